This design comes from an exercise in tuning for small area, a short achievable clock period and few clock cycles per item on the open sky130 flow, not from production work.
At most, simulation tests tie the RTL to the original design; equivalence was not proved.
The runs stand in the order in which they began. Some may have run side by side, so a run need not build on the results above it, and the first need not be the original design.
The series may have gaps, and a smaller design here may also do less where the tests do not look.
Function not checked in runs 3 and 4: the RTL went through the layout flow alone.
Power figures rest on the tool's default switching activity, not on a simulated workload.

**flow/config.mk**
```make
export PLATFORM = sky130hd
export DESIGN_NAME = sorted_term_accumulator
export DESIGN_NICKNAME = sorted_term_accumulator
export VERILOG_FILES = /design/flow/design.v
export SDC_FILE = /design/flow/constraint.sdc
export NUM_CORES = 4
export LEC_CHECK = 0
export CAP_MARGIN = 20
export CORE_MARGIN = 2
export CORE_UTILIZATION = 40
export SLEW_MARGIN = 20
```
**flow/constraint.sdc**
```tcl
create_clock -name core_clock -period 8.0 [get_ports {clk}]
set_input_delay 1.6000 -clock core_clock [delete_from_list [all_inputs] [get_ports {clk}]]
set_output_delay 1.6000 -clock core_clock [all_outputs]
set_load 0.01 [all_outputs]
```
**flow/design.v**
```verilog
`timescale 1ns / 1ps
package sta_pkg;
	localparam int COEF_W        = 32;
	localparam int EXP_W         = 16;
	localparam int CNT_W         = 7;
	localparam int DEF_MAX_TERMS = 64;
	typedef struct packed {
		logic signed [COEF_W-1:0] coef;
		logic signed [EXP_W-1:0]  expo;
	} term_t;
	typedef enum logic [2:0] {
		WS_NEW_CUR,
		WS_CARRY_CUR,
		WS_CARRY_CNT,
		WS_SUM_CUR,
		WS_RDATA_PREV
	} wr_sel_t;
	typedef struct packed {
		logic    load;
		logic    rd_en;
		logic    wr_en;
		wr_sel_t wr_sel;
		logic    carry_new;
		logic    carry_rdata;
		logic    sum_load;
		logic    cnt_inc;
		logic    cnt_dec;
		logic    set_drop;
		logic    out_load;
		logic    out_term;
	} sta_cmd_t;
	typedef struct packed {
		logic op_dump;
		logic empty;
		logic full;
		logic at_end;
		logic exp_lt;
		logic exp_eq;
		logic sum_zero;
		logic out_free;
	} sta_status_t;
endpackage
`timescale 1ns / 1ps
module sta_ctrl
(
	input  logic        clk,
	input  logic        arst_n,
	input  logic        in_valid,
	output logic        in_stall,
	input  sta_pkg::sta_status_t st,
	output sta_pkg::sta_cmd_t    cmd
);
	typedef enum logic [3:0] {
		S_IDLE,
		S_START,
		S_ADD_CMP,
		S_ADD_SHIFT,
		S_ADD_END,
		S_ADD_SUM,
		S_DEL,
		S_RESULT,
		S_DUMP
	} state_t;
	state_t state_q;
	state_t state_d;
	always_comb begin
		cmd     = '0;
		state_d = state_q;
		unique case (state_q)
			S_IDLE: begin
				if (in_valid) begin
					cmd.load = 1'b1;
					state_d  = S_START;
				end
			end
			S_START: begin
				priority if (st.op_dump) begin
					if (st.empty) begin
						state_d = S_RESULT;
					end else begin
						cmd.rd_en = 1'b1;
						state_d   = S_DUMP;
					end
				end else if (st.empty) begin
					cmd.carry_new = 1'b1;
					state_d       = S_ADD_END;
				end else begin
					cmd.rd_en = 1'b1;
					state_d   = S_ADD_CMP;
				end
			end
			S_ADD_CMP: begin
				priority if (st.exp_eq) begin
					cmd.sum_load = 1'b1;
					state_d      = S_ADD_SUM;
				end else if (st.exp_lt) begin
					priority if (!st.at_end) begin
						cmd.rd_en = 1'b1;
					end else if (st.full) begin
						cmd.set_drop = 1'b1;
						state_d      = S_RESULT;
					end else begin
						cmd.carry_new = 1'b1;
						state_d       = S_ADD_END;
					end
				end else if (st.full) begin
					cmd.set_drop = 1'b1;
					state_d      = S_RESULT;
				end else begin
					cmd.wr_en       = 1'b1;
					cmd.wr_sel      = sta_pkg::WS_NEW_CUR;
					cmd.carry_rdata = 1'b1;
					if (st.at_end) begin
						state_d = S_ADD_END;
					end else begin
						cmd.rd_en = 1'b1;
						state_d   = S_ADD_SHIFT;
					end
				end
			end
			S_ADD_SHIFT: begin
				cmd.wr_en       = 1'b1;
				cmd.wr_sel      = sta_pkg::WS_CARRY_CUR;
				cmd.carry_rdata = 1'b1;
				if (st.at_end) begin
					state_d = S_ADD_END;
				end else begin
					cmd.rd_en = 1'b1;
				end
			end
			S_ADD_END: begin
				cmd.wr_en   = 1'b1;
				cmd.wr_sel  = sta_pkg::WS_CARRY_CNT;
				cmd.cnt_inc = 1'b1;
				state_d     = S_RESULT;
			end
			S_ADD_SUM: begin
				priority if (!st.sum_zero) begin
					cmd.wr_en  = 1'b1;
					cmd.wr_sel = sta_pkg::WS_SUM_CUR;
					state_d    = S_RESULT;
				end else if (st.at_end) begin
					cmd.cnt_dec = 1'b1;
					state_d     = S_RESULT;
				end else begin
					cmd.rd_en = 1'b1;
					state_d   = S_DEL;
				end
			end
			S_DEL: begin
				cmd.wr_en  = 1'b1;
				cmd.wr_sel = sta_pkg::WS_RDATA_PREV;
				if (st.at_end) begin
					cmd.cnt_dec = 1'b1;
					state_d     = S_RESULT;
				end else begin
					cmd.rd_en = 1'b1;
				end
			end
			S_RESULT: begin
				if (st.out_free) begin
					cmd.out_load = 1'b1;
					state_d      = S_IDLE;
				end
			end
			S_DUMP: begin
				if (st.out_free) begin
					cmd.out_load = 1'b1;
					cmd.out_term = 1'b1;
					if (st.at_end) begin
						state_d = S_IDLE;
					end else begin
						cmd.rd_en = 1'b1;
					end
				end
			end
			default: begin
				state_d = S_IDLE;
			end
		endcase
	end
	always_ff @(posedge clk or negedge arst_n) begin
		if (!arst_n) begin
			state_q <= S_IDLE;
		end else begin
			state_q <= state_d;
		end
	end
	assign in_stall = (state_q != S_IDLE);
endmodule
`timescale 1ns / 1ps
module sta_dp
#(
	parameter int MAX_TERMS = sta_pkg::DEF_MAX_TERMS
) (
	input  logic                     clk,
	input  logic                     arst_n,
	input  sta_pkg::sta_cmd_t                 cmd,
	output sta_pkg::sta_status_t              st,
	input  logic                     op,
	input  logic signed [sta_pkg::COEF_W-1:0] coefficient,
	input  logic signed [sta_pkg::EXP_W-1:0]  exponent,
	output logic signed [sta_pkg::COEF_W-1:0] term_coefficient,
	output logic signed [sta_pkg::EXP_W-1:0]  term_exponent,
	output logic                     term_valid,
	output logic                     last,
	output logic                     dropped,
	output logic [sta_pkg::CNT_W-1:0]         term_count,
	output logic                     out_valid,
	input  logic                     out_stall
);
	localparam int AW = (MAX_TERMS > 1) ? $clog2(MAX_TERMS) : 1;
	localparam logic [sta_pkg::CNT_W-1:0] FULL_CNT = sta_pkg::CNT_W'(MAX_TERMS);
	logic [sta_pkg::COEF_W+sta_pkg::EXP_W-1:0] mem [0:MAX_TERMS-1];
	logic                     op_q;
	logic signed [sta_pkg::COEF_W-1:0] coef_q;
	logic signed [sta_pkg::EXP_W-1:0]  exp_q;
	logic [sta_pkg::CNT_W-1:0]         idx_q;
	logic [AW-1:0]            cur_q;
	logic [sta_pkg::CNT_W-1:0]         count_q;
	sta_pkg::term_t                    carry_q;
	sta_pkg::term_t                    rdata_q;
	logic signed [sta_pkg::COEF_W-1:0] sum_q;
	logic                     dropped_q;
	logic                     out_valid_q;
	sta_pkg::term_t                    out_term_q;
	logic                     out_tv_q;
	logic                     out_last_q;
	logic                     out_drop_q;
	logic [sta_pkg::CNT_W-1:0]         out_cnt_q;
	logic [AW-1:0]            wa;
	sta_pkg::term_t                    wd;
	logic signed [sta_pkg::COEF_W:0]   sum_wide;
	logic signed [sta_pkg::COEF_W-1:0] sum_sat;
	assign sum_wide = {rdata_q.coef[sta_pkg::COEF_W-1], rdata_q.coef} + {coef_q[sta_pkg::COEF_W-1], coef_q};
	always_comb begin
		if (sum_wide[sta_pkg::COEF_W] != sum_wide[sta_pkg::COEF_W-1]) begin
			sum_sat = sum_wide[sta_pkg::COEF_W] ? {1'b1, {(sta_pkg::COEF_W-1){1'b0}}} : {1'b0, {(sta_pkg::COEF_W-1){1'b1}}};
		end else begin
			sum_sat = sum_wide[sta_pkg::COEF_W-1:0];
		end
	end
	always_comb begin
		unique case (cmd.wr_sel)
			sta_pkg::WS_NEW_CUR: begin
				wa = cur_q;
				wd = {coef_q, exp_q};
			end
			sta_pkg::WS_CARRY_CUR: begin
				wa = cur_q;
				wd = carry_q;
			end
			sta_pkg::WS_CARRY_CNT: begin
				wa = count_q[AW-1:0];
				wd = carry_q;
			end
			sta_pkg::WS_SUM_CUR: begin
				wa = cur_q;
				wd = {sum_q, exp_q};
			end
			sta_pkg::WS_RDATA_PREV: begin
				wa = cur_q - AW'(1);
				wd = rdata_q;
			end
			default: begin
				wa = cur_q;
				wd = carry_q;
			end
		endcase
	end
	always_ff @(posedge clk) begin
		if (cmd.wr_en) begin
			mem[wa] <= wd;
		end
		if (cmd.rd_en) begin
			rdata_q <= mem[idx_q[AW-1:0]];
		end
	end
	always_ff @(posedge clk) begin
		if (cmd.load) begin
			op_q   <= op;
			coef_q <= coefficient;
			exp_q  <= exponent;
		end
		if (cmd.carry_new) begin
			carry_q <= {coef_q, exp_q};
		end else if (cmd.carry_rdata) begin
			carry_q <= rdata_q;
		end
		if (cmd.sum_load) begin
			sum_q <= sum_sat;
		end
		if (cmd.out_load) begin
			out_term_q <= cmd.out_term ? rdata_q : '0;
			out_tv_q   <= cmd.out_term;
			out_last_q <= cmd.out_term ? st.at_end : 1'b1;
			out_drop_q <= cmd.out_term ? 1'b0 : dropped_q;
			out_cnt_q  <= count_q;
		end
	end
	always_ff @(posedge clk or negedge arst_n) begin
		if (!arst_n) begin
			idx_q       <= '0;
			cur_q       <= '0;
			count_q     <= '0;
			dropped_q   <= 1'b0;
			out_valid_q <= 1'b0;
		end else begin
			if (cmd.load) begin
				idx_q     <= '0;
				dropped_q <= 1'b0;
			end else if (cmd.rd_en) begin
				idx_q <= idx_q + sta_pkg::CNT_W'(1);
				cur_q <= idx_q[AW-1:0];
			end
			if (cmd.set_drop) begin
				dropped_q <= 1'b1;
			end
			if (cmd.cnt_inc) begin
				count_q <= count_q + sta_pkg::CNT_W'(1);
			end else if (cmd.cnt_dec) begin
				count_q <= count_q - sta_pkg::CNT_W'(1);
			end
			if (cmd.out_load) begin
				out_valid_q <= 1'b1;
			end else if (!out_stall) begin
				out_valid_q <= 1'b0;
			end
		end
	end
	always_comb begin
		st.op_dump  = op_q;
		st.empty    = (count_q == '0);
		st.full     = (count_q == FULL_CNT);
		st.at_end   = (idx_q == count_q);
		st.exp_lt   = ($signed(rdata_q.expo) < $signed(exp_q));
		st.exp_eq   = (rdata_q.expo == exp_q);
		st.sum_zero = (sum_q == '0);
		st.out_free = !out_valid_q || !out_stall;
	end
	assign term_coefficient = out_term_q.coef;
	assign term_exponent    = out_term_q.expo;
	assign term_valid       = out_tv_q;
	assign last             = out_last_q;
	assign dropped          = out_drop_q;
	assign term_count       = out_cnt_q;
	assign out_valid        = out_valid_q;
endmodule
`timescale 1ns / 1ps
module sorted_term_accumulator
#(
	parameter int MAX_TERMS = sta_pkg::DEF_MAX_TERMS
) (
	input  logic                     clk,
	input  logic                     arst_n,
	input  logic                     in_valid,
	output logic                     in_stall,
	input  logic                     op,
	input  logic signed [sta_pkg::COEF_W-1:0] coefficient,
	input  logic signed [sta_pkg::EXP_W-1:0]  exponent,
	output logic                     out_valid,
	input  logic                     out_stall,
	output logic signed [sta_pkg::COEF_W-1:0] term_coefficient,
	output logic signed [sta_pkg::EXP_W-1:0]  term_exponent,
	output logic                     term_valid,
	output logic                     last,
	output logic                     dropped,
	output logic [sta_pkg::CNT_W-1:0]         term_count
);
	sta_pkg::sta_cmd_t    cmd;
	sta_pkg::sta_status_t st;
	sta_ctrl u_ctrl (
		.clk      (clk),
		.arst_n   (arst_n),
		.in_valid (in_valid),
		.in_stall (in_stall),
		.st       (st),
		.cmd      (cmd)
	);
	sta_dp #(
		.MAX_TERMS (MAX_TERMS)
	) u_dp (
		.clk              (clk),
		.arst_n           (arst_n),
		.cmd              (cmd),
		.st               (st),
		.op               (op),
		.coefficient      (coefficient),
		.exponent         (exponent),
		.term_coefficient (term_coefficient),
		.term_exponent    (term_exponent),
		.term_valid       (term_valid),
		.last             (last),
		.dropped          (dropped),
		.term_count       (term_count),
		.out_valid        (out_valid),
		.out_stall        (out_stall)
	);
endmodule
```
**flow/run.sh**
```bash
#!/bin/bash
# synth_recipe.tcl (not shown) runs the flow's synth.tcl, then flattens the netlist and writes it again
# the make line also repeats each setting of config.mk as NAME=value (left out here)
make -C /OpenROAD-flow-scripts/flow DESIGN_CONFIG=/design/flow/config.mk WORK_HOME=/design/flow/orfs CLKGATE_MAP_FILE= SYNTH_SCRIPT=/design/flow/synth_recipe.tcl finish
```
==> Flow_metrics.wiki, run 1 <==
{| class="wikitable"
! Metric !! Value
|-
| Post-synthesis share of cell area spent on xor and xnor gates || 0.269%
|-
| Area growth syn-to-layout || 14.5%
|-
| EDFF count, synth || 3,307
|-
| Flip-flop and latch count after synthesis || 3,333
|-
| Data required time at the worst endpoint || 8.56 ns
|-
| Pin count of the biggest net entering global routing || 133
|-
| Clock-pin transition on the worst setup and hold timing paths || 0.06 ns
|-
| Clock Skew || 0.0556 ns
|-
| Buffers inserted by post-CTS timing repair || 0
|-
| Transition time at the pin with the least slew margin || 1.14 ns
|-
| Total routing resource utilization after global routing || 20.9%
|-
| Endpoint with the worst hold slack || u_dp.idx_q[6]$_DFFE_PN0P_
|-
| Count of nets after finishing || 6,012
|-
| Routed length per instance || 33.1 um
|-
| Reported leakage power || 0.0460 uW
|-
| Number of global-route vias before repair || 61,294
|-
| Fraction of the mapped netlist area in compound gates || 1.20%
|-
| Buffer and inverter count on the worst path || 1
|-
| Share of synthesized registers carrying an async set or reset || 0.780%
|-
| Gate Count Post-Synth || 5,571
|-
| Clock buffer count from CTS || 348
|-
| Summed negative setup slack over all endpoints || 0 ns
|-
| Number of gates resized after cts || 0
|-
| Antenna violations before repair || 41
|-
| Overall power || 61,500 uW
|-
| Total standard cell area after synthesis || 130,000 um^2
|-
| Data arrival time of the worst path || 6.01 ns
|-
| Most numerous cell on the critical path || sky130_fd_sc_hd__nor4_4
|-
| CTS Root Buffer Type || sky130_fd_sc_hd__clkbuf_16
|-
| Mux contribution to synthesized area || 18.1%
|-
| Via count || 62,340
|-
| Path category of the worst min-delay check || reg -> reg
|-
| Y dimension of the die || 574 um
|-
| Timing-limited maximum frequency || 183 MHz
|-
| Main synth FF type || sky130_fd_sc_hd__edfxtp_1
|-
| Clock tree from TritonCTS || done
|-
| Setup repair after global routing missed its margin || false
|-
| Area of the core region || 324,000 um^2
|-
| Most frequent cells in the layout || 3,307 x sky130_fd_sc_hd__edfxtp_1, 1,008 x sky130_fd_sc_hd__mux4_2, 353 x sky130_fd_sc_hd__clkbuf_16
|-
| Post-synthesis adder-cell area fraction || 0.827%
|-
| Logic pwr share || 32.9%
|-
| Number of cells traversed by the worst register-to-register path || 10
|-
| Power density over the cells || 413 nW/um^2
|-
| Chip width || 574 um
|-
| Leading cell type in the layout, fill and taps excluded || sky130_fd_sc_hd__edfxtp_1
|-
| Floorplan die area || 330,000 um^2
|-
| Largest family of logic cells by synthesized area || multiplexers
|-
| First-iteration detailed-routing DRC count || 9,162
|-
| Final Wtd Congestion || 0.832
|-
| VDD IR-drop max || 0.324 mV
|-
| Int Power || 40,600 uW
|-
| Number of stages on the worst hold path || 1
|-
| Post-DP HPWL || 210 mm
|-
| Run status || no timing/DRC/antenna violations
|-
| Routed vias/inst || 5.93
|-
| Count of synthesis-stage warnings from yosys || 2
|-
| Count of clock tree sinks || 3,333
|-
| Standard cell with the maximum stage delay on the critical path || sky130_fd_sc_hd__nor2_4
|-
| Top delay family on crit path || simple AND/OR/NAND/NOR gates
|-
| Number of design rule violations left after detail routing || 0
|-
| Part of the power in registers || 41.1%
|-
| Crit path capture type || register
|-
| Register-to-Register Setup Slack || 2.55 ns
|-
| Global-route wire length before repair || 490 mm
|-
| Crit Path Category || reg -> reg
|-
| Number of nets with antenna violations after detailed routing || 0
|-
| Simple-gate portion of the synthesized area || 1.67%
|-
| Final count of pins violating max slew || 0
|-
| Finish-stage setup viols || 0
|-
| CP max FO || 28
|-
| Clock network fraction of design power || 26.1%
|-
| Drt total wl || 348 mm
|-
| Level count of the clock H-tree || 5
|-
| Portion of the clock cycle consumed by the worst path in the final layout || 68.2%
|-
| Largest incremental delay on the critical path || 1.05 ns
|-
| Total net switching power || 20,900 uW
|-
| Fraction of final layout cells with drive strength greater than 1 || 29.9%
|-
| Worst r2r dst || u_dp.mem[12][8]$_DFFE_PP_
|-
| Max-slew headroom at the worst pin || 23.8%
|-
| Post-CTS Hold Fix Bufs || 0
|-
| Number of library cell types mapped by synthesis || 76
|-
| Top-level port count || 113
|-
| Type of element launching the critical path || register
|-
| Synthesized Nets || 5,684
|-
| Final number of hold-violating endpoints || 0
|-
| Number of optimization iterations in the first detailed-route pass || 6
|-
| Cell-by-cell listing of the critical path || ha_1 -> nand4_1 -> nor4_1 -> a21boi_2 -> nor4_4 -> nor4_4 -> o21ai_1 -> nand2b_1 -> nor2_4 -> buf_4
|-
| Time the worst path needs with I/O delays and setup || 5.45 ns
|-
| Input/output buffers || 112
|-
| Post-synthesis average cell area || 23.4 um^2
|-
| Switching share of power || 34.0%
|-
| Effective utilization at floorplan || 40.2%
|-
| Clock latency reported for the late side of the worst-skew pair || 0.94 ns
|-
| Beginning of the worst hold path || u_dp.idx_q[6]$_DFFE_PN0P_
|-
| Seq/Total Area, Yosys || 76.8%
|-
| Maximum root-to-sink buffer count || 4
|-
| Row count || 209
|-
| Max capacitance violation total || 0
|-
| Worst R2R Start || u_dp.rdata_q[15]$_DFFE_PP_
|-
| GR Overflow Total || 0
|}
[worst reg2reg max path: stages, from the launching register on]
cell                       delay, ns
sky130_fd_sc_hd__edfxtp_1       0.43
sky130_fd_sc_hd__ha_1           0.37
sky130_fd_sc_hd__nand4_1        0.19
sky130_fd_sc_hd__nor4_1         0.64
sky130_fd_sc_hd__a21boi_2       0.36
sky130_fd_sc_hd__nor4_4         0.14
sky130_fd_sc_hd__nor4_4         0.38
sky130_fd_sc_hd__o21ai_1        0.29
sky130_fd_sc_hd__nand2b_1       0.68
sky130_fd_sc_hd__nor2_4         1.07
sky130_fd_sc_hd__buf_4          0.53
[per-layer routing]
metal,vias to the layer above,GRT usage [%],share of wire [%]
met4,8,4.32,1.9
met3,405,3.59,8.6
met2,2960,31.4,46
met1,34383,32.2,44
li1,24584,-,-
met5,-,0,0.016
[metrics by stage]
stage | hold WS, ns | area [um^2] | worst slack [ns] | instances | util (%)
finish | 0.519 | 149000 | 2.55 | 10512 | 46.0
global route | 0.544 | 149000 | 2.35 | 10502 | 46.0
CTS | 0.529 | 149000 | 2.61 | 10498 | 46.0
detailed placement | 0.515 | 138000 | 2.65 | 9872 | 42.5
global placement | 0.512 | 138000 | 2.77 | 9872 | 42.5
floorplan | 0.441 | 130000 | 2.93 | 5571 | -
[cells in the mapped netlist, types with 31 or more instances]
library cell / number / area, um^2
sky130_fd_sc_hd__a21oi_1: 73 / 365
sky130_fd_sc_hd__a22oi_1: 32 / 240
sky130_fd_sc_hd__and3_1: 53 / 332
sky130_fd_sc_hd__buf_1: 36 / 135
sky130_fd_sc_hd__buf_2: 80 / 400
sky130_fd_sc_hd__clkbuf_1: 177 / 664
sky130_fd_sc_hd__edfxtp_1: 3307 / 99300
sky130_fd_sc_hd__ha_1: 58 / 726
sky130_fd_sc_hd__inv_1: 41 / 154
sky130_fd_sc_hd__maj3_1: 31 / 310
sky130_fd_sc_hd__mux2_4: 40 / 601
sky130_fd_sc_hd__mux4_2: 1008 / 22700
sky130_fd_sc_hd__nand2_1: 112 / 420
sky130_fd_sc_hd__nand3_1: 56 / 280
sky130_fd_sc_hd__nor2_1: 156 / 586
[how the worst max path moves through the flow]
stage	startpoint	endpoint	slack, ns	cells past startpoint
6_report	u_dp.rdata_q[15]$_DFFE_PP_	u_dp.mem[12][8]$_DFFE_PP_	2.55	10
5_1_grt	u_dp.rdata_q[15]$_DFFE_PP_	u_dp.mem[43][28]$_DFFE_PP_	2.35	10
4_1_cts	u_dp.rdata_q[15]$_DFFE_PP_	u_dp.mem[45][37]$_DFFE_PP_	2.61	10
3_5_place_dp	u_dp.rdata_q[15]$_DFFE_PP_	u_dp.mem[45][20]$_DFFE_PP_	2.65	10
3_3_place_gp	u_dp.rdata_q[15]$_DFFE_PP_	u_dp.mem[47][20]$_DFFE_PP_	2.77	10
2_1_floorplan	u_dp.rdata_q[7]$_DFFE_PP_	u_dp.mem[33][0]$_DFFE_PP_	2.93	10
[cell families after synthesis]
logic type      count (synthesis)
flops                        3333
buf+inv                       341
simple gates                  458
compound gates                230
fa+ha+maj                      91
xor+xnor                       40
mux                          1078
[final cells by class]
class                   count  area (um^2)
diodes                     12         30.0
clock buffers             416         9070
fillers                 26291       175000
clock inverters           210         2190
inverters                  41          154
flip-flops and latches   3333       100000
repair buffers            278         2620
multi-input cells        1897        29600
well taps                4325         5410
[flip-flops by register name, summed over array words and instances (netlist names), 4 cells and up]
| signal | flops |
|---|---|
| u_dp.cur_q | 6 |
| u_dp.coef_q | 32 |
| u_dp.idx_q | 7 |
| u_dp.out_term_q | 48 |
| u_dp.exp_q | 16 |
| u_dp.carry_q | 48 |
| u_dp.sum_q | 32 |
| u_dp.out_cnt_q | 7 |
| u_dp.mem | 3072 |
| u_ctrl.state_q | 4 |
| u_dp.rdata_q | 48 |
| u_dp.count_q | 7 |
[power by group through the flow]
| stage | logic [uW] | clock network, uW | registers [uW] |
|---|---|---|---|
| 2_1_floorplan | 11700 | 0 | 25200 |
| 3_3_place_gp | 20000 | 0 | 25500 |
| 3_5_place_dp | 20300 | 0 | 25600 |
| 4_1_cts | 20400 | 16300 | 25200 |
| 5_1_grt | 21200 | 17000 | 25300 |
| 6_report | 20200 | 16000 | 25200 |
Testbench counts, summed over its fixed seeds: cycles 99,406, items 4,974.
==> run 2, diff against run 1 <==
==> flow/design.v (replaced) <==
`timescale 1ns / 1ps
package sta_pkg;
	localparam int COEF_W        = 32;
	localparam int EXP_W         = 16;
	localparam int CNT_W         = 7;
	localparam int DEF_MAX_TERMS = 64;
endpackage
`timescale 1ns / 1ps
module sta_ctrl
(
	input  logic signed [sta_pkg::COEF_W-1:0] a,
	input  logic signed [sta_pkg::COEF_W-1:0] b,
	output logic signed [sta_pkg::COEF_W-1:0] sum,
	output logic                              zero
);
	localparam int W = sta_pkg::COEF_W;
	logic signed [W:0] wide;
	logic [W-1:0]      bit_ok;
	assign wide = {a[W-1], a} + {b[W-1], b};
	always_comb begin
		if (wide[W] != wide[W-1]) begin
			sum = wide[W] ? {1'b1, {(W-1){1'b0}}} : {1'b0, {(W-1){1'b1}}};
		end else begin
			sum = wide[W-1:0];
		end
	end
	assign bit_ok[0] = ~(a[0] ^ b[0]);
	genvar i;
	generate
		for (i = 1; i < W; i++) begin : g_z
			assign bit_ok[i] = ~((a[i] ^ b[i]) ^ (a[i-1] | b[i-1]));
		end
	endgenerate
	assign zero = (&bit_ok) & ~(a[W-1] & b[W-1]);
endmodule
`timescale 1ns / 1ps
module sta_dp
#(
	parameter int N = sta_pkg::DEF_MAX_TERMS
) (
	input  logic                              clk,
	input  logic [N-1:0]                      sel_up,
	input  logic [N-1:0]                      sel_dn,
	input  logic [N-1:0]                      sel_bus_e,
	input  logic [N-1:0]                      sel_bus_c,
	input  logic [sta_pkg::COEF_W-1:0] bus_c,
	input  logic [sta_pkg::EXP_W-1:0]  bus_e,
	output logic [N-1:0][sta_pkg::COEF_W-1:0] ce,
	output logic [N-1:0][sta_pkg::EXP_W-1:0]  ee
);
	genvar i;
	generate
		for (i = 0; i < N; i++) begin : g_e
			logic [sta_pkg::COEF_W-1:0] c_up, c_dn;
			logic [sta_pkg::EXP_W-1:0]  e_up, e_dn;
			if (i == 0) begin : g_lo
				assign c_up = ce[0];
				assign e_up = ee[0];
			end else begin : g_lo
				assign c_up = ce[i-1];
				assign e_up = ee[i-1];
			end
			if (i == N-1) begin : g_hi
				assign c_dn = ce[N-1];
				assign e_dn = ee[N-1];
			end else begin : g_hi
				assign c_dn = ce[i+1];
				assign e_dn = ee[i+1];
			end
			always_ff @(posedge clk) begin
				if (sel_bus_c[i]) begin
					ce[i] <= bus_c;
				end else if (sel_up[i]) begin
					ce[i] <= c_up;
				end else if (sel_dn[i]) begin
					ce[i] <= c_dn;
				end
				if (sel_bus_e[i]) begin
					ee[i] <= bus_e;
				end else if (sel_up[i]) begin
					ee[i] <= e_up;
				end else if (sel_dn[i]) begin
					ee[i] <= e_dn;
				end
			end
		end
	endgenerate
endmodule
`timescale 1ns / 1ps
module sorted_term_accumulator
#(
	parameter int MAX_TERMS = sta_pkg::DEF_MAX_TERMS
) (
	input  logic                     clk,
	input  logic                     arst_n,
	input  logic                     in_valid,
	output logic                     in_stall,
	input  logic                     op,
	input  logic signed [sta_pkg::COEF_W-1:0] coefficient,
	input  logic signed [sta_pkg::EXP_W-1:0]  exponent,
	output logic                     out_valid,
	input  logic                     out_stall,
	output logic signed [sta_pkg::COEF_W-1:0] term_coefficient,
	output logic signed [sta_pkg::EXP_W-1:0]  term_exponent,
	output logic                     term_valid,
	output logic                     last,
	output logic                     dropped,
	output logic [sta_pkg::CNT_W-1:0]         term_count
);
	localparam int N  = MAX_TERMS;
	localparam int CW = sta_pkg::COEF_W;
	localparam int EW = sta_pkg::EXP_W;
	localparam int KW = sta_pkg::CNT_W;
	localparam int OW = CW + EW + 3 + KW;
	logic [N-1:0][CW-1:0] ce;
	logic [N-1:0][EW-1:0] ee;
	logic [N-1:0]         sel_up, sel_dn, sel_bus_e, sel_bus_c;
	logic [CW-1:0] bus_c;
	logic [EW-1:0] bus_e;
	sta_dp #(.N(N)) u_dp (
		.clk       (clk),
		.sel_up    (sel_up),
		.sel_dn    (sel_dn),
		.sel_bus_e (sel_bus_e),
		.sel_bus_c (sel_bus_c),
		.bus_c     (bus_c),
		.bus_e     (bus_e),
		.ce        (ce),
		.ee        (ee)
	);
	logic [N-1:0]  v_q;
	logic [KW-1:0] cnt_q;
	logic                 a_vld_q, a_op_q;
	logic signed [CW-1:0] a_c_q;
	logic signed [EW-1:0] a_e_q;
	logic                 b_vld_q, b_op_q, b_found_q;
	logic signed [CW-1:0] b_c_q, b_cm_q;
	logic signed [EW-1:0] b_e_q;
	logic [N-1:0]         b_ge_q;    
	logic [KW-1:0]        b_j_q;     
	logic                 in_stall_q;
	logic [1:0]           q_cnt_q;
	logic                 o_vld_q;
	logic [OW-1:0]        o_q, s_q;
	logic signed [CW-1:0] sum;
	logic                 zero;
	sta_ctrl u_add (
		.a    (b_cm_q),
		.b    (b_c_q),
		.sum  (sum),
		.zero (zero)
	);
	logic          q_space, b_fire, b_done, full, empty, is_add, d_last;
	logic          do_ins, do_upd, do_del, do_dmp, do_drop;
	logic [N-1:0]  pos_oh;
	logic [N-1:0]  v_up1;   
	logic [OW-1:0] push_w;
	logic [KW-1:0] cnt_n;
	assign q_space = (q_cnt_q != 2'd2);
	assign b_fire  = b_vld_q & q_space;
	assign full    = v_q[N-1];
	assign empty   = ~v_q[0];
	assign is_add  = ~b_op_q;
	assign d_last  = ((b_j_q + KW'(1)) == cnt_q);
	assign do_ins  = b_fire & is_add & ~b_found_q & ~full;
	assign do_drop = b_fire & is_add & ~b_found_q & full;
	assign do_upd  = b_fire & is_add & b_found_q & ~zero;
	assign do_del  = b_fire & is_add & b_found_q & zero;
	assign do_dmp  = b_fire & b_op_q & ~empty;
	assign b_done  = b_fire & (is_add | empty | d_last);
	assign pos_oh = b_ge_q & ~{b_ge_q[N-2:0], 1'b0};
	assign v_up1  = {1'b0, v_q[N-1:1]};
	always_comb begin
		sel_up    = do_ins ? {b_ge_q[N-2:0], 1'b0} : '0;
		sel_dn    = (do_del ? b_ge_q : '0) | (do_dmp ? v_up1 : '0);
		sel_bus_e = (do_ins ? pos_oh : '0) | (do_dmp ? ~v_up1 : '0);
		sel_bus_c = sel_bus_e | (do_upd ? pos_oh : '0);
		bus_e     = b_op_q ? ee[0] : b_e_q;
		bus_c     = b_op_q ? ce[0] : (b_found_q ? sum : b_c_q);
	end
	always_comb begin
		cnt_n = cnt_q;
		if (do_ins) begin
			cnt_n = cnt_q + KW'(1);
		end else if (do_del) begin
			cnt_n = cnt_q - KW'(1);
		end
	end
	always_comb begin
		if (b_op_q & ~empty) begin
			push_w = {ce[0], ee[0], 1'b1, d_last, 1'b0, cnt_q};
		end else begin
			push_w = {{(CW+EW){1'b0}}, 1'b0, 1'b1, do_drop, cnt_n};
		end
	end
	logic [N-1:0]         lt_raw, eq_raw, ge_raw, ge_n;
	logic                 found_raw, found_n, e_same, e_blt, a_adv, accept;
	logic signed [CW-1:0] cm_raw, cm_n;
	always_comb begin
		cm_raw = '0;
		for (int i = 0; i < N; i++) begin
			lt_raw[i] = v_q[i] & ($signed(ee[i]) < a_e_q);
			eq_raw[i] = v_q[i] & (ee[i] == a_e_q);
			cm_raw    = cm_raw | (eq_raw[i] ? ce[i] : '0);
		end
	end
	assign ge_raw    = ~lt_raw;
	assign found_raw = |eq_raw;
	assign e_same    = (b_e_q == a_e_q);
	assign e_blt     = (b_e_q < a_e_q);
	always_comb begin
		ge_n    = ge_raw;
		found_n = found_raw;
		cm_n    = cm_raw;
		if (do_ins) begin
			for (int i = 0; i < N; i++) begin
				if (pos_oh[i]) begin
					ge_n[i] = ~e_blt;
				end else if (b_ge_q[i] && i > 0) begin
					ge_n[i] = ge_raw[(i > 0) ? i-1 : 0];
				end
			end
			if (e_same) begin
				found_n = 1'b1;
				cm_n    = b_c_q;
			end
		end else if (do_upd) begin
			if (e_same) begin
				cm_n = sum;
			end
		end else if (do_del) begin
			for (int i = 0; i < N; i++) begin
				if (b_ge_q[i]) begin
					ge_n[i] = (i == N-1) ? 1'b1 : ge_raw[i+1];
				end
			end
			if (e_same) begin
				found_n = 1'b0;
			end
		end
	end
	assign a_adv  = a_vld_q & (~b_vld_q | (b_fire & is_add));
	assign accept = in_valid & ~in_stall_q;
	logic       a_vld_n, b_vld_n, b_op_n, push, pop;
	logic [1:0] q_cnt_n;
	assign push    = b_fire;
	assign pop     = o_vld_q & ~out_stall;
	assign a_vld_n = accept | (a_vld_q & ~a_adv);
	assign b_vld_n = a_adv | (b_vld_q & ~b_done);
	assign b_op_n  = a_adv ? a_op_q : b_op_q;
	assign q_cnt_n = q_cnt_q + {1'b0, push} - {1'b0, pop};
	always_ff @(posedge clk or negedge arst_n) begin
		if (!arst_n) begin
			a_vld_q    <= 1'b0;
			b_vld_q    <= 1'b0;
			in_stall_q <= 1'b0;
			q_cnt_q    <= '0;
			o_vld_q    <= 1'b0;
			v_q        <= '0;
			cnt_q      <= '0;
		end else begin
			a_vld_q    <= a_vld_n;
			b_vld_q    <= b_vld_n;
			in_stall_q <= a_vld_n & b_vld_n & ~(~b_op_n & (q_cnt_n != 2'd2));
			q_cnt_q    <= q_cnt_n;
			o_vld_q    <= (q_cnt_n != 2'd0);
			cnt_q      <= cnt_n;
			if (do_ins) begin
				v_q <= {v_q[N-2:0], 1'b1};
			end else if (do_del) begin
				v_q <= {1'b0, v_q[N-1:1]};
			end
		end
	end
	always_ff @(posedge clk) begin
		if (accept) begin
			a_op_q <= op;
			a_c_q  <= coefficient;
			a_e_q  <= exponent;
		end
		if (a_adv) begin
			b_op_q    <= a_op_q;
			b_c_q     <= a_c_q;
			b_e_q     <= a_e_q;
			b_ge_q    <= ge_n;
			b_found_q <= found_n;
			b_cm_q    <= cm_n;
			b_j_q     <= '0;
		end else if (do_dmp) begin
			b_j_q     <= b_j_q + KW'(1);
		end
		if (push) begin
			if (!o_vld_q || (pop && q_cnt_q == 2'd1)) begin
				o_q <= push_w;
			end else if (pop) begin
				o_q <= s_q;
				s_q <= push_w;
			end else begin
				s_q <= push_w;
			end
		end else if (pop) begin
			o_q <= s_q;
		end
	end
	assign in_stall         = in_stall_q;
	assign out_valid        = o_vld_q;
	assign term_coefficient = o_q[OW-1 -: CW];
	assign term_exponent    = o_q[OW-CW-1 -: EW];
	assign term_valid       = o_q[KW+2];
	assign last             = o_q[KW+1];
	assign dropped          = o_q[KW];
	assign term_count       = o_q[KW-1:0];
endmodule
==> run 2 against run 1 <==
The run now fails in global routing. Synthesized cell count grew to 4.7 times the previous value. Area after synthesis is 75% higher.
==> Flow_metrics.wiki, run 2 <==
{| class="wikitable"
! Metric !! Value
|-
| Run status || aborted with a tool error
|-
| Stage at which the flow ended || global routing
|-
| Error that ended the run || [ERROR GRT-0116] Global routing finished with congestion. Check the congestion regions in the DRC Viewer.
|-
| Clock buffer count from CTS || 427 (+23%)
|-
| Most repeated cell in the gate-level netlist after synthesis || sky130_fd_sc_hd__nand2_1
|-
| Input/output buffers || 112 (unchanged)
|-
| Cell types occupying the most area after synthesis || sky130_fd_sc_hd__edfxtp_1 44%, sky130_fd_sc_hd__nand2_1 11%, sky130_fd_sc_hd__ha_1 6.1%
|-
| Fraction of the mapped netlist area in compound gates || 22.9% (+22 points)
|-
| Area share of the largest cell type after synthesis || 43.9% (-32 points)
|-
| Total routing resource utilization after global routing || 61.8%
|-
| Pin count of the biggest net entering global routing || 112
|-
| Post-synthesis adder-cell area fraction || 6.19% (+5.4 points)
|-
| Gate Count Post-Synth || 26,198 (+370%)
|-
| Post-Place Cells || 32,197 (+230%)
|-
| Seq/Total Area, Yosys || 45.3% (-31 points)
|-
| Main synth FF type || sky130_fd_sc_hd__edfxtp_1
|-
| Synthesized Nets || 27,360 (+380%)
|-
| Most frequent cells after synthesis || 6,474 x sky130_fd_sc_hd__nand2_1, 3,324 x sky130_fd_sc_hd__edfxtp_1, 2,132 x sky130_fd_sc_hd__clkbuf_1
|-
| Simple-gate portion of the synthesized area || 19.1% (+17 points)
|-
| Post-synthesis average cell area || 8.68 um^2 (-63%)
|-
| Count of clock tree sinks || 3,467 (+4.0%)
|-
| Post-synthesis share of cell area spent on xor and xnor gates || 0.300% (+0.031 points)
|-
| Row count || 276 (+32%)
|-
| Number of global-route vias before repair || 243,460
|-
| Level count of the clock H-tree || 5 (unchanged)
|-
| Number of library cell types mapped by synthesis || 99 (+30%)
|-
| Total standard cell area after synthesis || 227,000 um^2 (+75%)
|-
| Mux contribution to synthesized area || 1.37% (-17 points)
|-
| CTS Root Buffer Type || sky130_fd_sc_hd__clkbuf_16
|-
| EDFF count, synth || 3,324 (+0.51%)
|-
| Global-route wire length before repair || 2440 mm
|-
| Final Wtd Congestion || 1.25 (+50%)
|-
| Count of synthesis-stage warnings from yosys || 3 (+1)
|-
| Synth area leader || sky130_fd_sc_hd__edfxtp_1
|-
| Number of gates resized after cts || 0 (unchanged)
|-
| Maximum root-to-sink buffer count || 4 (unchanged)
|-
| Effective utilization at floorplan || 40.2% (about the same)
|-
| Flip-flop and latch count after synthesis || 3,467 (+4.0%)
|-
| Buffers inserted by post-CTS timing repair || 0 (unchanged)
|-
| Post-DP HPWL || 1170 mm (+460%)
|-
| Share of synthesized registers carrying an async set or reset || 2.22% (+1.4 points)
|-
| Chip width || 758 um (+32%)
|-
| Largest family of logic cells by synthesized area || compound AO/OA/AOI/OAI gates
|-
| Top-level port count || 113 (unchanged)
|-
| Y dimension of the die || 758 um (+32%)
|-
| Post-CTS Hold Fix Bufs || 0 (unchanged)
|-
| GR Overflow Total || 13
|}
-- run 2: cell count changes after synthesis, sizes merged, moves of 411 or more --
cell    before   now
o31ai        6   426
a221oi      18   726
nand2      112  6474
a22o         0   509
a21oi       73  1960
clkbuf     177  2132
and3        53   464
mux4      1008     0
o21ai       28  1610
a31oi        4  1821
nand3       57   955
nor2       157  1467
ha          58  1108
-- run 2: cell families after synthesis --
group,count (synthesis)
muxes,302
buffers and inverters,2853
adders and majority gates,1128
DFF,3467
AOI/OAI and AO/OA,8064
xor gates and xnor gates,78
and+or+nand+nor,10306
-- run 2: routing by layer --
metal  overflow  track usage (%)
met1          0             66.9
met2          2             77.3
met3          1             42.7
met4         10             55.3
met5          0             22.3
-- run 2: power groups by stage --
stage	clock network (uW)	logic, uW	registers (uW)
after floorplan	0	51500	44400
after global placement	0	80500	61000
after CTS	20300	82000	60500
after detailed placement	0	81800	60700
-- run 2: how the worst max path moves through the flow --
| stage | cells after the start | slack [ns] | end |
|---|---|---|---|
| 2_1_floorplan | 4 | 2.16 | in_stall_q$_DFF_PN0_ |
| 3_3_place_gp | 12 | 1.40 | b_cm_q[29]$_DFFE_PP_ |
| 3_5_place_dp | 11 | 1.98 | u_dp.ce[615]$_DFFE_PP_ |
| 4_1_cts | 11 | 1.93 | u_dp.ce[608]$_DFFE_PP_ |
-- run 2: stage by stage --
stage / worst slack (ns) / area (um^2) / util, % / hold slack (ns) / power (uW)
floorplan: 2.16 / 227000 / - / 0.400 / 95900
global placement: 1.40 / 239000 / 42.2 / 0.404 / 141000
detailed placement: 1.98 / 239000 / 42.2 / 0.407 / 142000
CTS: 1.93 / 253000 / 44.7 / 0.417 / 163000
Testbench counts for the RTL of run 2, summed over its fixed seeds: cycles 7,960, items 4,974.
==> run 3, diff against run 2 <==
--- a/flow/design.v
+++ b/flow/design.v
@@ -67,21 +67,15 @@
 				assign c_dn = ce[i+1];
 				assign e_dn = ee[i+1];
 			end
+			logic hold;
+			assign hold = ~(sel_bus_c[i] | sel_up[i] | sel_dn[i]);
+			logic hold_e;
+			assign hold_e = ~(sel_bus_e[i] | sel_up[i] | sel_dn[i]);
 			always_ff @(posedge clk) begin
-				if (sel_bus_c[i]) begin
-					ce[i] <= bus_c;
-				end else if (sel_up[i]) begin
-					ce[i] <= c_up;
-				end else if (sel_dn[i]) begin
-					ce[i] <= c_dn;
-				end
-				if (sel_bus_e[i]) begin
-					ee[i] <= bus_e;
-				end else if (sel_up[i]) begin
-					ee[i] <= e_up;
-				end else if (sel_dn[i]) begin
-					ee[i] <= e_dn;
-				end
+				ce[i] <= ({sta_pkg::COEF_W{sel_bus_c[i]}} & bus_c) | ({sta_pkg::COEF_W{sel_up[i]}} & c_up)
+				       | ({sta_pkg::COEF_W{sel_dn[i]}} & c_dn) | ({sta_pkg::COEF_W{hold}} & ce[i]);
+				ee[i] <= ({sta_pkg::EXP_W{sel_bus_e[i]}} & bus_e) | ({sta_pkg::EXP_W{sel_up[i]}} & e_up)
+				       | ({sta_pkg::EXP_W{sel_dn[i]}} & e_dn) | ({sta_pkg::EXP_W{hold_e}} & ee[i]);
 			end
 		end
 	endgenerate
@@ -133,7 +127,7 @@
 	logic                 a_vld_q, a_op_q;
 	logic signed [CW-1:0] a_c_q;
 	logic signed [EW-1:0] a_e_q;
-	logic                 b_vld_q, b_op_q, b_found_q;
+	logic                 b_vld_q, b_op_q, b_found_q, b_zero_q;
 	logic signed [CW-1:0] b_c_q, b_cm_q;
 	logic signed [EW-1:0] b_e_q;
 	logic [N-1:0]         b_ge_q;    
@@ -142,14 +136,15 @@
 	logic [1:0]           q_cnt_q;
 	logic                 o_vld_q;
 	logic [OW-1:0]        o_q, s_q;
-	logic signed [CW-1:0] sum;
-	logic                 zero;
+	logic signed [CW-1:0] sum, sum_a;
+	logic                 zero, zero_a;
 	sta_ctrl u_add (
 		.a    (b_cm_q),
 		.b    (b_c_q),
 		.sum  (sum),
-		.zero (zero)
+		.zero ()
 	);
+	assign zero = b_zero_q;
 	logic          q_space, b_fire, b_done, full, empty, is_add, d_last;
 	logic          do_ins, do_upd, do_del, do_dmp, do_drop;
 	logic [N-1:0]  pos_oh;
@@ -239,6 +234,12 @@
 			end
 		end
 	end
+	sta_ctrl u_zero (
+		.a    (cm_n),
+		.b    (a_c_q),
+		.sum  (sum_a),
+		.zero (zero_a)
+	);
 	assign a_adv  = a_vld_q & (~b_vld_q | (b_fire & is_add));
 	assign accept = in_valid & ~in_stall_q;
 	logic       a_vld_n, b_vld_n, b_op_n, push, pop;
@@ -285,6 +286,7 @@
 			b_ge_q    <= ge_n;
 			b_found_q <= found_n;
 			b_cm_q    <= cm_n;
+			b_zero_q  <= zero_a;
 			b_j_q     <= '0;
 		end else if (do_dmp) begin
 			b_j_q     <= b_j_q + KW'(1);
--- a/flow/config.mk
+++ b/flow/config.mk
@@ -7,5 +7,6 @@
 export LEC_CHECK = 0
 export CAP_MARGIN = 20
 export CORE_MARGIN = 2
-export CORE_UTILIZATION = 40
+export CORE_UTILIZATION = 35
+export SETUP_SLACK_MARGIN = 4.5
 export SLEW_MARGIN = 20
==> run 3 against run 2 <==
The run again fails in global routing. Area after synthesis down 18%. Synthesized cell count down 21%.
==> Flow_metrics.wiki, run 3 <==
{| class="wikitable"
! Metric !! Value
|-
| Effective utilization at floorplan || 35.2% (-5.0 points)
|-
| GR Overflow Total || 1
|-
| Error that ended the run || [ERROR GRT-0232] Routing congestion too high. Check the congestion heatmap in the GUI.
|-
| Clock buffer count from CTS || 421 (-1.4%)
|-
| Stage at which the flow ended || global routing
|-
| Input/output buffers || 112 (unchanged)
|-
| Seq/Total Area, Yosys || 38.6% (-6.7 points)
|-
| Top-level port count || 113 (unchanged)
|-
| Total routing resource utilization after global routing || 58.7%
|-
| Level count of the clock H-tree || 5 (unchanged)
|-
| Chip width || 736 um (-2.9%)
|-
| Most repeated cell in the gate-level netlist after synthesis || sky130_fd_sc_hd__nand2_1
|-
| Row count || 268 (-2.9%)
|-
| Synth area leader || sky130_fd_sc_hd__dfxtp_1
|-
| Count of synthesis-stage warnings from yosys || 3 (unchanged)
|-
| Maximum root-to-sink buffer count || 4 (unchanged)
|-
| Flip-flop and latch count after synthesis || 3,468 (+0.029%)
|-
| Total standard cell area after synthesis || 188,000 um^2 (-18%)
|-
| Post-DP HPWL || 1090 mm (-6.9%)
|-
| Share of synthesized registers carrying an async set or reset || 2.22% (about the same)
|-
| Pin count of the biggest net entering global routing || 84
|-
| Post-synthesis average cell area || 9.04 um^2 (+4.2%)
|-
| Number of library cell types mapped by synthesis || 91 (-8.1%)
|-
| EDFF count, synth || 253 (-92%)
|-
| Gate Count Post-Synth || 20,739 (-21%)
|-
| Most frequent cells after synthesis || 3,539 x sky130_fd_sc_hd__nand2_1, 3,138 x sky130_fd_sc_hd__dfxtp_1, 2,737 x sky130_fd_sc_hd__a222oi_1
|-
| Final Wtd Congestion || 1.10 (-12%)
|-
| Count of clock tree sinks || 3,468 (+0.029%)
|-
| Worst slack at placement || 0.692 ns (-1.29 ns)
|-
| Y dimension of the die || 736 um (-2.9%)
|-
| CTS Root Buffer Type || sky130_fd_sc_hd__clkbuf_16
|-
| Main synth FF type || sky130_fd_sc_hd__dfxtp_1
|-
| Area share of the largest cell type after synthesis || 33.5% (-10 points)
|-
| Run status || aborted with a tool error
|-
| Synthesized Nets || 21,902 (-20%)
|-
| Placement Cell Area || 199,000 um^2 (-17%)
|-
| Cell types occupying the most area after synthesis || sky130_fd_sc_hd__dfxtp_1 34%, sky130_fd_sc_hd__a222oi_1 15%, sky130_fd_sc_hd__ha_1 7.4%
|}
[run 3: metal layers]
layer	track usage, %	overflow
met1	69.4	0
met5	29.1	0
met4	34.5	0
met3	46.6	0
met2	69.0	1
[run 3: worst min path at each step]
stage	start	to	slack (ns)	cells past startpoint
floorplan	a_c_q[0]$_DFFE_PP_	b_c_q[0]$_DFFE_PP_	0.43	0
global placement	u_dp.ee[407]$_DFF_P_	u_dp.ee[407]$_DFF_P_	0.47	2
detailed placement	a_c_q[26]$_DFFE_PP_	b_c_q[26]$_DFFE_PP_	0.46	0
CTS	u_dp.ee[864]$_DFF_P_	u_dp.ee[864]$_DFF_P_	0.48	2
[run 3: power groups by stage]
| stage | clock network [uW] | registers (uW) | logic [uW] |
|---|---|---|---|
| after detailed placement | 0 | 43700 | 61100 |
| after global placement | 0 | 43900 | 60200 |
| after floorplan | 0 | 31700 | 35200 |
| after CTS | 20300 | 43500 | 85600 |
[run 3: cells by family after synthesis]
| family | synth area share [%] |
|---|---|
| AOI/OAI and AO/OA | 34.8 |
| xor gates and xnor gates | 0.402 |
| adders and majority gates | 7.41 |
| buffers and inverters | 5.16 |
| DFF | 38.6 |
| muxes | 0.894 |
| and+or+nand+nor | 12.7 |
[run 3: per-stage QoR]
stage	std cells	power, uW
3_5_place_dp	26426	105000
4_1_cts	28237	149000
2_1_floorplan	20739	66900
3_3_place_gp	26421	104000
[run 3: timing repair]
action,CTS
hold buffers,0
endpoints found under the setup margin,2970
setup buffers,757
gates resized for setup,3829
pin swaps,1430
cloned,274
==> run 4, diff against run 3 <==
--- a/flow/design.v
+++ b/flow/design.v
@@ -127,7 +127,7 @@
 	logic                 a_vld_q, a_op_q;
 	logic signed [CW-1:0] a_c_q;
 	logic signed [EW-1:0] a_e_q;
-	logic                 b_vld_q, b_op_q, b_found_q, b_zero_q;
+	logic                 b_vld_q, b_op_q, b_found_q;
 	logic signed [CW-1:0] b_c_q, b_cm_q;
 	logic signed [EW-1:0] b_e_q;
 	logic [N-1:0]         b_ge_q;    
@@ -136,15 +136,14 @@
 	logic [1:0]           q_cnt_q;
 	logic                 o_vld_q;
 	logic [OW-1:0]        o_q, s_q;
-	logic signed [CW-1:0] sum, sum_a;
-	logic                 zero, zero_a;
+	logic signed [CW-1:0] sum;
+	logic                 zero;
 	sta_ctrl u_add (
 		.a    (b_cm_q),
 		.b    (b_c_q),
 		.sum  (sum),
-		.zero ()
+		.zero (zero)
 	);
-	assign zero = b_zero_q;
 	logic          q_space, b_fire, b_done, full, empty, is_add, d_last;
 	logic          do_ins, do_upd, do_del, do_dmp, do_drop;
 	logic [N-1:0]  pos_oh;
@@ -234,12 +233,6 @@
 			end
 		end
 	end
-	sta_ctrl u_zero (
-		.a    (cm_n),
-		.b    (a_c_q),
-		.sum  (sum_a),
-		.zero (zero_a)
-	);
 	assign a_adv  = a_vld_q & (~b_vld_q | (b_fire & is_add));
 	assign accept = in_valid & ~in_stall_q;
 	logic       a_vld_n, b_vld_n, b_op_n, push, pop;
@@ -286,7 +279,6 @@
 			b_ge_q    <= ge_n;
 			b_found_q <= found_n;
 			b_cm_q    <= cm_n;
-			b_zero_q  <= zero_a;
 			b_j_q     <= '0;
 		end else if (do_dmp) begin
 			b_j_q     <= b_j_q + KW'(1);
==> run 4 against run 3 <==
The run again fails in global routing. Synthesized cell count down 5.4%. Area after synthesis fell by 2.1%.
==> Flow_metrics.wiki, run 4 <==
{| class="wikitable"
! Metric !! Value
|-
| Largest family of logic cells by synthesized area || compound AO/OA/AOI/OAI gates
|-
| Y dimension of the die || 728 um (-1.0%)
|-
| Post-synthesis adder-cell area fraction || 7.70% (+0.29 points)
|-
| Number of global-route vias before repair || 254,959
|-
| Simple-gate portion of the synthesized area || 10.2% (-2.6 points)
|-
| Worst slack at placement || 1.45 ns (+0.761 ns)
|-
| Level count of the clock H-tree || 5 (unchanged)
|-
| Placement Cell Area || 197,000 um^2 (-1.3%)
|-
| Area share of the largest cell type after synthesis || 34.2% (+0.71 points)
|-
| Chip width || 728 um (-1.0%)
|-
| CTS Root Buffer Type || sky130_fd_sc_hd__clkbuf_16
|-
| Number of library cell types mapped by synthesis || 91 (unchanged)
|-
| Input/output buffers || 112 (unchanged)
|-
| Post-Place Cells || 25,398 (-3.9%)
|-
| Synth area leader || sky130_fd_sc_hd__dfxtp_1
|-
| Effective utilization at floorplan || 35.1% (-0.099 points)
|-
| Gate Count Post-Synth || 19,627 (-5.4%)
|-
| Mux contribution to synthesized area || 0.976% (+0.082 points)
|-
| Post-DP HPWL || 898 mm (-17%)
|-
| Pin count of the biggest net entering global routing || 109
|-
| Row count || 266 (-0.75%)
|-
| Flip-flop and latch count after synthesis || 3,467 (-0.029%)
|-
| Main synth FF type || sky130_fd_sc_hd__dfxtp_1
|-
| Most frequent cells after synthesis || 3,138 x sky130_fd_sc_hd__dfxtp_1, 2,964 x sky130_fd_sc_hd__a222oi_1, 2,455 x sky130_fd_sc_hd__nand2_1
|-
| Seq/Total Area, Yosys || 39.4% (+0.80 points)
|-
| Clock buffer count from CTS || 406 (-3.6%)
|-
| Count of clock tree sinks || 3,467 (-0.029%)
|-
| Error that ended the run || [ERROR GRT-0116] Global routing finished with congestion. Check the congestion regions in the DRC Viewer.
|-
| Synthesized Nets || 20,789 (-5.1%)
|-
| Total routing resource utilization after global routing || 77.4%
|-
| Count of synthesis-stage warnings from yosys || 3 (unchanged)
|-
| Top-level port count || 113 (unchanged)
|-
| GR Overflow Total || 3,061
|-
| Cell types occupying the most area after synthesis || sky130_fd_sc_hd__dfxtp_1 34%, sky130_fd_sc_hd__a222oi_1 16%, sky130_fd_sc_hd__ha_1 7.6%
|-
| Final Wtd Congestion || 1.12 (+1.6%)
|-
| EDFF count, synth || 252 (-0.40%)
|-
| Most repeated cell in the gate-level netlist after synthesis || sky130_fd_sc_hd__dfxtp_1
|-
| Maximum root-to-sink buffer count || 4 (unchanged)
|-
| Fraction of the mapped netlist area in compound gates || 36.0% (+1.2 points)
|-
| Global-route wire length before repair || 2840 mm
|-
| Share of synthesized registers carrying an async set or reset || 2.22% (about the same)
|-
| Post-synthesis average cell area || 9.35 um^2 (+3.5%)
|-
| Run status || aborted with a tool error
|-
| Total standard cell area after synthesis || 184,000 um^2 (-2.1%)
|-
| Stage at which the flow ended || global routing
|-
| Post-synthesis share of cell area spent on xor and xnor gates || 0.382% (-0.020 points)
|}
run 4: per-stage QoR:
stage | hold slack (ns) | util [%]
CTS | 0.400 | 49.7
floorplan | 0.400 | -
detailed placement | 0.405 | 37.6
global placement | 0.401 | 37.5
run 4: what timing repair did:
item | CTS
resized for setup | 4261
gates cloned | 600
pin swaps | 1351
setup buffers | 1777
setup endpoints to repair | 3312
hold buffers | 0
run 4: worst max-delay path by stage:
stage                           endpoint  slack, ns  depth (start not counted)           startpoint
floorplan           b_cm_q[10]$_DFFE_PP_       3.96                         10   a_e_q[0]$_DFFE_PP_
detailed placement  b_cm_q[16]$_DFFE_PP_       1.45                         13  a_e_q[13]$_DFFE_PP_
global placement     b_cm_q[2]$_DFFE_PP_       0.47                         13  a_e_q[13]$_DFFE_PP_
CTS                 b_cm_q[13]$_DFFE_PP_       3.61                         15   a_e_q[6]$_DFFE_PP_
run 4: metal layers:
layer | GRT overflow | track usage, %
met4 | 899 | 70.2
met1 | 399 | 79.8
met3 | 433 | 73.4
met2 | 1284 | 83.1
met5 | 46 | 55.2
run 4: cell families after synthesis:
kind of cell	Yosys count
and+or+nand+nor	4221
AOI/OAI and AO/OA	8079
muxes	173
adders and majority gates	1133
buffers and inverters	2474
DFF	3467
xor gates and xnor gates	80
run 4: power groups by stage:
stage	Combinational [uW]	Sequential [uW]	Clock, uW
floorplan	36600	33300	0
detailed placement	62800	40600	0
global placement	61900	40700	0
CTS	91900	40500	19600
==> run 5, diff against run 4 <==
--- a/flow/design.v
+++ b/flow/design.v
@@ -14,9 +14,32 @@
 	output logic                              zero
 );
 	localparam int W = sta_pkg::COEF_W;
-	logic signed [W:0] wide;
-	logic [W-1:0]      bit_ok;
-	assign wide = {a[W-1], a} + {b[W-1], b};
+	localparam int L = $clog2(W + 1);
+	logic [W:0]   x, y, wide;
+	logic [W:0]   g [0:L];
+	logic [W:0]   p [0:L];
+	logic [W-1:0] bit_ok;
+	assign x = {a[W-1], a};
+	assign y = {b[W-1], b};
+	always_comb begin
+		g[0] = x & y;
+		p[0] = x ^ y;
+		for (int l = 0; l < L; l++) begin
+			for (int i = 0; i <= W; i++) begin
+				if (i >= (1 << l)) begin
+					g[l+1][i] = g[l][i] | (p[l][i] & g[l][i - (1 << l)]);
+					p[l+1][i] = p[l][i] & p[l][i - (1 << l)];
+				end else begin
+					g[l+1][i] = g[l][i];
+					p[l+1][i] = p[l][i];
+				end
+			end
+		end
+		wide[0] = p[0][0];
+		for (int i = 1; i <= W; i++) begin
+			wide[i] = p[0][i] ^ g[L][i-1];
+		end
+	end
 	always_comb begin
 		if (wide[W] != wide[W-1]) begin
 			sum = wide[W] ? {1'b1, {(W-1){1'b0}}} : {1'b0, {(W-1){1'b1}}};
@@ -109,8 +132,8 @@
 	logic [N-1:0][CW-1:0] ce;
 	logic [N-1:0][EW-1:0] ee;
 	logic [N-1:0]         sel_up, sel_dn, sel_bus_e, sel_bus_c;
-	logic [CW-1:0] bus_c;
-	logic [EW-1:0] bus_e;
+	logic [CW-1:0]        bus_c;
+	logic [EW-1:0]        bus_e;
 	sta_dp #(.N(N)) u_dp (
 		.clk       (clk),
 		.sel_up    (sel_up),
@@ -124,30 +147,36 @@
 	);
 	logic [N-1:0]  v_q;
 	logic [KW-1:0] cnt_q;
+	logic [N-1:0]  v_up1;   
+	assign v_up1 = {1'b0, v_q[N-1:1]};
 	logic                 a_vld_q, a_op_q;
 	logic signed [CW-1:0] a_c_q;
 	logic signed [EW-1:0] a_e_q;
-	logic                 b_vld_q, b_op_q, b_found_q;
+	logic                 m_vld_q, m_op_q;
+	logic signed [CW-1:0] m_c_q;
+	logic signed [EW-1:0] m_e_q;
+	logic [N-1:0]         m_ge_q;    
+	logic [N-1:0]         m_eq_q;    
+	logic                 b_vld_q, b_op_q, b_found_q, b_zero_q;
 	logic signed [CW-1:0] b_c_q, b_cm_q;
 	logic signed [EW-1:0] b_e_q;
-	logic [N-1:0]         b_ge_q;    
-	logic [KW-1:0]        b_j_q;     
+	logic [N-1:0]         b_ge_q;
+	logic [KW-1:0]        b_left_q;  
 	logic                 in_stall_q;
+	logic                 r_ab_lt, r_ab_eq, r_mb_lt, r_mb_eq;
 	logic [1:0]           q_cnt_q;
 	logic                 o_vld_q;
 	logic [OW-1:0]        o_q, s_q;
 	logic signed [CW-1:0] sum;
-	logic                 zero;
 	sta_ctrl u_add (
 		.a    (b_cm_q),
 		.b    (b_c_q),
 		.sum  (sum),
-		.zero (zero)
+		.zero ()
 	);
 	logic          q_space, b_fire, b_done, full, empty, is_add, d_last;
 	logic          do_ins, do_upd, do_del, do_dmp, do_drop;
 	logic [N-1:0]  pos_oh;
-	logic [N-1:0]  v_up1;   
 	logic [OW-1:0] push_w;
 	logic [KW-1:0] cnt_n;
 	assign q_space = (q_cnt_q != 2'd2);
@@ -155,15 +184,14 @@
 	assign full    = v_q[N-1];
 	assign empty   = ~v_q[0];
 	assign is_add  = ~b_op_q;
-	assign d_last  = ((b_j_q + KW'(1)) == cnt_q);
+	assign d_last  = (b_left_q == '0);
 	assign do_ins  = b_fire & is_add & ~b_found_q & ~full;
 	assign do_drop = b_fire & is_add & ~b_found_q & full;
-	assign do_upd  = b_fire & is_add & b_found_q & ~zero;
-	assign do_del  = b_fire & is_add & b_found_q & zero;
+	assign do_upd  = b_fire & is_add & b_found_q & ~b_zero_q;
+	assign do_del  = b_fire & is_add & b_found_q & b_zero_q;
 	assign do_dmp  = b_fire & b_op_q & ~empty;
 	assign b_done  = b_fire & (is_add | empty | d_last);
 	assign pos_oh = b_ge_q & ~{b_ge_q[N-2:0], 1'b0};
-	assign v_up1  = {1'b0, v_q[N-1:1]};
 	always_comb begin
 		sel_up    = do_ins ? {b_ge_q[N-2:0], 1'b0} : '0;
 		sel_dn    = (do_del ? b_ge_q : '0) | (do_dmp ? v_up1 : '0);
@@ -187,65 +215,123 @@
 			push_w = {{(CW+EW){1'b0}}, 1'b0, 1'b1, do_drop, cnt_n};
 		end
 	end
-	logic [N-1:0]         lt_raw, eq_raw, ge_raw, ge_n;
-	logic                 found_raw, found_n, e_same, e_blt, a_adv, accept;
-	logic signed [CW-1:0] cm_raw, cm_n;
+	function automatic logic [N-1:0] fix_vec(input logic [N-1:0] x, input logic fill_hi,
+			input logic ins_here, input logic ins, input logic del, input logic rot,
+			input logic [N-1:0] ge, input logic [N-1:0] p_oh, input logic [N-1:0] v,
+			input logic [N-1:0] v1);
+		logic [N-1:0] y;
+		y = x;
+		for (int i = 0; i < N; i++) begin
+			if (ins) begin
+				if (p_oh[i]) begin
+					y[i] = ins_here;
+				end else if (ge[i] && i > 0) begin
+					y[i] = x[(i > 0) ? i-1 : 0];
+				end
+			end else if (del) begin
+				if (ge[i]) begin
+					y[i] = (i == N-1) ? fill_hi : x[(i < N-1) ? i+1 : N-1];
+				end
+			end else if (rot) begin
+				if (v1[i]) begin
+					y[i] = x[(i < N-1) ? i+1 : N-1];
+				end else if (v[i]) begin
+					y[i] = x[0];
+				end
+			end
+		end
+		fix_vec = y;
+	endfunction
+	logic [N-1:0] lt_raw, eq_raw, a_ge_n, a_eq_n;
+	logic         a_blt, a_same, a_adv, m_adv, accept;
 	always_comb begin
-		cm_raw = '0;
 		for (int i = 0; i < N; i++) begin
 			lt_raw[i] = v_q[i] & ($signed(ee[i]) < a_e_q);
 			eq_raw[i] = v_q[i] & (ee[i] == a_e_q);
-			cm_raw    = cm_raw | (eq_raw[i] ? ce[i] : '0);
 		end
 	end
-	assign ge_raw    = ~lt_raw;
-	assign found_raw = |eq_raw;
-	assign e_same    = (b_e_q == a_e_q);
-	assign e_blt     = (b_e_q < a_e_q);
+	assign a_blt  = r_ab_lt;
+	assign a_same = r_ab_eq;
+	assign a_ge_n = fix_vec(~lt_raw, 1'b1, ~a_blt, do_ins, do_del, do_dmp, b_ge_q, pos_oh, v_q, v_up1);
+	assign a_eq_n = fix_vec(eq_raw, 1'b0, a_same, do_ins, do_del, do_dmp, b_ge_q, pos_oh, v_q, v_up1);
+	logic signed [CW-1:0] cm_raw, m_cm_n;
+	logic                 m_found_n, m_zero_n, m_same, m_blt;
+	logic                 z_raw, z_ins, z_upd;
+	logic [N-1:0]         m_ge_n, m_eq_rot;
 	always_comb begin
-		ge_n    = ge_raw;
-		found_n = found_raw;
-		cm_n    = cm_raw;
-		if (do_ins) begin
-			for (int i = 0; i < N; i++) begin
-				if (pos_oh[i]) begin
-					ge_n[i] = ~e_blt;
-				end else if (b_ge_q[i] && i > 0) begin
-					ge_n[i] = ge_raw[(i > 0) ? i-1 : 0];
-				end
-			end
-			if (e_same) begin
-				found_n = 1'b1;
-				cm_n    = b_c_q;
-			end
-		end else if (do_upd) begin
-			if (e_same) begin
-				cm_n = sum;
-			end
-		end else if (do_del) begin
-			for (int i = 0; i < N; i++) begin
-				if (b_ge_q[i]) begin
-					ge_n[i] = (i == N-1) ? 1'b1 : ge_raw[i+1];
-				end
-			end
-			if (e_same) begin
-				found_n = 1'b0;
-			end
+		cm_raw = '0;
+		for (int i = 0; i < N; i++) begin
+			cm_raw = cm_raw | (m_eq_q[i] ? ce[i] : '0);
 		end
 	end
-	assign a_adv  = a_vld_q & (~b_vld_q | (b_fire & is_add));
+	assign m_blt  = r_mb_lt;
+	assign m_same = r_mb_eq;
+	sta_ctrl u_z_raw (.a(cm_raw), .b(m_c_q), .sum(), .zero(z_raw));
+	sta_ctrl u_z_ins (.a(b_c_q),  .b(m_c_q), .sum(), .zero(z_ins));
+	sta_ctrl u_z_upd (.a(sum),    .b(m_c_q), .sum(), .zero(z_upd));
+	always_comb begin
+		m_found_n = |m_eq_q;
+		m_cm_n    = cm_raw;
+		m_zero_n  = z_raw;
+		if (do_ins & m_same) begin
+			m_found_n = 1'b1;
+			m_cm_n    = b_c_q;
+			m_zero_n  = z_ins;
+		end else if (do_upd & m_same) begin
+			m_cm_n    = sum;
+			m_zero_n  = z_upd;
+		end else if (do_del & m_same) begin
+			m_found_n = 1'b0;
+		end
+	end
+	assign m_ge_n   = fix_vec(m_ge_q, 1'b1, ~m_blt, do_ins, do_del, do_dmp, b_ge_q, pos_oh, v_q, v_up1);
+	assign m_eq_rot = fix_vec(m_eq_q, 1'b0, 1'b0, 1'b0, 1'b0, do_dmp, b_ge_q, pos_oh, v_q, v_up1);
+	assign m_adv  = m_vld_q & (~b_vld_q | b_done);
+	assign a_adv  = a_vld_q & (~m_vld_q | m_adv);
 	assign accept = in_valid & ~in_stall_q;
-	logic       a_vld_n, b_vld_n, b_op_n, push, pop;
-	logic [1:0] q_cnt_n;
+	logic          a_vld_n, m_vld_n, b_vld_n, b_op_n, push, pop;
+	logic [1:0]    q_cnt_n;
+	logic [KW-1:0] b_left_n;
 	assign push    = b_fire;
 	assign pop     = o_vld_q & ~out_stall;
 	assign a_vld_n = accept | (a_vld_q & ~a_adv);
-	assign b_vld_n = a_adv | (b_vld_q & ~b_done);
-	assign b_op_n  = a_adv ? a_op_q : b_op_q;
+	assign m_vld_n = a_adv | (m_vld_q & ~m_adv);
+	assign b_vld_n = m_adv | (b_vld_q & ~b_done);
+	assign b_op_n  = m_adv ? m_op_q : b_op_q;
 	assign q_cnt_n = q_cnt_q + {1'b0, push} - {1'b0, pop};
+	always_comb begin
+		b_left_n = b_left_q;
+		if (m_adv) begin
+			b_left_n = cnt_n - KW'(1);
+		end else if (do_dmp) begin
+			b_left_n = b_left_q - KW'(1);
+		end
+	end
+	logic cnt_n_le1, b_last_n;
+	always_comb begin
+		cnt_n_le1 = (~v_q[1] & ~do_ins) | (~v_q[0]) | (~v_q[2] & do_del);
+		if (m_adv) begin
+			b_last_n = cnt_n_le1;
+		end else if (do_dmp) begin
+			b_last_n = (b_left_q == KW'(1));
+		end else begin
+			b_last_n = (b_left_q == '0);
+		end
+	end
+	logic signed [EW-1:0] a_e_n, m_e_n, b_e_n;
+	assign a_e_n = accept ? exponent : a_e_q;
+	assign m_e_n = a_adv ? a_e_q : m_e_q;
+	assign b_e_n = m_adv ? m_e_q : b_e_q;
+	always_ff @(posedge clk) begin
+		r_ab_lt <= (b_e_n < a_e_n);
+		r_ab_eq <= (b_e_n == a_e_n);
+		r_mb_lt <= (b_e_n < m_e_n);
+		r_mb_eq <= (b_e_n == m_e_n);
+	end
 	always_ff @(posedge clk or negedge arst_n) begin
 		if (!arst_n) begin
 			a_vld_q    <= 1'b0;
+			m_vld_q    <= 1'b0;
 			b_vld_q    <= 1'b0;
 			in_stall_q <= 1'b0;
 			q_cnt_q    <= '0;
@@ -254,8 +340,10 @@
 			cnt_q      <= '0;
 		end else begin
 			a_vld_q    <= a_vld_n;
+			m_vld_q    <= m_vld_n;
 			b_vld_q    <= b_vld_n;
-			in_stall_q <= a_vld_n & b_vld_n & ~(~b_op_n & (q_cnt_n != 2'd2));
+			in_stall_q <= a_vld_n & m_vld_n & b_vld_n
+			            & ~((q_cnt_n != 2'd2) & (~b_op_n | b_last_n));
 			q_cnt_q    <= q_cnt_n;
 			o_vld_q    <= (q_cnt_n != 2'd0);
 			cnt_q      <= cnt_n;
@@ -273,16 +361,25 @@
 			a_e_q  <= exponent;
 		end
 		if (a_adv) begin
-			b_op_q    <= a_op_q;
-			b_c_q     <= a_c_q;
-			b_e_q     <= a_e_q;
-			b_ge_q    <= ge_n;
-			b_found_q <= found_n;
-			b_cm_q    <= cm_n;
-			b_j_q     <= '0;
+			m_op_q <= a_op_q;
+			m_c_q  <= a_c_q;
+			m_e_q  <= a_e_q;
+			m_ge_q <= a_ge_n;
+			m_eq_q <= a_eq_n;
 		end else if (do_dmp) begin
-			b_j_q     <= b_j_q + KW'(1);
+			m_ge_q <= m_ge_n;
+			m_eq_q <= m_eq_rot;
+		end
+		if (m_adv) begin
+			b_op_q    <= m_op_q;
+			b_c_q     <= m_c_q;
+			b_e_q     <= m_e_q;
+			b_ge_q    <= m_ge_n;
+			b_found_q <= m_found_n;
+			b_cm_q    <= m_cm_n;
+			b_zero_q  <= m_zero_n;
 		end
+		b_left_q <= b_left_n;
 		if (push) begin
 			if (!o_vld_q || (pop && q_cnt_q == 2'd1)) begin
 				o_q <= push_w;
--- a/flow/config.mk
+++ b/flow/config.mk
@@ -7,6 +7,8 @@
 export LEC_CHECK = 0
 export CAP_MARGIN = 20
 export CORE_MARGIN = 2
-export CORE_UTILIZATION = 35
-export SETUP_SLACK_MARGIN = 4.5
+export CORE_UTILIZATION = 25
+export PLACE_DENSITY = 0.3
+export SETUP_SLACK_MARGIN = 4.0
 export SLEW_MARGIN = 20
+export TNS_END_PERCENT = 5
==> run 5 against run 4 <==
Now fails the layout checks on antenna violations, max-capacitance violations, max-slew violations. Area after synthesis up 11%. Synthesized cell count up 21%.
==> Flow_metrics.wiki, run 5 <==
{| class="wikitable"
! Metric !! Value
|-
| Data required time at the worst endpoint || 8.97 ns
|-
| Largest regs || u_dp.ce x2048, u_dp.ee x1024
|-
| Pin count of the biggest net entering global routing || 116
|-
| Worst R2R Start || m_eq_q[11]$_DFFE_PP_
|-
| CTS Root Buffer Type || sky130_fd_sc_hd__clkbuf_16
|-
| Area of the core region || 813,000 um^2
|-
| Type of element launching the critical path || register
|-
| Most frequent cells in the layout || 3,223 x sky130_fd_sc_hd__o21ai_0, 3,172 x sky130_fd_sc_hd__dfxtp_1, 2,949 x sky130_fd_sc_hd__nand2_1
|-
| Chip width || 907 um (+25%)
|-
| Time the worst path needs with I/O delays and setup || 5.03 ns
|-
| Y dimension of the die || 907 um (+25%)
|-
| Post-DP HPWL || 1340 mm (+49%)
|-
| Count of clock tree sinks || 3,650 (+5.3%)
|-
| Max-slew headroom at the worst pin || -25.6%
|-
| Cell types occupying the most area after synthesis || sky130_fd_sc_hd__dfxtp_1 31%, sky130_fd_sc_hd__a222oi_1 9.9%, sky130_fd_sc_hd__o21ai_0 8.2%
|-
| Number of nets with antenna violations after detailed routing || 1
|-
| Clock Skew || 0.0716 ns
|-
| Row count || 331 (+24%)
|-
| Seq/Total Area, Yosys || 37.9% (-1.4 points)
|-
| Share of synthesized registers carrying an async set or reset || 2.14% (-0.084 points)
|-
| Area growth syn-to-layout || 21.3%
|-
| Synth area leader || sky130_fd_sc_hd__dfxtp_1
|-
| Fraction of final layout cells with drive strength greater than 1 || 13.1%
|-
| Number of design rule violations left after detail routing || 0
|-
| Routed length per instance || 55.0 um
|-
| Floorplan die area || 823,000 um^2
|-
| EDFF count, synth || 389 (+54%)
|-
| Post-route core utilization || 30.4%
|-
| Clock tree from TritonCTS || done
|-
| Clock buffer count from CTS || 522 (+29%)
|-
| Power density over the cells || 642 nW/um^2
|-
| Top-level port count || 113 (unchanged)
|-
| Top Usage Layer GRT || met2
|-
| Number of cells traversed by the worst register-to-register path || 12
|-
| VDD IR-drop max || 0.569 mV
|-
| Final Wtd Congestion || 1.03 (-8.0%)
|-
| Failing layout criteria || antenna violations, max-capacitance violations, max-slew violations
|-
| Gate Count Post-Synth || 23,798 (+21%)
|-
| Area share of the largest cell type after synthesis || 31.3% (-3.0 points)
|-
| Routed vias/inst || 7.04
|-
| Via count || 245,749
|-
| Count of synthesis-stage warnings from yosys || 5 (+2)
|-
| Total routing resource utilization after global routing || 43.8%
|-
| CP startpoint || m_eq_q[11]$_DFFE_PP_
|-
| Level count of the clock H-tree || 6 (+1)
|-
| Number of library cell types mapped by synthesis || 101 (+11%)
|-
| Setup repair after global routing missed its margin || true
|-
| Final count of pins violating max slew || 4
|-
| Max reg flops || 2,048
|-
| GR Overflow Total || 0
|-
| Max capacitance violation total || 1
|-
| Fill cell total of the finished layout || 85,608
|-
| Path category of the worst min-delay check || in -> async
|-
| Clock-pin transition on the worst setup and hold timing paths || 0.06 ns
|-
| Finish-stage setup viols || 0
|-
| Transition time at the pin with the least slew margin || 1.88 ns
|-
| Count of nets after finishing || 24,658
|-
| Portion of the clock cycle consumed by the worst path in the final layout || 62.8%
|-
| Maximum root-to-sink buffer count || 4 (unchanged)
|-
| Most repeated cell in the gate-level netlist after synthesis || sky130_fd_sc_hd__o21ai_0
|-
| Final number of hold-violating endpoints || 0
|-
| Met2 track demand over resource || 62.3%
|-
| Leading cell type in the layout, fill and taps excluded || sky130_fd_sc_hd__o21ai_0
|-
| Synthesized Nets || 25,043 (+20%)
|-
| Crit path capture type || register
|-
| Crit Path Category || reg -> reg
|-
| Main synth FF type || sky130_fd_sc_hd__dfxtp_1
|-
| Effective utilization at floorplan || 25.1% (-10 points)
|-
| Number of optimization iterations in the first detailed-route pass || 14
|-
| Global-route wire length before repair || 2410 mm
|-
| Summed negative setup slack over all endpoints || 0 ns
|-
| Data arrival time of the worst path || 6.00 ns
|-
| Post-synthesis average cell area || 8.57 um^2 (-8.4%)
|-
| Flip-flop and latch count after synthesis || 3,650 (+5.3%)
|-
| First-iteration detailed-routing DRC count || 54,103
|-
| Number of global-route vias before repair || 216,554
|-
| Antenna violations before repair || 424
|-
| Met3 track demand over resource || 19.7%
|-
| Drt total wl || 1920 mm
|-
| Input/output buffers || 112 (unchanged)
|-
| Run status || complete, but fails checks
|-
| CP max FO || 34
|-
| Largest register by flop count || u_dp.ce
|-
| Clock latency reported for the late side of the worst-skew pair || 1.20 ns
|-
| Most frequent cells after synthesis || 3,352 x sky130_fd_sc_hd__o21ai_0, 3,183 x sky130_fd_sc_hd__dfxtp_1, 3,012 x sky130_fd_sc_hd__nand2_1
|-
| Total standard cell area after synthesis || 204,000 um^2 (+11%)
|-
| Reported leakage power || 0.0938 uW
|-
| Timing-limited maximum frequency || 199 MHz
|-
| Met1 track utilization from global routing || 55.1%
|}
==> run 5: worst max-delay path: stages (launching register included) <==
cell,delay (ns)
sky130_fd_sc_hd__edfxtp_1,0.41
sky130_fd_sc_hd__buf_12,0.24
sky130_fd_sc_hd__a22oi_2,0.69
sky130_fd_sc_hd__nand4_1,0.91
sky130_fd_sc_hd__nor4_4,0.87
sky130_fd_sc_hd__buf_6,0.25
sky130_fd_sc_hd__ha_1,0.18
sky130_fd_sc_hd__o21ai_0,0.09
sky130_fd_sc_hd__a2111oi_1,0.31
sky130_fd_sc_hd__nand4_1,0.20
sky130_fd_sc_hd__nor4_4,0.33
sky130_fd_sc_hd__a21oi_1,0.07
sky130_fd_sc_hd__a21oi_1,0.13
==> run 5: worst paths after layout <==
kind                                       endpoint  slack (ns)
min in group core_clock         m_c_q[26]$_DFFE_PP_        0.41
worst min-delay path             v_q[8]$_DFFE_PN0P_        0.36
worst min register to register  m_c_q[26]$_DFFE_PP_        0.41
max in group asynchronous       v_q[57]$_DFFE_PN0P_        6.32
worst max register to register   b_zero_q$_DFFE_PP_        2.97
worst max-delay path             b_zero_q$_DFFE_PP_        2.97
==> run 5: layer usage <==
layer	part of all wire [%]	wire length [um]
met1	40	768000
met4	6.4	122000
met3	13	253000
met2	40	775000
met5	0.17	3320
==> run 5: what timing repair did <==
item                                    4_1_cts  5_1_grt
endpoints found under the setup margin     3071     2349
gates cloned                                 42       39
gates resized for setup                     359      269
hold buffers                                  0        0
pin swaps                                    88       61
setup buffers                               158      109
==> run 5: final cells by class <==
class / count / area (um^2) / share of cell area, %
Tap cell: 10822 / 13500 / 5.48
Clock buffer: 818 / 16000 / 6.46
Timing Repair Buffer: 1559 / 15900 / 6.44
Inverter: 290 / 1240 / 0.502
Sequential cell: 3650 / 77400 / 31.3
Antenna cell: 285 / 713 / 0.288
Clock inverter: 108 / 1090 / 0.441
Timing Repair inverter: 2 / 17.5 / 0.00708
Multi-Input combinational cell: 17388 / 121000 / 49.1
==> run 5: kinds of logic after synthesis <==
family	after synthesis	share of synthesized area, %
mux	306	1.55
fa+ha+maj	1193	7.33
compound gates	10541	36.1
xor+xnor	142	0.610
simple gates	5174	11.2
buf+inv	2792	5.24
flops	3650	37.9
==> run 5: where the power goes <==
group / switching, uW / internal (uW) / leakage (uW) / total, uW
Sequential: 19700 / 26900 / 0.0310 / 46600
Clock: 10400 / 14100 / 0.00840 / 24500
Combinational: 62900 / 24600 / 0.0544 / 87500
Total: 93000 / 65600 / 0.0938 / 159000
==> run 5: stage by stage <==
step	hold slack (ns)	area (um^2)	total power (uW)	instances	setup WS (ns)
floorplan	0.400	204000	68200	23798	3.91
global placement	0.403	222000	117000	33345	1.85
detailed placement	0.406	223000	117000	33358	2.38
CTS	0.321	244000	146000	34484	3.30
global route	0.373	247000	158000	34696	3.23
finish	0.362	247000	159000	34922	2.97
Testbench counts for the RTL of run 5, summed over its fixed seeds: cycles 7,807, items 4,974.

-- port drivers added, routing unchanged --
The results above use ideal ports. As a check the final layouts listed here were re-extracted and re-timed, cells and wires unchanged. Step 1, drivers: a clkbuf_16 drives clk and a buf_2 each remaining input, both assumed. Step 2 adds t to the input delays and takes it off the output delays; t is the mean of the earliest and latest rising clock arrival at the registers after step 1. Input paths then give back, and output paths get back, about the clock's delay inside the block. a / b / c = ideal / step 1 / step 2; a / b = the first two.
run	t, ns	slack for setup (ns)	worst setup path after step 2
run 1	1.008	2.545 / 2.545 / 2.545	register to register
run 5	1.331	2.974 / 2.974 / 2.974	register to register
